Source: an optimization exercise on an open RTL-to-GDS flow (aim: small area). Production flows keep margins and buffers that such runs may drop. Where RTL was checked, it was by simulation tests only, not by an equivalence proof against the original. Order is by start time. A run may have started before the one above it ended, and the first run may already hold edits. The series may have gaps, and a smaller design here may also do less where the tests do not look. No functional check of the RTL was part of runs 6 and 7.

--- design/flow/config.mk ---
export PLATFORM = sky130hd
export DESIGN_NAME = packet_timestamp_interpolator
export DESIGN_NICKNAME = packet_timestamp_interpolator
export VERILOG_FILES = /design/flow/design.v
export SDC_FILE = /design/flow/constraint.sdc
export NUM_CORES = 4
export LEC_CHECK = 0
export CAP_MARGIN = 35
export CORE_MARGIN = 2
export CORE_UTILIZATION = 40
export SLEW_MARGIN = 35
--- design/flow/constraint.sdc ---
create_clock -name core_clock -period 8.0 [get_ports {clk}]
set_input_delay 1.6000 -clock core_clock [delete_from_list [all_inputs] [get_ports {clk}]]
set_output_delay 1.6000 -clock core_clock [all_outputs]
set_load 0.01 [all_outputs]
--- design/flow/design.v ---
`timescale 1ns / 1ps
package pti_pkg;
    localparam int unsigned CALIBRATION_PERIOD = 64;
    localparam int unsigned UNITS_PER_SECOND   = 10000000;
    localparam int unsigned EXTRA_BYTES        = 24;
    localparam int TICK_W  = 34;
    localparam int TIME_W  = 64;
    localparam int LEN_W   = 16;
    localparam int CNT_W   = 16;
    localparam int BYTE_W  = 32;
    localparam int SPEED_W = 32;
    localparam int HALF_W  = 32;
    localparam logic [SPEED_W-1:0] SPEED_RESET = 32'd1250;
    localparam logic [TICK_W-1:0]  TICK_RESET  = 34'd1000000000;
    localparam int UPS_W  = $clog2(UNITS_PER_SECOND + 1);
    localparam int MUL_W  = HALF_W + UPS_W;
    localparam int PROD_W = TIME_W + UPS_W;
    localparam int STEP_W = $clog2(PROD_W + 1);
    localparam logic [STEP_W-1:0] STEPS_WIDE   = STEP_W'(PROD_W);
    localparam logic [STEP_W-1:0] STEPS_NARROW = STEP_W'(BYTE_W);
    localparam int CFG_IDX_W = 2;
    localparam logic [CFG_IDX_W-1:0] REG_TICK_RATE   = 2'd0;
    localparam logic [CFG_IDX_W-1:0] REG_BASE_CYCLES = 2'd1;
    localparam logic [CFG_IDX_W-1:0] REG_BASE_TIME   = 2'd2;
    typedef enum logic [1:0] {
        DIV_EST,
        DIV_TRUE,
        DIV_SPEED,
        DIV_OUT
    } div_sel_t;
    typedef enum logic [3:0] {
        S_IDLE,
        S_DECIDE,
        S_EST_GO,
        S_EST_WAIT,
        S_MUL_LO,
        S_MUL_HI,
        S_TT_GO,
        S_TT_WAIT,
        S_UPDATE,
        S_EL_CHECK,
        S_EL_GO,
        S_EL_WAIT,
        S_ACC,
        S_OUT_GO,
        S_OUT_WAIT
    } state_t;
    typedef struct packed {
        logic     capture;
        logic     div_start;
        div_sel_t div_sel;
        logic     est_load;
        logic     mul_lo;
        logic     mul_hi;
        logic     now_load;
        logic     update;
        logic     speed_load;
        logic     acc;
        logic     out_load;
    } pti_cmd_t;
    typedef struct packed {
        logic cal;
        logic div_busy;
        logic elapsed_zero;
    } pti_status_t;
endpackage
`timescale 1ns / 1ps
import pti_pkg::*;
module pti_divider
(
    input  logic                        clk,
    input  logic                        rst_n,
    input  logic                        start,
    input  logic [pti_pkg::PROD_W-1:0]  dividend,
    input  logic [pti_pkg::TIME_W-1:0]  divisor,
    input  logic [pti_pkg::STEP_W-1:0]  steps,
    output logic                        busy,
    output logic [pti_pkg::TIME_W-1:0]  quotient
);
    logic [STEP_W-1:0] cnt_reg;
    logic [STEP_W-1:0] cnt_next;
    logic [PROD_W-1:0] num_reg;
    logic [PROD_W-1:0] num_next;
    logic [TIME_W-1:0] rem_reg;
    logic [TIME_W-1:0] rem_next;
    logic [TIME_W-1:0] quot_reg;
    logic [TIME_W-1:0] quot_next;
    logic [TIME_W-1:0] div_reg;
    logic [TIME_W-1:0] div_next;
    logic [TIME_W:0]   rem_shift;
    logic [TIME_W:0]   rem_diff;
    logic              ge;
    always_comb
    begin
        rem_shift = {rem_reg, num_reg[PROD_W-1]};
        rem_diff  = rem_shift - {1'b0, div_reg};
        ge        = (rem_shift >= {1'b0, div_reg});
    end
    always_comb
    begin
        cnt_next  = cnt_reg;
        num_next  = num_reg;
        rem_next  = rem_reg;
        quot_next = quot_reg;
        div_next  = div_reg;
        if (start)
        begin
            cnt_next  = steps;
            num_next  = dividend;
            rem_next  = '0;
            quot_next = '0;
            div_next  = divisor;
        end
        else if (busy)
        begin
            cnt_next  = cnt_reg - 1'b1;
            num_next  = {num_reg[PROD_W-2:0], 1'b0};
            rem_next  = ge ? rem_diff[TIME_W-1:0] : rem_shift[TIME_W-1:0];
            quot_next = {quot_reg[TIME_W-2:0], ge};
        end
    end
    always_ff @(posedge clk or negedge rst_n)
    begin
        if (!rst_n)
        begin
            cnt_reg <= '0;
        end
        else
        begin
            cnt_reg <= cnt_next;
        end
    end
    always_ff @(posedge clk)
    begin
        num_reg  <= num_next;
        rem_reg  <= rem_next;
        quot_reg <= quot_next;
        div_reg  <= div_next;
    end
    assign busy     = (cnt_reg != '0);
    assign quotient = quot_reg;
endmodule
`timescale 1ns / 1ps
import pti_pkg::*;
module pti_ctrl
(
    input  logic                  clk,
    input  logic                  rst_n,
    input  logic                  in_valid,
    output logic                  in_ready,
    output logic                  out_valid,
    input  logic                  out_ready,
    input  pti_pkg::pti_status_t  status,
    output pti_pkg::pti_cmd_t     cmd
);
    pti_pkg::state_t state_reg;
    pti_pkg::state_t state_next;
    logic   out_valid_reg;
    logic   out_valid_next;
    logic   out_free;
    assign out_free = !out_valid_reg || out_ready;
    always_comb
    begin
        state_next = state_reg;
        unique case (state_reg)
            S_IDLE:     if (in_valid) state_next = S_DECIDE;
            S_DECIDE:   state_next = status.cal ? S_EST_GO : S_ACC;
            S_EST_GO:   state_next = S_EST_WAIT;
            S_EST_WAIT: if (!status.div_busy) state_next = S_MUL_LO;
            S_MUL_LO:   state_next = S_MUL_HI;
            S_MUL_HI:   state_next = S_TT_GO;
            S_TT_GO:    state_next = S_TT_WAIT;
            S_TT_WAIT:  if (!status.div_busy) state_next = S_UPDATE;
            S_UPDATE:   state_next = S_EL_CHECK;
            S_EL_CHECK: state_next = status.elapsed_zero ? S_ACC : S_EL_GO;
            S_EL_GO:    state_next = S_EL_WAIT;
            S_EL_WAIT:  if (!status.div_busy) state_next = S_ACC;
            S_ACC:      state_next = S_OUT_GO;
            S_OUT_GO:   state_next = S_OUT_WAIT;
            S_OUT_WAIT: if (!status.div_busy && out_free) state_next = S_IDLE;
            default:    state_next = S_IDLE;
        endcase
    end
    always_comb
    begin
        cmd         = '0;
        cmd.div_sel = DIV_EST;
        unique case (state_reg)
            S_IDLE:     cmd.capture = in_valid;
            S_DECIDE:   ;
            S_EST_GO:
            begin
                cmd.div_start = 1'b1;
                cmd.div_sel   = DIV_EST;
            end
            S_EST_WAIT: cmd.est_load = !status.div_busy;
            S_MUL_LO:   cmd.mul_lo = 1'b1;
            S_MUL_HI:   cmd.mul_hi = 1'b1;
            S_TT_GO:
            begin
                cmd.div_start = 1'b1;
                cmd.div_sel   = DIV_TRUE;
            end
            S_TT_WAIT:  cmd.now_load = !status.div_busy;
            S_UPDATE:   cmd.update = 1'b1;
            S_EL_CHECK: ;
            S_EL_GO:
            begin
                cmd.div_start = 1'b1;
                cmd.div_sel   = DIV_SPEED;
            end
            S_EL_WAIT:  cmd.speed_load = !status.div_busy;
            S_ACC:      cmd.acc = 1'b1;
            S_OUT_GO:
            begin
                cmd.div_start = 1'b1;
                cmd.div_sel   = DIV_OUT;
            end
            S_OUT_WAIT: cmd.out_load = !status.div_busy && out_free;
            default:    ;
        endcase
    end
    always_comb
    begin
        if (cmd.out_load)
        begin
            out_valid_next = 1'b1;
        end
        else if (out_ready)
        begin
            out_valid_next = 1'b0;
        end
        else
        begin
            out_valid_next = out_valid_reg;
        end
    end
    always_ff @(posedge clk or negedge rst_n)
    begin
        if (!rst_n)
        begin
            state_reg     <= S_IDLE;
            out_valid_reg <= 1'b0;
        end
        else
        begin
            state_reg     <= state_next;
            out_valid_reg <= out_valid_next;
        end
    end
    assign in_ready  = (state_reg == S_IDLE);
    assign out_valid = out_valid_reg;
endmodule
`timescale 1ns / 1ps
import pti_pkg::*;
module pti_datapath
(
    input  logic                            clk,
    input  logic                            rst_n,
    input  pti_pkg::pti_cmd_t               cmd,
    output pti_pkg::pti_status_t            status,
    input  logic                            cfg_write,
    input  logic [pti_pkg::CFG_IDX_W-1:0]   cfg_index,
    input  logic [pti_pkg::TIME_W-1:0]      cfg_data,
    input  logic [pti_pkg::LEN_W-1:0]       packet_length,
    input  logic [pti_pkg::TIME_W-1:0]      cycle_count,
    output logic [pti_pkg::TIME_W-1:0]      timestamp,
    output logic                            recalibrated
);
    logic [TICK_W-1:0]  tick_rate_reg;
    logic [TIME_W-1:0]  base_cycles_reg;
    logic [TIME_W-1:0]  base_time_reg;
    logic [CNT_W-1:0]   item_counter_reg;
    logic [TIME_W-1:0]  anchor_reg;
    logic [BYTE_W-1:0]  byte_total_reg;
    logic [SPEED_W-1:0] speed_reg;
    logic               cal_reg;
    logic [CNT_W-1:0]   item_counter_next;
    logic [TIME_W-1:0]  anchor_next;
    logic [BYTE_W-1:0]  byte_total_next;
    logic [SPEED_W-1:0] speed_next;
    logic               cal_next;
    logic [LEN_W-1:0]   len_reg;
    logic [TIME_W-1:0]  diff_reg;
    logic [MUL_W-1:0]   prod_lo_reg;
    logic [MUL_W-1:0]   prod_hi_reg;
    logic [TIME_W-1:0]  est_reg;
    logic [TIME_W-1:0]  now_reg;
    logic [TIME_W-1:0]  elapsed_reg;
    logic [TIME_W-1:0]  ts_reg;
    logic               recal_reg;
    logic [PROD_W-1:0]  div_dividend;
    logic [TIME_W-1:0]  div_divisor;
    logic [STEP_W-1:0]  div_steps;
    logic               div_busy;
    logic [TIME_W-1:0]  div_quot;
    logic [BYTE_W-1:0]  acc_base;
    logic [BYTE_W:0]    acc_sum;
    logic               is_cal;
    pti_divider u_div
    (
        .clk      (clk),
        .rst_n    (rst_n),
        .start    (cmd.div_start),
        .dividend (div_dividend),
        .divisor  (div_divisor),
        .steps    (div_steps),
        .busy     (div_busy),
        .quotient (div_quot)
    );
    always_comb
    begin
        case (cmd.div_sel)
            DIV_TRUE:
            begin
                div_dividend = {prod_hi_reg, {HALF_W{1'b0}}} + PROD_W'(prod_lo_reg);
                div_divisor  = TIME_W'(tick_rate_reg);
                div_steps    = STEPS_WIDE;
            end
            DIV_SPEED:
            begin
                div_dividend = {byte_total_reg, {(PROD_W-BYTE_W){1'b0}}};
                div_divisor  = elapsed_reg;
                div_steps    = STEPS_NARROW;
            end
            DIV_EST, DIV_OUT:
            begin
                div_dividend = {byte_total_reg, {(PROD_W-BYTE_W){1'b0}}};
                div_divisor  = TIME_W'(speed_reg);
                div_steps    = STEPS_NARROW;
            end
            default:
            begin
                div_dividend = {byte_total_reg, {(PROD_W-BYTE_W){1'b0}}};
                div_divisor  = TIME_W'(speed_reg);
                div_steps    = STEPS_NARROW;
            end
        endcase
    end
    always_comb
    begin
        acc_base = cal_reg ? '0 : byte_total_reg;
        acc_sum  = {1'b0, acc_base} + (BYTE_W+1)'(len_reg)
                   + (BYTE_W+1)'(EXTRA_BYTES);
    end
    assign is_cal = (item_counter_reg == CNT_W'(CALIBRATION_PERIOD));
    always_comb
    begin
        item_counter_next = item_counter_reg;
        cal_next          = cal_reg;
        anchor_next       = anchor_reg;
        byte_total_next   = byte_total_reg;
        speed_next        = speed_reg;
        if (cmd.capture)
        begin
            cal_next          = is_cal;
            item_counter_next = is_cal ? CNT_W'(1) : item_counter_reg + 1'b1;
        end
        if (cfg_write && (cfg_index == REG_BASE_TIME))
        begin
            anchor_next = cfg_data;
        end
        else if (cmd.update && (est_reg < now_reg))
        begin
            anchor_next = now_reg;
        end
        if (cmd.speed_load)
        begin
            speed_next = (div_quot == '0) ? SPEED_W'(1) : div_quot[SPEED_W-1:0];
        end
        if (cmd.acc)
        begin
            byte_total_next = acc_sum[BYTE_W] ? '1 : acc_sum[BYTE_W-1:0];
        end
    end
    always_ff @(posedge clk or negedge rst_n)
    begin
        if (!rst_n)
        begin
            tick_rate_reg   <= TICK_RESET;
            base_cycles_reg <= '0;
            base_time_reg   <= '0;
        end
        else if (cfg_write)
        begin
            unique case (cfg_index)
                REG_TICK_RATE:   tick_rate_reg   <= cfg_data[TICK_W-1:0];
                REG_BASE_CYCLES: base_cycles_reg <= cfg_data;
                REG_BASE_TIME:   base_time_reg   <= cfg_data;
                default:         ;
            endcase
        end
    end
    always_ff @(posedge clk or negedge rst_n)
    begin
        if (!rst_n)
        begin
            item_counter_reg <= '0;
            cal_reg          <= 1'b0;
            anchor_reg       <= '0;
            byte_total_reg   <= '0;
            speed_reg        <= SPEED_RESET;
        end
        else
        begin
            item_counter_reg <= item_counter_next;
            cal_reg          <= cal_next;
            anchor_reg       <= anchor_next;
            byte_total_reg   <= byte_total_next;
            speed_reg        <= speed_next;
        end
    end
    always_ff @(posedge clk)
    begin
        if (cmd.capture)
        begin
            len_reg  <= packet_length;
            diff_reg <= cycle_count - base_cycles_reg;
        end
        if (cmd.est_load)
        begin
            est_reg <= anchor_reg + div_quot;
        end
        if (cmd.mul_lo)
        begin
            prod_lo_reg <= MUL_W'(diff_reg[HALF_W-1:0]) * MUL_W'(UNITS_PER_SECOND);
        end
        if (cmd.mul_hi)
        begin
            prod_hi_reg <= MUL_W'(diff_reg[TIME_W-1:HALF_W]) * MUL_W'(UNITS_PER_SECOND);
        end
        if (cmd.now_load)
        begin
            now_reg <= div_quot + base_time_reg;
        end
        if (cmd.update)
        begin
            elapsed_reg <= now_reg - anchor_reg;
        end
        if (cmd.out_load)
        begin
            ts_reg    <= anchor_reg + div_quot;
            recal_reg <= cal_reg;
        end
    end
    assign status.cal          = cal_reg;
    assign status.div_busy     = div_busy;
    assign status.elapsed_zero = (elapsed_reg == '0);
    assign timestamp    = ts_reg;
    assign recalibrated = recal_reg;
endmodule
`timescale 1ns / 1ps
import pti_pkg::*;
module packet_timestamp_interpolator
(
    input  logic                            clk,
    input  logic                            rst_n,
    input  logic                            cfg_valid,
    output logic                            cfg_ready,
    input  logic [pti_pkg::CFG_IDX_W-1:0]   cfg_index,
    input  logic [pti_pkg::TIME_W-1:0]      cfg_data,
    input  logic                            in_valid,
    output logic                            in_ready,
    input  logic [pti_pkg::LEN_W-1:0]       packet_length,
    input  logic [pti_pkg::TIME_W-1:0]      cycle_count,
    output logic                            out_valid,
    input  logic                            out_ready,
    output logic [pti_pkg::TIME_W-1:0]      timestamp,
    output logic                            recalibrated
);
    pti_pkg::pti_cmd_t    cmd;
    pti_pkg::pti_status_t status;
    logic        cfg_write;
    assign cfg_ready = 1'b1;
    assign cfg_write = cfg_valid && cfg_ready;
    pti_ctrl u_ctrl
    (
        .clk       (clk),
        .rst_n     (rst_n),
        .in_valid  (in_valid),
        .in_ready  (in_ready),
        .out_valid (out_valid),
        .out_ready (out_ready),
        .status    (status),
        .cmd       (cmd)
    );
    pti_datapath u_dp
    (
        .clk           (clk),
        .rst_n         (rst_n),
        .cmd           (cmd),
        .status        (status),
        .cfg_write     (cfg_write),
        .cfg_index     (cfg_index),
        .cfg_data      (cfg_data),
        .packet_length (packet_length),
        .cycle_count   (cycle_count),
        .timestamp     (timestamp),
        .recalibrated  (recalibrated)
    );
endmodule
--- design/flow/run.sh ---
#!/bin/bash
# synth_recipe.tcl (not shown) runs the flow's synth.tcl, then flattens the netlist and writes it again
# the make line also repeats each setting of config.mk as NAME=value (left out here)
make -C /OpenROAD-flow-scripts/flow DESIGN_CONFIG=/design/flow/config.mk WORK_HOME=/design/flow/orfs CLKGATE_MAP_FILE= SYNTH_SCRIPT=/design/flow/synth_recipe.tcl finish
==> reports/results.txt, run 1 <==
The flow ran to the end and the layout has no timing, DRC or antenna violations. The logs give 40.33% for the starting density of the core and 100 for the number of library cell types mapped by synthesis. The number of hold-repair buffers added at the cts stage was 0; the post-synthesis to final-layout area growth was 11.72%. The setup TNS is 0 ns. Sorting the synthesized cells by area gives the leading types as edfxtp_1 (22%), ha_1 (15%), dfrtp_1 (9.7%). The die covers 198100 sq um. The count of nets after finishing was 9381; the synthesized area per cell was 9.916 sq um. The minimum clock period after layout was 6.727 ns; the timing-limited maximum frequency was 0.1487 GHz. The run gives 161 as the row count. The routed layout has 58240 vias.

TritonCTS built the clock tree. The number of flip-flops under the largest register name came out at 81. The longest clock path from root to sink contains 3 buffers. The share of the Yosys chip area taken by registers is 35.96%. STA classifies the critical path startpoint as a flip-flop. The tools report the initial antenna violation count as 12.

The number of iterations in the first detailed-routing pass was 6. Buffers added to address setup during post-CTS repair amount to 0. The wire length of the first global-routing pass is 357.6 mm, and the worst-case setup margin in the final layout is 1.273 ns. The H-tree generated during clock tree synthesis spans 3 levels.

The post-synthesis instance total came out at 7848. The die is 445.1 um tall. Once detail routing completed, the nets flagged for antenna violations numbered 0.

In this run the tightest slew margin relative to its limit is 36.41%. For this design the top-level I/O count stands at 219. The insertion delay of the later-clocked pin in the worst-skew pair was 0.82 ns; the number of buffers created by CTS was 120.

The hold violation count in the final report was 0; the share of the clock period used by the worst path after layout was 84.08%. The wire length after detailed routing came out at 236.0 mm. The most frequently used flop master after synthesis was edfxtp_1. The type of the tightest min-delay check was flip-flop to flip-flop. In this run, synthesis produced a sequential element count of 1027. The number of global-route vias before repair was 57510; the global placer's final weighted congestion was 0.9592. The synthesized design devotes to its leading area cell type 22.38% of total area.

The core box area is 193000 sq um, and the highest net fanout along the worst path is 7. The run gives 1027 as the sink count of the clock tree. Setup repair after global routing left no endpoint under its margin. For the setup clock skew after layout, the log shows 0.08313 ns. The floorplan step set the die width to 445.1 um. In this run the cell area of the synthesized design comes to 77820 sq um. During synthesis, Yosys emitted a total of 3 warnings. The clock transition at the registers of the reported paths came out at 0.06 ns. CTS placed an instance of clkbuf_16 at the clock tree root. STA puts the critical path data arrival time at 7.23 ns. STA classifies the critical path endpoint as a flip-flop. The vias per cell works out to 5.491. In the global route stage, overall resource usage came out at 23.53%. Before CTS, the worst setup slack after placement is 1.313 ns. The average routed wire per standard cell is 22.25 um, and the max-slew violation total from the final report is 0. Counting flops with a built-in enable in the synthesized netlist gives 580. Entering global routing, the biggest net connects 132 pins. In the final layout, the share of cells above drive strength 1 is 5.761%. The run gives 0 as the max capacitance violation total. In the synthesized netlist the async set-or-reset flop fraction comes to 31.06%. The number of input and output port buffers inserted is 217. At the pin with the least slew margin, the transition time is 0.9451 ns. After legalization and detailed placement, the total HPWL measured 188.4 mm. Aggregate global routing overflow: 0. Summed over all instances, the cell type with the most area after synthesis is edfxtp_1. Gates resized during post-CTS repair numbered 0. The number of nets handed over by synthesis was 9265. Data on the critical path is required at its endpoint by 8.50 ns. The tools report the count of unresolved DRC violations after routing as 0. Critical path start-end classification: flip-flop to flip-flop. The violation count after the first detailed-route iteration was 4627. The final setup violation count came out at 0.
==> Yosys cell counts (87+ instances only) <==
cell      instances
ha_1            931
a21oi_1         571
nand4_1         106
nor2_1          353
nand2_1         582
clkbuf_1        218
and2_1          133
a21o_1          336
xor2_1          178
dfxtp_1         128
nor3_1          106
mux2_2          131
edfxtp_1        580
nor2b_1          87
o21ai_0         350
inv_1          1048
xnor2_1         272
dfrtp_1         301
nand3_1         127
fa_1            335
==> placed cells by master, fill, tap and decap left out, types with 60 or more instances in the layout <==
master / instances
ha_1: 929
o21ai_0: 350
mux2_2: 131
edfxtp_1: 580
dfxtp_1: 128
nand4_1: 106
a31oi_1: 60
inv_1: 1046
nor3_1: 102
xnor2_1: 272
o21bai_1: 69
a21o_1: 335
nor2_1: 349
a221o_1: 74
xor2_1: 178
fa_1: 335
nor2b_1: 87
and2_1: 133
clkdlybuf4s50_1: 216
clkbuf_16: 121
nand3_1: 127
a211oi_1: 75
a21oi_1: 570
dfrtp_1: 301
nand2_1: 580
==> worst max-delay path, cell delays in order, from the launching register on <==
cell and delay, ns:
edfxtp_1 0.54, ha_1 0.38, ha_1 0.29, inv_1 0.06, fa_1 0.50, inv_1 0.05
fa_1 0.50, fa_1 0.49, inv_1 0.05, fa_1 0.47, inv_1 0.04, ha_1 0.37
a21o_1 0.19, a21o_1 0.18, nand2_1 0.06, nand4_1 0.10, a21oi_1 0.25, o31a_1 0.32
o31ai_1 0.20, a31oi_1 0.30, o221ai_1 0.21, a311o_1 0.43, a221oi_1 0.32, xnor2_1 0.11
==> metal layers <==
| metal | GRT usage [%] | routed length, um |
|---|---|---|
| met2 | 38.27 | 108600 |
| met1 | 32.48 | 106800 |
| met3 | 2.951 | 11870 |
| met5 | 0 | 13 |
| met4 | 7.657 | 8769 |
==> final cells by class <==
type	instances	area, sq um
well taps	2526	3161
repair buffers	259	2585
fillers	18410	106000
clock inverters	76	967.2
flip-flops and latches	1027	27980
clock buffers	154	3292
inverters	1048	3944
diodes	8	20.02
multi-input cells	5508	44990
==> path summary, 6_finish.rpt <==
| path | startpoint | endpoint | slack [ns] | cells after the start |
|---|---|---|---|---|
| hold reg to reg | u_dp.base_time_reg[54]$_DFFE_PN0P_ | u_dp.base_time_reg[54]$_DFFE_PN0P_ | 0.48 | 1 |
| max in group asynchronous | rst_n | u_dp.byte_total_reg[1]$_DFFE_PN0P_ | 5.78 | 3 |
| setup reg to reg | u_dp.diff_reg[16]$_DFFE_PP_ | u_dp.prod_lo_reg[55]$_DFFE_PP_ | 1.27 | 23 |
| min in group asynchronous | rst_n | u_dp.base_time_reg[6]$_DFFE_PN0P_ | 0.83 | 1 |
| hold / removal | u_dp.base_time_reg[54]$_DFFE_PN0P_ | u_dp.base_time_reg[54]$_DFFE_PN0P_ | 0.48 | 1 |
| setup / recovery | u_dp.diff_reg[16]$_DFFE_PP_ | u_dp.prod_lo_reg[55]$_DFFE_PP_ | 1.27 | 23 |
==> cells by family (layout without fill, tap and decap cells) <==
| family | Yosys count | in the layout | synth area share, % |
|---|---|---|---|
| buffers and inverters | 1313 | 1537 | 6.437 |
| and+or+nand+nor | 1744 | 1744 | 10.84 |
| adders and majority gates | 1266 | 1266 | 23.59 |
| AOI/OAI and AO/OA | 1881 | 1881 | 15.77 |
| xor gates and xnor gates | 450 | 450 | 5.064 |
| muxes | 166 | 166 | 2.346 |
| other | 1 | 9 | 0.004819 |
| DFF | 1027 | 1027 | 35.96 |
==> per-stage QoR <==
step | cells | instance area [sq um] | hold slack [ns] | util (%)
6_report | 10610 | 86950 | 0.4798 | 45.05
2_1_floorplan | 7848 | 77820 | 0.4454 | -
3_5_place_dp | 10370 | 82630 | 0.4703 | 42.82
3_3_place_gp | 10360 | 82510 | 0.4629 | 42.76
5_1_grt | 10600 | 86930 | 0.4853 | 45.05
4_1_cts | 10600 | 86890 | 0.4843 | 45.02
Power of run 1 is not shown: the default activity estimate is doubtful for this run.
==> run 2: changes to the inputs <==
==> design/flow/design.v (replaced) <==
`timescale 1ns / 1ps
module packet_timestamp_interpolator
(
    input  logic         clk,
    input  logic         rst_n,
    input  logic         cfg_valid,
    output logic         cfg_ready,
    input  logic [1:0]   cfg_index,
    input  logic [63:0]  cfg_data,
    input  logic         in_valid,
    output logic         in_ready,
    input  logic [15:0]  packet_length,
    input  logic [63:0]  cycle_count,
    output logic         out_valid,
    input  logic         out_ready,
    output logic [63:0]  timestamp,
    output logic         recalibrated
);
    localparam logic [33:0] TICK_RESET  = 34'd1000000000;
    localparam logic [31:0] SPEED_RESET = 32'd1250;
    localparam logic [3:0] P_IDLE  = 4'd0;
    localparam logic [3:0] P_ZERO  = 4'd1;    
    localparam logic [3:0] P_MUL   = 4'd2;    
    localparam logic [3:0] P_WDIV  = 4'd3;    
    localparam logic [3:0] P_NOW   = 4'd4;    
    localparam logic [3:0] P_Q1DIV = 4'd5;    
    localparam logic [3:0] P_CMP   = 4'd6;    
    localparam logic [3:0] P_UPD   = 4'd7;    
    localparam logic [3:0] P_SDIV  = 4'd8;    
    localparam logic [3:0] P_SCOPY = 4'd9;    
    localparam logic [3:0] P_ACC   = 4'd10;   
    localparam logic [3:0] P_SAT   = 4'd11;   
    localparam logic [3:0] P_ODIV  = 4'd12;   
    localparam logic [3:0] P_FIN   = 4'd13;   
    localparam logic [3:0] P_ACPT  = 4'd14;   
    logic [33:0] tick_r;
    logic [63:0] bc_r;
    logic [63:0] bt_r;
    logic        tick_set, bc_set, bt_set;
    logic        a_reg, a_bt;           
    logic        b_set, s_set;
    logic [63:0] A;                     
    logic [31:0] B;                     
    logic [31:0] S;                     
    logic [31:0] X;                     
    logic [31:0] TH, TL;                
    logic [34:0] R;                     
    logic [6:0]  items;
    logic        ov_r, rc_r;
    logic [3:0]  ph;
    logic [6:0]  j;                     
    logic [6:0]  k;                     
    logic        first, rneg, rprev;
    logic [1:0]  cy;
    logic [2:0]  mc;
    logic        c2, lt, nz, hinz, upd, qnz;
    assign cfg_ready    = 1'b1;
    assign timestamp    = {TH, TL};
    assign recalibrated = rc_r;
    assign out_valid    = ov_r;
    assign in_ready     = (ph == P_ACPT);
    logic cal;
    assign cal = (items == 7'd64);
    logic is_div, is_64;
    assign is_div = (ph == P_WDIV) || (ph == P_Q1DIV) || (ph == P_SDIV) || (ph == P_ODIV);
    assign is_64  = (ph == P_NOW) || (ph == P_CMP) || (ph == P_UPD) || (ph == P_FIN);
    logic last_j;
    always_comb
    begin
        if (is_div || ph == P_ZERO) last_j = (j == 7'd34);
        else if (ph == P_MUL)       last_j = (j == 7'd87);
        else if (is_64)             last_j = (j == 7'd63);
        else                        last_j = (j == 7'd31);
    end
    logic last_k;
    assign last_k = (ph == P_WDIV) ? (k == 7'd87) : (k == 7'd31);
    logic rot;                          
    assign rot = (j >= 7'd4);
    logic jlo;
    assign jlo = (j < 7'd32);
    logic [5:0] bi;
    assign bi = j[5:0];
    logic tick_bit, bc_bit, bt_bit, cyc_bit, len_bit, spd_bit, anc_bit;
    logic [63:0] tick_x, tick_rst_x;
    assign tick_x     = {30'b0, tick_r};
    assign tick_rst_x = {30'b0, TICK_RESET};
    assign tick_bit = (j < 7'd34) & (tick_set ? tick_x[bi] : tick_rst_x[bi]);
    assign bc_bit   = bc_set & bc_r[bi];
    assign bt_bit   = bt_set & bt_r[bi];
    assign cyc_bit  = cycle_count[bi];
    assign len_bit  = (j < 7'd16) & packet_length[bi[3:0]];
    assign spd_bit  = jlo & (s_set ? S[0] : SPEED_RESET[bi[4:0]]);
    assign anc_bit  = a_reg ? A[0] : (a_bt & bt_bit);
    logic tick_zero;
    assign tick_zero = tick_set & (tick_r == '0);
    logic dbit;
    always_comb
    begin
        if (ph == P_WDIV)
        begin
            if (k < 7'd24)      dbit = X[31];
            else if (k < 7'd56) dbit = TH[31];
            else                dbit = TL[31];
        end
        else
        begin
            dbit = b_set & B[31];
        end
    end
    logic       sub;
    assign sub = first | !rneg;
    logic       alu_a, alu_b, alu_k, cinit;
    always_comb
    begin
        alu_a = 1'b0;
        alu_b = 1'b0;
        alu_k = 1'b0;
        cinit = 1'b0;
        unique case (ph)
            P_MUL:
            begin
                alu_a = cyc_bit;
                alu_b = !bc_bit;
                cinit = 1'b1;
            end
            P_WDIV, P_Q1DIV, P_SDIV, P_ODIV:
            begin
                alu_a = (j == 7'd0) ? dbit : (!first & rprev);
                alu_b = ((ph == P_WDIV) ? tick_bit : spd_bit) ^ sub;
                cinit = sub;
            end
            P_NOW:
            begin
                alu_a = tick_zero | (jlo ? TH[0] : X[0]);
                alu_b = bt_bit;
            end
            P_CMP, P_UPD:
            begin
                alu_a = TL[0];
                alu_b = !anc_bit;
                cinit = 1'b1;
            end
            P_ACC:
            begin
                alu_a = !cal & b_set & B[0];
                alu_b = len_bit;
                alu_k = (j == 7'd3) || (j == 7'd4);
            end
            P_FIN:
            begin
                alu_a = anc_bit;
                alu_b = jlo & X[0];
            end
            default: ;
        endcase
    end
    logic [1:0] cin;
    logic [2:0] asum;
    logic       s;
    assign cin  = (j == 7'd0) ? {1'b0, cinit} : cy;
    assign asum = {2'b0, alu_a} + {2'b0, alu_b} + {2'b0, alu_k} + {1'b0, cin};
    assign s    = asum[0];
    logic q;                            
    assign q = !s;
    logic [3:0] tsum;
    assign tsum = {3'b0, R[28]} + {3'b0, R[26]} + {3'b0, R[25]} + {3'b0, R[23]}
                + {3'b0, R[20]} + {3'b0, R[16]} + {3'b0, R[15]} + {3'b0, R[12]}
                + {1'b0, mc};
    logic pbit;
    assign pbit = tsum[0];
    logic q1b, c2in, c2out;
    assign q1b   = jlo & X[0];
    assign c2in  = (j == 7'd0) ? 1'b0 : c2;
    assign c2out = (anc_bit & q1b) | (anc_bit & c2in) | (q1b & c2in);
    logic nz_n, hinz_n, lt_n, upd_n;
    assign nz_n   = ((j == 7'd0) ? 1'b0 : nz) | s;
    assign hinz_n = ((j == 7'd0) ? 1'b0 : hinz) | (s & !jlo);
    assign lt_n   = jlo ? ((s & !q1b) | (!(s ^ q1b) & ((j == 7'd0) ? 1'b0 : lt))) : lt;
    assign upd_n  = (c2out & asum[1]) | ((c2out ^ asum[1]) & (hinz_n | lt));
    logic start;
    assign start = (ph == P_IDLE) && in_valid && !ov_r;
    logic [3:0] ph_next;
    always_comb
    begin
        ph_next = ph;
        unique case (ph)
            P_IDLE:  if (start) ph_next = cal ? P_ZERO : P_ACC;
            P_ZERO:  if (last_j) ph_next = P_MUL;
            P_MUL:   if (last_j) ph_next = P_WDIV;
            P_WDIV:  if (last_j && last_k) ph_next = P_NOW;
            P_NOW:   if (last_j) ph_next = P_Q1DIV;
            P_Q1DIV: if (last_j && last_k) ph_next = P_CMP;
            P_CMP:   if (last_j) ph_next = P_UPD;
            P_UPD:   if (last_j) ph_next = (nz && !hinz) ? P_SDIV : P_ACC;
            P_SDIV:  if (last_j && last_k) ph_next = P_SCOPY;
            P_SCOPY: if (last_j) ph_next = P_ACC;
            P_ACC:   if (last_j) ph_next = (asum[2:1] != 2'b0) ? P_SAT : P_ODIV;
            P_SAT:   if (last_j) ph_next = P_ODIV;
            P_ODIV:  if (last_j && last_k) ph_next = P_FIN;
            P_FIN:   if (last_j) ph_next = P_ACPT;
            P_ACPT:  ph_next = P_IDLE;
            default: ph_next = P_IDLE;
        endcase
    end
    always_ff @(posedge clk or negedge rst_n)
    begin
        if (!rst_n)
        begin
            ph    <= P_IDLE;
            j     <= '0;
            k     <= '0;
            items <= '0;
            ov_r  <= 1'b0;
        end
        else
        begin
            ph <= ph_next;
            if (ph == P_IDLE || last_j)
                j <= '0;
            else
                j <= j + 7'd1;
            if (ph_next != ph)
                k <= '0;
            else if (is_div && last_j)
                k <= k + 7'd1;
            if (ph == P_ACPT)
            begin
                items <= cal ? 7'd1 : items + 7'd1;
                ov_r  <= 1'b1;
            end
            else if (out_ready)
            begin
                ov_r  <= 1'b0;
            end
        end
    end
    always_ff @(posedge clk or negedge rst_n)
    begin
        if (!rst_n)
        begin
            tick_set <= 1'b0;
            bc_set   <= 1'b0;
            bt_set   <= 1'b0;
            a_reg    <= 1'b0;
            a_bt     <= 1'b0;
            b_set    <= 1'b0;
            s_set    <= 1'b0;
        end
        else
        begin
            if (cfg_valid && cfg_index == 2'd0) tick_set <= 1'b1;
            if (cfg_valid && cfg_index == 2'd1) bc_set   <= 1'b1;
            if (cfg_valid && cfg_index == 2'd2)
            begin
                bt_set <= 1'b1;
                a_bt   <= 1'b1;
                a_reg  <= 1'b0;
            end
            else if (ph == P_UPD && last_j && upd)
            begin
                a_reg  <= 1'b1;
            end
            if (ph == P_ACC && last_j) b_set <= 1'b1;
            if (ph == P_UPD && last_j && nz) s_set <= 1'b1;
        end
    end
    always_ff @(posedge clk)
    begin
        if (cfg_valid && cfg_index == 2'd0) tick_r <= cfg_data[33:0];
        if (cfg_valid && cfg_index == 2'd1) bc_r   <= cfg_data;
        if (cfg_valid && cfg_index == 2'd2) bt_r   <= cfg_data;
    end
    always_ff @(posedge clk)
    begin
        rprev <= R[0];
        R     <= {((ph == P_ZERO) || (ph == P_MUL && j[6])) ? 1'b0 : s, R[34:1]};
        cy    <= asum[2:1];
        c2    <= c2out;
        if (ph == P_ZERO)
            mc <= '0;
        else
            mc <= tsum[3:1];
        if (ph == P_CMP)
        begin
            nz   <= nz_n;
            hinz <= hinz_n;
            lt   <= lt_n;
            if (last_j) upd <= upd_n;
        end
        if (ph_next != ph)
            first <= 1'b1;
        else if (is_div && last_j)
            first <= 1'b0;
        if (is_div && last_j)
            rneg <= s;
        if (ph == P_SDIV && k == 7'd0 && j == 7'd0)
            qnz <= 1'b0;
        else if (ph == P_SDIV && last_j)
            qnz <= qnz | q;
        if (ph == P_ACPT)
            rc_r <= cal;
    end
    always_ff @(posedge clk)
    begin
        if ((ph == P_CMP) || (ph == P_FIN))
            A <= {A[0], A[63:1]};
        else if (ph == P_UPD)
            A <= {upd ? TL[0] : A[0], A[63:1]};
    end
    always_ff @(posedge clk)
    begin
        if (ph == P_ACC)
            B <= {s, B[31:1]};
        else if (ph == P_SAT)
            B <= {1'b1, B[31:1]};
        else if ((ph == P_Q1DIV || ph == P_SDIV || ph == P_ODIV) && rot)
            B <= {B[0], B[31:1]};
    end
    always_ff @(posedge clk)
    begin
        if ((ph == P_Q1DIV || ph == P_SDIV || ph == P_ODIV) && jlo)
            S <= {S[0], S[31:1]};
        else if (ph == P_UPD && jlo && nz)
            S <= {hinz ? (j == 7'd0) : s, S[31:1]};
        else if (ph == P_SCOPY)
            S <= {X[0] | ((j == 7'd0) & !qnz), S[31:1]};
    end
    logic x_ins;
    assign x_ins = (j == 7'd34) &&
                   ((ph == P_WDIV && k >= 7'd24) || ph == P_Q1DIV || ph == P_SDIV || ph == P_ODIV);
    always_ff @(posedge clk)
    begin
        if (ph == P_MUL && j[6])
            X <= {pbit, X[31:1]};
        else if ((ph == P_WDIV && k < 7'd56) || ph == P_Q1DIV || ph == P_SDIV || ph == P_ODIV)
        begin
            if (rot)
                X <= {X[0], X[31:2], x_ins ? q : X[1]};
        end
        else if (((ph == P_NOW) && !jlo) || (((ph == P_CMP) || (ph == P_SCOPY) || (ph == P_FIN)) && jlo))
            X <= {X[0], X[31:1]};
    end
    logic th_ins;
    assign th_ins = (j == 7'd34) && (ph == P_WDIV) && (k >= 7'd56);
    always_ff @(posedge clk)
    begin
        if ((ph == P_MUL && !j[6]) || ph == P_NOW || ph == P_FIN)
        begin
            TH <= {(ph == P_MUL) ? pbit : s, TH[31:1]};
            TL <= {TH[0], TL[31:1]};
        end
        else if (ph == P_CMP || ph == P_UPD)
        begin
            TH <= {TL[0], TH[31:1]};
            TL <= {TH[0], TL[31:1]};
        end
        else if (ph == P_WDIV)
        begin
            if (k >= 7'd24 && rot)
                TH <= {TH[0], TH[31:2], th_ins ? q : TH[1]};
            if (k >= 7'd56 && rot)
                TL <= {TL[0], TL[31:1]};
        end
    end
endmodule
==> reports/results.txt, run 2 <==
The min-delay analysis places its worst path in the category flip-flop to flip-flop. The count of nets after finishing came out at 1453 (-85%). Sink count of the clock tree: 468 (-54%).

The number of global-route vias before repair is 10050 (-83%), and the worst relative slew slack is 42.34% (+5.9 points). Among cell families on the critical path, the largest total delay comes from compound AO/OA/AOI/OAI gates. The tree is rooted in a clkbuf_16. The startpoint identified for the worst hold timing path is R[32]$_DFF_P_. Hold violation count in the final report: 0 (unchanged).

The delay of the slowest cell on the worst path came out at 0.68 ns (+0.14 ns). The run gives 0 (unchanged) as the count of unresolved DRC violations after routing. The run gives 18000 sq um (-77%) as the area of the mapped netlist. Cell with the biggest individual delay on the critical path: dfrtp_4.

The setup TNS is 0 ns (unchanged). Fraction of layout cells with a size suffix above 1: 13.42% (+7.7 points). Most frequently used cell type in the post-synthesis netlist: edfxtp_1. The initial antenna violation count came out at 0 (-12). After synthesis, the most frequently instantiated cells are edfxtp_1 (392), nor2_1 (53), mux4_2 (46).

The area of combinational cells with multiple inputs was 4217 sq um (-91%). Sorting the synthesized cells by area gives the leading types as edfxtp_1 (65%), mux4_2 (5.8%), dfxtp_1 (4.9%). The fraction of the mapped netlist area in simple logic gates works out to 6.285% (-4.6 points). The logs give 8.48 ns (-0.02 ns) for the required time of the critical path and 24.66 mm (-87%) for the total half-perimeter wirelength after legalization and detailed placement.

The library cells used most frequently in the layout, excluding fill and tap cells, are edfxtp_1 (392), clkdlybuf4s50_1 (217), nor2_1 (52), clkbuf_16 (52), mux4_2 (46). The buffering stage count on the worst path with inverters included came out at 4 (unchanged). The start point of the critical path was j[0]$_DFF_PN0_. The row count was 77 (-52%); the number of enable flip-flop cells after synthesis was 392 (-32%).

The synthesized design spends more area on one cell type than any other, namely edfxtp_1. The largest net degree at the start of global routing is 67 (-49%). The number of setup buffers added after CTS was 0 (unchanged); the timing-limited maximum frequency was 0.1848 GHz (+24%). The signal on the critical path passes through buf_4, mux4_2, a22oi_1, a21oi_1, or3_1, nand3_1, o21ai_1, a221oi_1, fa_1, inv_1, ha_1, inv_1, fa_1, inv_1, o21ai_0, a21oi_1, a311oi_1, nor3_1, a21oi_1, o21ai_0. The I/O pin total was 219 (unchanged). STA classifies the critical path endpoint as a flip-flop. The compound-cell area share of the yosys netlist was 5.354% (-10 points).

The clock transition at the registers of the reported paths is 0.07 ns (about the same). The fraction of registers with async set/reset was 6.838% (-24 points). The tools report the arrival time at the worst endpoint as 5.89 ns (-1.34 ns). The run finished with no timing, DRC or antenna violations. The wire length of the first global-routing pass is 58.37 mm (-84%), and the share of the clock period used by the worst path after layout is 67.63% (-16 points). Remaining antenna violation count: 0 (unchanged). The number of flip-flops and latches in the synthesized netlist is 468 (-54%).

The logs give 0 (unchanged) for the final setup violation count and 37.40 mm (-84%) for the wire length after detailed routing. The run gives 16.11% (-7.4 points) as the combined global-route utilization of all metal layers. The startpoint of the lowest-slack register-to-register path is j[0]$_DFF_PN0_.

The run gives 40.61% (+0.28 points) as the starting density of the core. Most frequently used flop master after synthesis: edfxtp_1. The logs give 0.9003 (-6.1%) for the global placer's final weighted congestion and 793 (-83%) for the violation count after the first detailed-route iteration. The xor and xnor fraction of the mapped netlist area was 1.022% (-4.0 points); the core box area was 44320 sq um (-77%). The tools report the worst-case setup margin in the final layout as 2.590 ns (+1.316 ns). The number of hold-repair buffers added at the cts stage was 0 (unchanged).

The largest registers in the layout are A: 64 flops, bc_r: 64 flops, bt_r: 64 flops. The number of buffers created by CTS is 49 (-59%), and the aggregate global routing overflow is 0 (unchanged). The worst setup slack before clock tree synthesis came out at 2.083 ns (+0.7704 ns).

The combinational family with the most area after synthesis is multiplexers. The number of input and output port buffers inserted works out to 217 (unchanged). The logs give 77 (-23%) for the number of library cell types mapped by synthesis and 5 (-1) for the number of iterations in the first detailed-routing pass. The max capacitance violation total was 0 (unchanged). The run gives 0 (unchanged) as the post-cts repair resize count. The tools report the total number of yosys warnings as 1 (-2). The run gives 9896 (-83%) as the total vias in the final route. Relative to the synthesized area, the layout overhead comes to 25.11%.

The width of the die came out at 216.1 um (-51%). The portion of netlist area occupied by mux cells is 8.454% (+6.1 points). The synthesized area per cell works out to 17.32 sq um (+75%). The critical path start-end classification was flip-flop to flip-flop. For the fill cell instance count of the final layout, the log shows 3715 (-80%).

The most common cell after layout, fill and taps aside was edfxtp_1. The run gives 13460 sq um (-52%) as the sequential cell area. The post-synthesis instance total was 1039 (-87%); the minimum clock period after layout was 5.410 ns (-1.316 ns).

The vias per cell is 5.176 (-5.7%), and the average routed wire per standard cell is 19.56 um (-12%). The H-tree level count is 2 (-1), and the highest net fanout along the worst path is 31 (+24). The synthesized net count was 1214 (-87%). TritonCTS built the clock tree.

The logs give 0 (unchanged) for the max-slew violation total from the final report and 0.59 ns (-0.23 ns) for the insertion delay of the later-clocked pin in the worst-skew pair. The share of synthesized cell area in full adder, half adder and majority cells is 2.016% (-22 points). The tools report the die area as 46700 sq um (-76%). The top-area cell type share of the netlist area was 65.41% (+43 points). The measured slew at the worst slew-check pin works out to 0.8650 ns (-0.08011 ns). The tools report the setup clock skew after layout as 0.02900 ns (-0.05413 ns). Share of synthesized area occupied by flip-flops and latches: 74.75% (+39 points). The worst setup path is launched from a flip-flop.

The vertical die dimension is 216.1 um (-51%), and the number of buffers on the longest clock path is 3 (unchanged). Setup repair after global routing left no endpoint under its margin.
## run 2: cell count changes in the layout (fill, tap and decap cells not counted), sizes merged, moves of 333 or more
cell,delta
inv,-1023
ha,-914
o21ai,-335
a21oi,-544
a21o,-333
nand2,-554
## run 2: worst reg2reg max path: cells and delay by family (launching register included)
kind | cells | cell delay (ns)
multiplexers | 1 | 0.62
AO/OA/AOI/OAI | 9 | 1.51
AND/OR/NAND/NOR | 3 | 0.66
adder cells (fa/ha/maj) | 3 | 1.10
flip-flops | 1 | 0.68
buffers and inverters | 4 | 0.74
## run 2: final timing paths
check / end / slack (ns) / cells past startpoint
min: R[31]$_DFF_P_ / 0.31 / 0
min reg2reg: R[31]$_DFF_P_ / 0.31 / 0
max in group asynchronous: j[0]$_DFF_PN0_ / 6.16 / 2
min in group asynchronous: k[5]$_DFFE_PN0P_ / 1.45 / 2
max: ph[0]$_DFF_PN0_ / 2.59 / 20
max reg2reg: ph[0]$_DFF_PN0_ / 2.59 / 20
## run 2: logic make-up (layout without fill, tap and decap cells)
group,Yosys count,in the layout
DFF,468,468
and+or+nand+nor,205,205
AOI/OAI and AO/OA,144,144
muxes,94,94
buffers and inverters,81,361
adders and majority gates,25,25
xor gates and xnor gates,21,21
other,1,2
## run 2: area by class of cell
| type | instances | share of cell area, % |
|---|---|---|
| clock inverter | 27 | 1.167 |
| antenna | 1 | 0.01111 |
| sequential | 468 | 59.78 |
| multi-input combinational | 490 | 18.73 |
| inverter | 31 | 0.5168 |
| timing repair buffer | 238 | 10.36 |
| clock buffer | 65 | 6.146 |
| tap | 592 | 3.290 |
## run 2: routing by layer
metal | global-route usage, % | share of wire [%]
met2 | 24.86 | 46
met3 | 4.323 | 6.3
met4 | 4.452 | 1.8
met1 | 22.61 | 46
met5 | 0 | 0
## run 2: stage by stage
stage                     hold WS, ns  util, %  area [sq um]  std cells
final                          0.3133    50.80         22520       1912
after global routing           0.3304    50.80         22510       1911
after CTS                      0.3241    50.79         22510       1911
after detailed placement       0.3132    47.08         20860       1819
after global placement         0.3107    47.08         20860       1819
after floorplan                0.3096        -         18000       1039
Power of run 2 is not shown: the default activity estimate is doubtful for this run.
==> run 3: changes to the inputs <==
--- a/design/flow/config.mk
+++ b/design/flow/config.mk
@@ -7,5 +7,5 @@
 export LEC_CHECK = 0
 export CAP_MARGIN = 35
 export CORE_MARGIN = 2
-export CORE_UTILIZATION = 40
+export CORE_UTILIZATION = 70
 export SLEW_MARGIN = 35
==> reports/results.txt, run 3 <==
The run stopped with a tool error. The flow stopped in 4_1_cts. The first error in the log reads "[ERROR DPL-0033] detailed placement checks failed during check placement". The number of hold-repair buffers added at the cts stage came out at 0 (unchanged). The sink count of the clock tree was 468 (unchanged).

For the total number of yosys warnings, the log shows 1 (unchanged). The portion of netlist area occupied by mux cells is 8.454% (unchanged). For the number of setup buffers added after CTS, the log shows 0 (unchanged). The run gives 26.76 mm (+8.5%) as the total half-perimeter wirelength after legalization and detailed placement. For the post-synthesis instance total, the log shows 1039 (unchanged). The fraction of registers with async set/reset works out to 6.838% (unchanged). The number of enable flip-flop cells after synthesis is 392 (unchanged). The clock root buffer master was clkbuf_16. The number of buffers on the longest clock path is 3 (unchanged), and the fraction of the mapped netlist area in simple logic gates is 6.285% (unchanged). Number of library cell types mapped by synthesis: 77 (unchanged).

The starting density of the core was 71.46% (+31 points); the top-area cell type share of the netlist area was 65.41% (unchanged). After synthesis, the cell types taking the most area are edfxtp_1 (65%), mux4_2 (5.8%), dfxtp_1 (4.9%). The xor and xnor fraction of the mapped netlist area is 1.022% (unchanged), and the share of synthesized area occupied by flip-flops and latches is 74.75% (unchanged). The row count was 58 (-25%); the number of flip-flops and latches in the synthesized netlist was 468 (unchanged). For the area of the mapped netlist, the log shows 18000 sq um (unchanged).

The compound-cell area share of the yosys netlist works out to 5.354% (unchanged). The I/O pin total is 219 (unchanged). In the synthesized netlist, the cells that appear most often are edfxtp_1 (392), nor2_1 (53), mux4_2 (46). The synthesized area per cell is 17.32 sq um (unchanged), and the share of synthesized cell area in full adder, half adder and majority cells is 2.016% (unchanged).

The H-tree level count is 2 (unchanged). By area, the combinational part of the netlist is dominated by multiplexers. Synthesized net count: 1214 (unchanged).

The synthesized design spends more area on one cell type than any other, namely edfxtp_1. The tools report the global placer's final weighted congestion as 0.9119 (+1.3%). The number of buffers created by CTS came out at 44 (-10%). The vertical die dimension is 164.3 um (-24%), and the post-cts repair resize count is 0 (unchanged).

The width of the die works out to 164.3 um (-24%). Most frequently used flop master after synthesis: edfxtp_1. Number of input and output port buffers inserted: 217 (unchanged).

In the post-synthesis netlist, the cell with the most instances is edfxtp_1.
run 3: worst max path at each step:
| stage | start | to | slack [ns] | cells past startpoint |
|---|---|---|---|---|
| floorplan | packet_length[7] | ph[0]$_DFF_PN0_ | 2.85 | 19 |
| detailed placement | packet_length[7] | ph[0]$_DFF_PN0_ | 2.08 | 20 |
| global placement | packet_length[7] | ph[0]$_DFF_PN0_ | 2.22 | 20 |
run 3: per-stage QoR:
| step | std cells | setup slack (ns) | hold WS [ns] | instance area (sq um) | utilization, % |
|---|---|---|---|---|---|
| 2_1_floorplan | 1039 | 2.855 | 0.3096 | 18000 | - |
| 3_3_place_gp | 1556 | 2.221 | 0.3113 | 20530 | 81.52 |
| 3_5_place_dp | 1556 | 2.076 | 0.3121 | 20530 | 81.52 |
run 3: cell families after synthesis:
group / Yosys count
flops: 468
simple gates: 205
compound gates: 144
mux: 94
buf+inv: 81
fa+ha+maj: 25
xor+xnor: 21
other cells: 1
==> run 4: changes to the inputs <==
--- a/design/flow/config.mk
+++ b/design/flow/config.mk
@@ -7,5 +7,6 @@
 export LEC_CHECK = 0
 export CAP_MARGIN = 35
 export CORE_MARGIN = 2
-export CORE_UTILIZATION = 70
+export CORE_UTILIZATION = 40
+export CTS_BUF_LIST = sky130_fd_sc_hd__clkbuf_4
 export SLEW_MARGIN = 35
==> reports/results.txt, run 4 <==
The number of library cell types mapped by synthesis is 77 (unchanged). For the area of the mapped netlist, the log shows 18000 sq um (unchanged). By area the synthesized netlist is led by edfxtp_1 (65%), mux4_2 (5.8%), dfxtp_1 (4.9%). The top-area cell type share of the netlist area was 65.41% (unchanged); the clock transition at the registers of the reported paths was 0.07 ns. Summing all flip-flop and latch instances after layout gives 13460 sq um. The share of synthesized area occupied by flip-flops and latches was 74.75% (unchanged); the max capacitance violation total was 0.

edfxtp_1 takes more of the synthesized area than any other cell. The run gives 4217 sq um as the area of combinational cells with multiple inputs. Share of the clock period used by the worst path after layout: 67.61%. Detailed routing inserted a total of 10330 vias. The number of flip-flops and latches in the synthesized netlist came out at 468 (unchanged). Insertion delay of the later-clocked pin in the worst-skew pair: 0.86 ns. The run gives 1 (unchanged) as the total number of yosys warnings.

The tools report the violation count after the first detailed-route iteration as 705. The tools report the number of hold-repair buffers added at the cts stage as 0 (unchanged). Most crowded layer after global routing: met2. The fraction of layout cells with a size suffix above 1 was 19.67%.

The largest registers in the layout are A: 64 flops, bc_r: 64 flops, bt_r: 64 flops. The H-tree level count was 3 (+1); the global-route track usage on met3 was 5.740%. After the last flow step, the layout net total stands at 1520. Along the worst path, the maximum fanout reaches 31.

Number of setup buffers added after CTS: 0 (unchanged). TritonCTS built the clock tree. Leaving out fill and tap cells, the most frequent cell in the layout is edfxtp_1. Timing would allow up to 0.1849 GHz. Across the routed clock network, the largest skew measured is 0.07660 ns.

The total area inside the core boundary comes to 44320 sq um. The synthesized area per cell was 17.32 sq um (unchanged). In the global route stage, overall resource usage came out at 16.47%.

The logs give 0 ns for the setup TNS and 0.9003 (-1.3%) for the global placer's final weighted congestion. The starting density of the core came out at 40.61% (-31 points). The number of buffers on the longest clock path is 3 (unchanged), and the synthesized net count is 1214 (unchanged). The flow ran to the end and the layout has no timing, DRC or antenna violations. The fill cell instance count of the final layout was 3812.

The row count is 77 (+33%), and the smallest hold slack is 0.3038 ns. The number of input and output port buffers inserted works out to 217 (unchanged). The clock root buffer master was clkbuf_4. Dividing the detail-routed wire length by the instance count gives 18.53 um. At the end of the flow the core is filled with cells to 50.55%.

For the worst setup path, the data arrival time is 6.14 ns. In the global route stage, met2 resource usage came out at 24.46%. The worst setup path is of the flip-flop to flip-flop kind. The number of enable flip-flop cells after synthesis works out to 392 (unchanged). Global routing consumed, on the met1 layer, 22.16% of the routing resources. Leaving out fill and tap cells, the most frequent cells in the layout are edfxtp_1 (392), clkdlybuf4s50_1 (217), clkbuf_4 (172). STA puts the critical path data required time at 8.73 ns.

The area growth from synthesis to layout is 24.49%. The post-synthesis instance total is 1039 (unchanged). Before antenna repair, the detailed router went through 4 iterations. The most frequently used flop master after synthesis was edfxtp_1. Measured against its own limit, the worst slew margin works out to 41.07%. Sink count of the clock tree: 468 (unchanged). Type of the tightest min-delay check: flip-flop to flip-flop. The floorplan step defined a die boundary enclosing 46700 sq um.

For the max-slew violation total from the final report, the log shows 0. The tools report the count of unresolved DRC violations after routing as 0. The measured slew at the worst slew-check pin was 0.8839 ns. The hold violation count in the final report came out at 0. The wire length of the first global-routing pass was 59.46 mm.

For the number of global-route vias before repair, the log shows 10620. Setup violations remaining at the end of the flow were counted as 0. Sorting the synthesized cells by how often they occur yields edfxtp_1 (392), nor2_1 (53), mux4_2 (46). The I/O pin total is 219 (unchanged), and the vias per cell is 5.064.

The total half-perimeter wirelength after legalization and detailed placement was 24.66 mm (-7.8%); the minimum clock period after layout was 5.409 ns. The width of the die was 216.1 um (+32%). Setup repair after global routing left no endpoint under its margin. Sort of element at the end of the critical path: a flip-flop.

The post-cts repair resize count is 0 (unchanged), and the aggregate global routing overflow is 0. The critical path startpoint category is a flip-flop. Remaining antenna violation count: 0.

The logs give 3 for the initial antenna violation count and 67 for the largest net degree at the start of global routing. Most frequently used cell type in the post-synthesis netlist: edfxtp_1. The vertical die dimension was 216.1 um (+32%); the number of buffers created by CTS was 116 (+160%).

For this block, the routed nets add up to 37.81 mm of wire. The fraction of registers with async set/reset works out to 6.838% (unchanged).
-- run 4: final timing paths --
kind	from	end	slack, ns	cells past startpoint
min in group asynchronous	rst_n	ph[3]$_DFF_PN0_	1.20	2
max in group asynchronous	rst_n	s_set$_DFFE_PN0P_	6.39	2
worst min register to register	R[3]$_DFF_P_	R[2]$_DFF_P_	0.30	0
worst max register to register	j[0]$_DFF_PN0_	ph[0]$_DFF_PN0_	2.59	20
worst max-delay path	j[0]$_DFF_PN0_	ph[0]$_DFF_PN0_	2.59	20
worst min-delay path	R[3]$_DFF_P_	R[2]$_DFF_P_	0.30	0
-- run 4: cell families after synthesis --
logic type / share of synthesized area (%)
flops: 74.75
simple gates: 6.285
compound gates: 5.353
mux: 8.454
buf+inv: 2.093
fa+ha+maj: 2.016
xor+xnor: 1.022
other cells: 0.02084
-- run 4: layer usage --
layer | share of wire (%) | vias to the layer above
li1 | - | 4769
met1 | 44 | 5101
met2 | 46 | 381
met3 | 7.6 | 77
met4 | 2.7 | 2
met5 | 0.034 | -
-- run 4: cell type report --
type	count	area share, %
diodes	4	0.04468
clock buffers	172	5.763
clock inverters	45	1.056
inverters	31	0.5194
multi-input cells	490	18.82
flip-flops and latches	468	60.07
well taps	592	3.306
repair buffers	238	10.42
-- run 4: critical path: stages, from the launching register on --
cell,delay [ns]
dfrtp_4,0.68
buf_4,0.54
mux4_2,0.59
a22oi_1,0.23
a21oi_1,0.09
or3_1,0.47
nand3_1,0.13
o21ai_1,0.10
a221oi_1,0.38
fa_1,0.45
inv_1,0.06
ha_1,0.13
inv_1,0.05
fa_1,0.52
inv_1,0.08
o21ai_0,0.17
a21oi_1,0.09
a311oi_1,0.26
nor3_1,0.07
a21oi_1,0.11
o21ai_0,0.08
-- run 4: through the flow --
stage | setup slack, ns | instance area (sq um) | std cells
after floorplan | 2.855 | 18000 | 1039
after global placement | 2.112 | 20860 | 1819
after detailed placement | 2.083 | 20860 | 1819
after CTS | 2.555 | 22390 | 2036
after global routing | 2.283 | 22400 | 2039
final | 2.591 | 22400 | 2040
Power of run 4 is not shown: the default activity estimate is doubtful for this run.
==> run 5: changes to the inputs <==
==> design/flow/flow/run.sh (new file) <==
#!/bin/bash
# Standard ORFS layout; the only change is the cell used to buffer the ports
# (sky130_fd_sc_hd__buf_1 instead of the one buffer_ports picks by itself).
set -euo pipefail
bash standard.sh finish "BUFFER_PORTS_ARGS=-buffer_cell sky130_fd_sc_hd__buf_1" > flow_make.log 2>&1
==> design/flow/standard.sh (new file) <==
#!/bin/bash
# synth_recipe.tcl (not shown) runs the flow's synth.tcl, then flattens the netlist and writes it again
# the make line also repeats each setting of config.mk as NAME=value (left out here)
make -C /OpenROAD-flow-scripts/flow DESIGN_CONFIG=/design/flow/config.mk WORK_HOME=/design/flow/orfs CLKGATE_MAP_FILE= SYNTH_SCRIPT=/design/flow/synth_recipe.tcl "${@:-finish}"
removed: design/flow/run.sh
==> reports/results.txt, run 5 <==
The run finished with no timing, DRC or antenna violations. The clock transition at the registers of the reported paths was 0.08 ns (about the same); the max-slew violation total from the final report was 0 (unchanged). The synthesized area per cell was 17.32 sq um (unchanged); the post-synthesis instance total was 1039 (unchanged). The most common cell after layout, fill and taps aside was edfxtp_1.

The cell depth of the worst flop-to-flop path is 20 (unchanged). The run gives 44320 sq um (unchanged) as the core box area. The tools report the number of iterations in the first detailed-routing pass as 8 (+4).

The logs give 77 (unchanged) for the row count and 3 (unchanged) for the H-tree level count. The width of the die is 216.1 um (unchanged). The run gives 77 (unchanged) as the number of library cell types mapped by synthesis. The violation count after the first detailed-route iteration is 797 (+13%).

In the layout the commonest cells are edfxtp_1 (392), buf_1 (216), clkbuf_4 (181). The logs give 40.61% (unchanged) for the starting density of the core and 0 (unchanged) for the post-cts repair resize count. The worst hold path endpoint was R[26]$_DFF_P_. Number of global-route vias before repair: 10780 (+1.4%). The global placer's final weighted congestion is 0.8930 (-0.81%), and the vias per cell is 5.106 (+0.84%).

The top-area cell type share of the netlist area was 65.41% (unchanged). Fraction of layout cells with a size suffix above 1: 20.33% (+0.66 points). The run gives 0.05383 ns (-0.02277 ns) as the setup clock skew after layout.

In the final layout, the registers with the most flip-flops are A: 64 flops, bc_r: 64 flops, bt_r: 64 flops. The logs give 1 (unchanged) for the total number of yosys warnings and 0 (unchanged) for the remaining antenna violation count. The vertical die dimension was 216.1 um (unchanged). Yosys attributes the largest share of cell area to edfxtp_1 (65%), mux4_2 (5.8%), dfxtp_1 (4.9%). The worst hold path begins at R[27]$_DFF_P_. TritonCTS built the clock tree. The highest net fanout along the worst path was 27 (-13%); the final setup violation count was 0 (unchanged). The logs give 468 (unchanged) for the sink count of the clock tree and 0.85 ns (about the same) for the insertion delay of the later-clocked pin in the worst-skew pair. Critical path startpoint category: a flip-flop. The run gives 10460 (+1.3%) as the total vias in the final route. Counting instances in the post-synthesis netlist gives the leading cell types as edfxtp_1 (392), nor2_1 (53), mux4_2 (46).

Among all flip-flop cells after synthesis, the most frequent one is edfxtp_1. The worst register-to-register path ends at ph[0]$_DFF_PN0_. The setup slack of the most critical reg-to-reg path was 2.84 ns (+0.25 ns). The delay of the slowest cell on the worst path came out at 0.67 ns (about the same). The die area was 46700 sq um (unchanged); the worst relative slew slack was 43.38% (+2.3 points). The path class of the tightest hold or removal check is flip-flop to flip-flop.

The number of setup buffers added after CTS is 0 (unchanged). The count of cells along the worst hold path came out at 0 (unchanged). STA classifies the critical path endpoint as a flip-flop.

The tools report the setup TNS as 0 ns (unchanged). The logs give 37.46 mm (-0.91%) for the wire length after detailed routing and 3961 (+3.9%) for the fill cell instance count of the final layout. The timing-limited maximum frequency was 0.1939 GHz (+4.9%). Total half-perimeter wirelength after legalization and detailed placement: 23.88 mm (-3.1%). The I/O pin total came out at 219 (unchanged). Average routed wire per standard cell: 18.28 um (-1.3%).

The arrival time at the worst endpoint was 5.89 ns (-0.25 ns). The biggest area consumer among synthesized cells is edfxtp_1. The cell with the most instances on the worst path was inv_1. The max capacitance violation total is 0 (unchanged). The run gives 8.74 ns (about the same) as the required time of the critical path. For the combined global-route utilization of all metal layers, the log shows 16.38% (-0.088 points). The clock root buffer master is clkbuf_4. The minimum clock period after layout was 5.156 ns (-0.2525 ns); the count of nets after finishing was 1521 (+0.066%). The number of input and output port buffers inserted was 217 (unchanged); the number of buffers on the longest clock path was 3 (unchanged). By instance count, the leading cell after synthesis is edfxtp_1.

The number of hold-repair buffers added at the cts stage was 0 (unchanged). Setup repair after global routing left no endpoint under its margin. Number of flip-flops and latches in the synthesized netlist: 468 (unchanged). For the sequential cell area, the log shows 13460 sq um (about the same). The run gives 0 (unchanged) as the aggregate global routing overflow. The largest individual stage delay along the critical path comes from the cell dfrtp_4. The fraction of registers with async set/reset works out to 6.838% (unchanged). Traced cell by cell, the critical path runs through buf_4, mux4_2, o21a_1, nor4_1, nor4_1, nor4bb_1, and3_1, o221a_2, fa_1, inv_1, ha_1, inv_1, fa_1, inv_1, o21ai_0, a21oi_1, a311oi_1, nor3_1, a21oi_1, o21ai_0. The logs give 67 (unchanged) for the largest net degree at the start of global routing and 4217 sq um (unchanged) for the area of combinational cells with multiple inputs. The share of the clock period used by the worst path after layout is 64.45% (-3.2 points). The critical path start-end classification is flip-flop to flip-flop. The count of unresolved DRC violations after routing is 0 (unchanged), and the measured slew at the worst slew-check pin is 0.8493 ns (-0.03457 ns). The number of buffers created by CTS is 119 (+2.6%), and the hold violation count in the final report is 0 (unchanged). Compared with the post-synthesis result, the final layout area differs by 17.39%. Wire length of the first global-routing pass: 59.48 mm (about the same). The startpoint identified for the worst register-to-register timing path is j[0]$_DFF_PN0_.

The run gives 74.75% (unchanged) as the share of synthesized area occupied by flip-flops and latches. The number of enable flip-flop cells after synthesis is 392 (unchanged), and the synthesized net count is 1214 (unchanged). For the area of the mapped netlist, the log shows 18000 sq um (unchanged). The tools report the initial antenna violation count as 4 (+1).
==> run 5: cell types whose count changed in the layout (fill, tap and decap cells not counted), moves of 2 or more <==
cell / delta
clkinv_4: -4
buf_1: +216
clkinv_2: +4
clkinv_1: -2
diode_2: +2
clkbuf_4: +9
clkdlybuf4s50_1: -217
buf_4: -4
buf_12: +2
inv_6: +2
==> run 5: worst max path at each step <==
| stage | slack [ns] | start | depth (start not counted) | to |
|---|---|---|---|---|
| final | 2.84 | j[0]$_DFF_PN0_ | 20 | ph[0]$_DFF_PN0_ |
| after global routing | 2.42 | j[0]$_DFF_PN0_ | 20 | ph[0]$_DFF_PN0_ |
| after CTS | 2.41 | j[0]$_DFF_PN0_ | 20 | ph[0]$_DFF_PN0_ |
| after detailed placement | 2.38 | cycle_count[23] | 19 | ph[0]$_DFF_PN0_ |
| after global placement | 2.45 | cycle_count[23] | 19 | ph[0]$_DFF_PN0_ |
| after floorplan | 2.85 | packet_length[7] | 19 | ph[0]$_DFF_PN0_ |
==> run 5: layer usage <==
layer	global-route usage [%]	share of wire [%]	up-vias
li1	-	-	4781
met1	22.89	46	5239
met2	23.86	45	364
met3	5.291	6.8	77
met4	6.393	2.4	2
met5	0	0.035	-
==> run 5: cells by family (layout without fill, tap and decap cells) <==
group           count (synthesis)  count (layout)  synth area share, %
other cells                     1               7              0.02084
compound gates                144             144                5.353
mux                            94              94                8.454
xor+xnor                       21              21                1.022
flops                         468             468                74.75
simple gates                  205             205                6.285
fa+ha+maj                      25              25                2.016
buf+inv                        81             493                2.093
==> run 5: per-stage QoR <==
stage | hold slack [ns] | setup WS, ns | utilization (%) | std cells | area (sq um)
after global routing | 0.3281 | 2.418 | 47.67 | 2049 | 21130
after floorplan | 0.3096 | 2.855 | - | 1039 | 18000
after CTS | 0.3201 | 2.405 | 47.58 | 2042 | 21090
final | 0.3131 | 2.844 | 47.67 | 2049 | 21130
after detailed placement | 0.3121 | 2.377 | 44.00 | 1816 | 19500
after global placement | 0.3112 | 2.448 | 43.99 | 1816 | 19500
==> run 5: area by class of cell <==
type | instances | area share, %
antenna | 6 | 0.07107
tap | 592 | 3.506
timing repair buffer | 236 | 4.685
clock buffer | 180 | 6.397
sequential | 468 | 63.72
multi-input combinational | 490 | 19.96
clock inverter | 46 | 1.113
inverter | 31 | 0.5508
==> run 5: critical path: cells and delay by family, from the launching register on <==
kind            cells  cell delay (ns)
mux                 1             0.55
flops               1             0.67
compound gates      7             1.12
buf+inv             4             0.66
fa+ha+maj           3             1.07
simple gates        5             0.93
Power of run 5 is not shown: the default activity estimate is doubtful for this run.
==> run 6: changes to the inputs <==
--- a/design/flow/design.v
+++ b/design/flow/design.v
@@ -18,21 +18,23 @@
 );
     localparam logic [33:0] TICK_RESET  = 34'd1000000000;
     localparam logic [31:0] SPEED_RESET = 32'd1250;
-    localparam logic [3:0] P_IDLE  = 4'd0;
-    localparam logic [3:0] P_ZERO  = 4'd1;    
-    localparam logic [3:0] P_MUL   = 4'd2;    
-    localparam logic [3:0] P_WDIV  = 4'd3;    
-    localparam logic [3:0] P_NOW   = 4'd4;    
-    localparam logic [3:0] P_Q1DIV = 4'd5;    
-    localparam logic [3:0] P_CMP   = 4'd6;    
-    localparam logic [3:0] P_UPD   = 4'd7;    
-    localparam logic [3:0] P_SDIV  = 4'd8;    
-    localparam logic [3:0] P_SCOPY = 4'd9;    
-    localparam logic [3:0] P_ACC   = 4'd10;   
-    localparam logic [3:0] P_SAT   = 4'd11;   
-    localparam logic [3:0] P_ODIV  = 4'd12;   
-    localparam logic [3:0] P_FIN   = 4'd13;   
-    localparam logic [3:0] P_ACPT  = 4'd14;   
+    localparam logic [4:0] P_IDLE  = 5'd0;
+    localparam logic [4:0] P_ZERO  = 5'd1;    
+    localparam logic [4:0] P_MUL   = 5'd2;    
+    localparam logic [4:0] P_WDIV  = 5'd3;    
+    localparam logic [4:0] P_NOW   = 5'd4;    
+    localparam logic [4:0] P_Q1DIV = 5'd5;    
+    localparam logic [4:0] P_CMP   = 5'd6;    
+    localparam logic [4:0] P_UPD   = 5'd7;    
+    localparam logic [4:0] P_SDIV  = 5'd8;    
+    localparam logic [4:0] P_SCOPY = 5'd9;    
+    localparam logic [4:0] P_ACC   = 5'd10;   
+    localparam logic [4:0] P_SAT   = 5'd11;   
+    localparam logic [4:0] P_ODIV  = 5'd12;   
+    localparam logic [4:0] P_FIN   = 5'd13;   
+    localparam logic [4:0] P_ACPT  = 5'd14;   
+    localparam logic [4:0] P_WCMP  = 5'd15;   
+    localparam logic [4:0] P_WFIN  = 5'd16;   
     logic [33:0] tick_r;
     logic [63:0] bc_r;
     logic [63:0] bt_r;
@@ -40,6 +42,7 @@
     logic        a_reg, a_bt;           
     logic        b_set, s_set;
     logic [63:0] A;                     
+    logic [5:0]  ap;                    
     logic [31:0] B;                     
     logic [31:0] S;                     
     logic [31:0] X;                     
@@ -47,7 +50,7 @@
     logic [34:0] R;                     
     logic [6:0]  items;
     logic        ov_r, rc_r;
-    logic [3:0]  ph;
+    logic [4:0]  ph;
     logic [6:0]  j;                     
     logic [6:0]  k;                     
     logic        first, rneg, rprev;
@@ -179,7 +182,7 @@
     assign upd_n  = (c2out & asum[1]) | ((c2out ^ asum[1]) & (hinz_n | lt));
     logic start;
     assign start = (ph == P_IDLE) && in_valid && !ov_r;
-    logic [3:0] ph_next;
+    logic [4:0] ph_next;
     always_comb
     begin
         ph_next = ph;
@@ -189,40 +192,45 @@
             P_MUL:   if (last_j) ph_next = P_WDIV;
             P_WDIV:  if (last_j && last_k) ph_next = P_NOW;
             P_NOW:   if (last_j) ph_next = P_Q1DIV;
-            P_Q1DIV: if (last_j && last_k) ph_next = P_CMP;
+            P_Q1DIV: if (last_j && last_k) ph_next = P_WCMP;
+            P_WCMP:  if (ap == 6'd63) ph_next = P_CMP;
             P_CMP:   if (last_j) ph_next = P_UPD;
             P_UPD:   if (last_j) ph_next = (nz && !hinz) ? P_SDIV : P_ACC;
             P_SDIV:  if (last_j && last_k) ph_next = P_SCOPY;
             P_SCOPY: if (last_j) ph_next = P_ACC;
             P_ACC:   if (last_j) ph_next = (asum[2:1] != 2'b0) ? P_SAT : P_ODIV;
             P_SAT:   if (last_j) ph_next = P_ODIV;
-            P_ODIV:  if (last_j && last_k) ph_next = P_FIN;
+            P_ODIV:  if (last_j && last_k) ph_next = P_WFIN;
+            P_WFIN:  if (ap == 6'd63) ph_next = P_FIN;
             P_FIN:   if (last_j) ph_next = P_ACPT;
             P_ACPT:  ph_next = P_IDLE;
             default: ph_next = P_IDLE;
         endcase
     end
+    always_ff @(posedge clk)
+    begin
+        if (ph == P_IDLE || ph == P_WCMP || ph == P_WFIN || last_j)
+            j <= '0;
+        else
+            j <= j + 7'd1;
+        if (ph_next != ph)
+            k <= '0;
+        else if (is_div && last_j)
+            k <= k + 7'd1;
+    end
     always_ff @(posedge clk or negedge rst_n)
     begin
         if (!rst_n)
         begin
             ph    <= P_IDLE;
-            j     <= '0;
-            k     <= '0;
+            ap    <= '0;
             items <= '0;
             ov_r  <= 1'b0;
         end
         else
         begin
             ph <= ph_next;
-            if (ph == P_IDLE || last_j)
-                j <= '0;
-            else
-                j <= j + 7'd1;
-            if (ph_next != ph)
-                k <= '0;
-            else if (is_div && last_j)
-                k <= k + 7'd1;
+            ap <= ap + 6'd1;
             if (ph == P_ACPT)
             begin
                 items <= cal ? 7'd1 : items + 7'd1;
@@ -302,10 +310,7 @@
     end
     always_ff @(posedge clk)
     begin
-        if ((ph == P_CMP) || (ph == P_FIN))
-            A <= {A[0], A[63:1]};
-        else if (ph == P_UPD)
-            A <= {upd ? TL[0] : A[0], A[63:1]};
+        A <= {(ph == P_UPD && upd) ? TL[0] : A[0], A[63:1]};
     end
     always_ff @(posedge clk)
     begin
==> design/flow/flow/run.sh (replaced) <==
#!/bin/bash
# Standard ORFS layout with two changes: ports are buffered with
# sky130_fd_sc_hd__buf_1, and clock tree synthesis uses clkbuf_4 with
# sink clusters of at most 10 flip-flops and no dummy loads.
set -euo pipefail
bash standard.sh finish \
  "BUFFER_PORTS_ARGS=-buffer_cell sky130_fd_sc_hd__buf_1" \
  "CTS_ARGS=-sink_clustering_enable -repair_clock_nets -dont_use_dummy_load -buf_list sky130_fd_sc_hd__clkbuf_4 -sink_clustering_size 10 -sink_clustering_max_diameter 40" \
  > flow_make.log 2>&1
--- a/design/flow/config.mk
+++ b/design/flow/config.mk
@@ -8,5 +8,4 @@
 export CAP_MARGIN = 35
 export CORE_MARGIN = 2
 export CORE_UTILIZATION = 40
-export CTS_BUF_LIST = sky130_fd_sc_hd__clkbuf_4
 export SLEW_MARGIN = 35
==> reports/results.txt, run 6 <==
The met1 wire length is 16.24 mm (-5.5%). The hold violation count in the final report is 0 (unchanged). The synthesized area per cell came out at 16.34 sq um (-5.7%). In this run the worst hold path is classified as flip-flop to flip-flop. Walking the worst path, the cells encountered are buf_12, mux4_2, mux2i_1, o22ai_1, a2111oi_0, a311oi_1, o21ai_0, a311oi_1, fa_1, inv_1, ha_1, inv_1, fa_1, nand3_1, a21oi_1, nor3_1, inv_1, o221a_2, o32ai_1, or4_1, a21o_1. The top-area cell type share of the netlist area is 55.51% (-9.9 points), and the post-route core utilization is 44.93% (-2.7 points). Wire length after detailed routing: 35.33 mm (-5.7%). The tools report the clock root buffer master as clkbuf_4. The tools report the synthesized net count as 1262 (+4.0%).

The insertion delay of the later-clocked pin in the worst-skew pair was 0.80 ns (-0.05 ns); the number of enable flip-flop cells after synthesis was 328 (-16%). The worst relative slew slack was 42.75% (-0.63 points). Leaving out fill and tap cells, the most frequent cell in the layout is edfxtp_1.

The clock transition at the registers of the reported paths is 0.10 ns (+0.02 ns). The biggest area consumer among synthesized cells was edfxtp_1. The setup TNS came out at 0 ns (unchanged). Number of placed cells counting well taps: 1866 (+2.8%).

Fill cell instance count of the final layout: 3948 (-0.33%). The cell family contributing the most delay on the critical path is compound AO/OA/AOI/OAI gates. For the initial antenna violation count, the log shows 4 (unchanged). The setup slack of the most critical reg-to-reg path was 1.98 ns (-0.86 ns); the setup clock skew after layout was 0.1022 ns (+0.04836 ns).

The buffering stage count on the worst path with inverters included works out to 4 (unchanged). Cell depth of the worst flop-to-flop path: 21 (+5.0%). The worst setup path is captured at a flip-flop.

Cell with the most instances on the worst path: inv_1. The tools report the post-synthesis instance total as 1086 (+4.5%). The share of synthesized area occupied by flip-flops and latches is 72.80% (-2.0 points), and the number of buffers created by CTS is 67 (-44%). The width of the die is 214.6 um (-0.69%). TritonCTS built the clock tree. The run finished with no timing, DRC or antenna violations. The timing-limited maximum frequency came out at 0.1661 GHz (-14%). The fraction of registers with async set/reset works out to 5.263% (-1.6 points).

The tools report the core box area as 44030 sq um (-0.65%). The number of flip-flops and latches in the synthesized netlist was 475 (+1.5%); the post-cts repair resize count was 0 (unchanged). The run gives 77 (unchanged) as the number of library cell types mapped by synthesis.

The number of hold-repair buffers added at the cts stage was 0 (unchanged). The logs give 67 (unchanged) for the largest net degree at the start of global routing and 10070 (-6.6%) for the number of global-route vias before repair. The area of combinational cells with multiple inputs is 4491 sq um (+6.5%). Among all cell types in the netlist, the one instantiated most often is edfxtp_1. Uppermost metal layer occupied by signal nets: met5. The arrival time at the worst endpoint was 6.70 ns (+0.81 ns); the global placer's final weighted congestion was 0.8984 (+0.60%).

The die area is 46060 sq um (-1.4%), and the vertical die dimension is 214.6 um (-0.69%). The number of cells on the critical path was 21 (+5.0%). The required time of the critical path was 8.68 ns (-0.06 ns).

The remaining antenna violation count is 0 (unchanged). The tools report the H-tree level count as 3 (unchanged). The starting density of the core was 40.30% (-0.30 points); the area of the mapped netlist was 17740 sq um (-1.4%). The delay of the slowest cell on the worst path is 0.79 ns (+0.12 ns). Fraction of layout cells with a size suffix above 1: 13.57% (-6.8 points). The terminus of the critical flop-to-flop path is first$_SDFFE_PP1P_.

The sequential cell area is 12920 sq um (-4.0%), and the cell area after placement is 19260 sq um (-1.2%). The post-synthesis to final-layout area growth works out to 11.48%. For the number of buffers on the longest clock path, the log shows 3 (unchanged).

The combined global-route utilization of all metal layers came out at 15.59% (-0.80 points). The largest registers in the layout are A: 64 flops, bc_r: 64 flops, bt_r: 64 flops. By area the synthesized netlist is led by edfxtp_1 (56%), dfxtp_1 (14%), mux4_2 (7.9%). STA classifies the critical path startpoint as a flip-flop. The row count is 77 (unchanged).

The total vias in the final route was 10080 (-3.7%); the total half-perimeter wirelength after legalization and detailed placement was 23.56 mm (-1.4%). The met2 wire length came out at 15.72 mm (-6.5%). Ranked by instance count, the synthesized netlist is headed by edfxtp_1 (328), dfxtp_1 (122), mux4_2 (62).

The wire length of the first global-routing pass was 56.26 mm (-5.4%). In this run the critical register-to-register path is launched from j[0]$_SDFF_PP0_. The run gives 5 (-3) as the number of iterations in the first detailed-routing pass. The run gives 0 (unchanged) as the max-slew violation total from the final report. The run gives 0 (unchanged) as the count of unresolved DRC violations after routing.

The final setup violation count was 0 (unchanged); the met3 wire length was 2.437 mm (-3.9%). The capture point of the worst path is first$_SDFFE_PP1P_. The number of input and output port buffers inserted was 217 (unchanged); the area of all placed cells without fillers was 19780 sq um (-6.4%). The most frequently used flop master after synthesis was edfxtp_1.

The measured slew at the worst slew-check pin came out at 0.8522 ns (+0.002921 ns). The slowest stage of the critical path is the dfxtp_4 cell. The average routed wire per standard cell came out at 18.24 um (-0.23%). The violation count after the first detailed-route iteration was 629 (-21%); the share of the clock period used by the worst path after layout was 75.25% (+11 points). The start point of the critical path was j[0]$_SDFF_PP0_. The critical path is of the flip-flop to flip-flop type. The I/O pin total is 219 (unchanged), and the vias per cell is 5.201 (+1.9%). The run gives 1937 (-5.5%) as the non-filler instance count after layout.

The number of setup buffers added after CTS was 0 (unchanged); the minimum clock period after layout was 6.020 ns (+0.8641 ns). The run gives 475 (+1.5%) as the sink count of the clock tree. Setup repair after global routing left no endpoint under its margin. The top cell types in the final layout, fill and taps aside, are edfxtp_1 (328), buf_1 (217), dfxtp_1 (120). Aggregate global routing overflow: 0 (unchanged). For the max capacitance violation total, the log shows 0 (unchanged).

The highest net fanout along the worst path is 42 (+56%). For the count of nets after finishing, the log shows 1519 (-0.13%). The total number of yosys warnings came out at 1 (unchanged).
-- run 6: cell types whose count changed after synthesis, moves of 5 or more --
cell and delta:
clkbuf_1 -7, nor2b_1 -6, dfxtp_1 +78, mux2i_1 -18
nand2_1 +28, inv_1 +6, nor2_1 +5, dfrtp_1 -7
edfxtp_1 -64, a22oi_1 -5, mux4_2 +16
-- run 6: worst register-to-register path: stages (launching register included) --
cell,delay (ns)
dfxtp_4,0.79
buf_12,0.36
mux4_2,0.58
mux2i_1,0.28
o22ai_1,0.19
a2111oi_0,0.53
a311oi_1,0.11
o21ai_0,0.12
a311oi_1,0.10
fa_1,0.50
inv_1,0.07
ha_1,0.13
inv_1,0.05
fa_1,0.54
nand3_1,0.09
a21oi_1,0.17
nor3_1,0.07
inv_1,0.11
o221a_2,0.18
o32ai_1,0.07
or4_1,0.67
a21o_1,0.23
-- run 6: cells by family (layout without fill, tap and decap cells) --
family,after synthesis,after routing,synth area share [%]
xor gates and xnor gates,22,22,1.086
other,1,5,0.02113
adders and majority gates,26,26,2.115
DFF,475,475,72.80
muxes,94,94,9.717
and+or+nand+nor,249,249,7.256
buffers and inverters,86,341,2.129
AOI/OAI and AO/OA,133,133,4.879
-- run 6: worst min path at each step --
stage / from / to / slack, ns / depth (start not counted)
after detailed placement: R[29]$_DFF_P_ / R[28]$_DFF_P_ / 0.31 / 0
after CTS: A[42]$_DFF_P_ / A[41]$_DFF_P_ / 0.30 / 0
after global routing: A[42]$_DFF_P_ / A[41]$_DFF_P_ / 0.30 / 0
after floorplan: A[1]$_DFF_P_ / A[0]$_DFF_P_ / 0.31 / 0
final: A[42]$_DFF_P_ / A[41]$_DFF_P_ / 0.30 / 0
after global placement: R[27]$_DFF_P_ / R[26]$_DFF_P_ / 0.31 / 0
-- run 6: metrics by stage --
| stage | worst slack (ns) | hold slack [ns] |
|---|---|---|
| 2_1_floorplan | 2.221 | 0.3096 |
| 5_1_grt | 1.599 | 0.3014 |
| 4_1_cts | 1.890 | 0.3005 |
| 3_5_place_dp | 1.609 | 0.3121 |
| 6_report | 1.980 | 0.2979 |
| 3_3_place_gp | 1.675 | 0.3124 |
-- run 6: final cells by class --
type                            instances  share of cell area [%]
Multi-Input combinational cell        525                   22.70
Tap cell                              592                   3.744
Timing Repair Buffer                  235                   4.883
Clock buffer                           67                   2.543
Inverter                               39                  0.7400
Sequential cell                       475                   65.34
Antenna cell                            4                 0.05060
-- run 6: routing by layer --
layer  track usage, %  up-vias
met5                0        -
met4            5.486        2
met3            4.922       79
met2            22.97      349
met1            21.83     5000
li1                 -     4645
Power of run 6 is not shown: the default activity estimate is doubtful for this run.
==> run 7: changes to the inputs <==
==> design/flow/flow/run.sh (replaced) <==
#!/bin/bash
# Standard ORFS layout with two changes: ports are buffered with
# sky130_fd_sc_hd__buf_1, and clock tree synthesis uses clkbuf_8 with
# sink clusters of at most 14 flip-flops and no dummy loads.
set -euo pipefail
bash standard.sh finish \
  "BUFFER_PORTS_ARGS=-buffer_cell sky130_fd_sc_hd__buf_1" \
  "CTS_ARGS=-sink_clustering_enable -repair_clock_nets -dont_use_dummy_load -buf_list sky130_fd_sc_hd__clkbuf_8 -sink_clustering_size 14 -sink_clustering_max_diameter 45" \
  > flow_make.log 2>&1
==> reports/results.txt, run 7 <==
The run finished with no timing, DRC or antenna violations. The critical path start-end classification is flip-flop to flip-flop. Fraction of registers with async set/reset: 5.263% (unchanged). The tools report the timing-limited maximum frequency as 0.1642 GHz (-1.1%). The tools report the wire length after detailed routing as 35.03 mm (-0.85%). The run gives 46060 sq um (unchanged) as the die area. The run gives 15.23% (-0.36 points) as the combined global-route utilization of all metal layers.

The most frequently used flop master after synthesis is edfxtp_1. The global-route met2 utilization is 22.79% (-0.17 points). Vias per cell: 5.187 (-0.28%). Highest net fanout along the worst path: 42 (unchanged).

The total vias in the final route was 9938 (-1.4%). For the number of buffers on the longest clock path, the log shows 3 (unchanged). In the layout the commonest cells are edfxtp_1 (328), buf_1 (217), dfxtp_1 (120).

The fill cell instance count of the final layout was 3903 (-1.1%). The post-synthesis instance total is 1086 (unchanged), and the arrival time at the worst endpoint is 6.54 ns (-0.16 ns). The endpoint identified for the worst register-to-register timing path is first$_SDFFE_PP1P_. The synthesized area per cell is 16.34 sq um (unchanged).

The number of flip-flops and latches in the synthesized netlist was 475 (unchanged); the number of library cell types mapped by synthesis was 77 (unchanged). The post-cts repair resize count came out at 0 (unchanged). The top-area cell type share of the netlist area works out to 55.51% (unchanged). The share of the clock period used by the worst path after layout is 76.11% (+0.86 points).

The count of cells along the worst hold path was 0 (unchanged). For the total half-perimeter wirelength after legalization and detailed placement, the log shows 23.56 mm (unchanged). The width of the die was 214.6 um (unchanged); the count of unresolved DRC violations after routing was 0 (unchanged). The insertion delay of the later-clocked pin in the worst-skew pair is 0.62 ns (-0.18 ns), and the minimum clock period after layout is 6.089 ns (+0.06850 ns).

In this run the clock root is driven by a clkbuf_8. The logs give 5 (unchanged) for the number of iterations in the first detailed-routing pass and 55.69 mm (-1.0%) for the wire length of the first global-routing pass. In the post-synthesis netlist, the biggest area contributors are edfxtp_1 (56%), dfxtp_1 (14%), mux4_2 (7.9%). The vertical die dimension is 214.6 um (unchanged). The number of input and output port buffers inserted was 217 (unchanged). The logs give 0 ns (unchanged) for the setup TNS and 44030 sq um (unchanged) for the core box area.

The cell depth of the worst flop-to-flop path was 21 (unchanged). The tools report the sort of element at the end of the critical path as a flip-flop. Aggregate global routing overflow: 0 (unchanged). The largest net degree at the start of global routing came out at 67 (unchanged). Number of buffers created by CTS: 49 (-27%). For the initial antenna violation count, the log shows 2 (-2). The biggest area consumer among synthesized cells is edfxtp_1. The required time of the critical path is 8.45 ns (-0.23 ns). The tools report the number of hold-repair buffers added at the cts stage as 0 (unchanged). Starting density of the core: 40.30% (unchanged).

The run gives 77 (unchanged) as the row count. The delay of the slowest cell on the worst path is 0.79 ns (about the same), and the fraction of layout cells with a size suffix above 1 is 12.40% (-1.2 points). For the global placer's final weighted congestion, the log shows 0.8984 (unchanged). The measured slew at the worst slew-check pin works out to 0.8401 ns (-0.01211 ns). The remaining antenna violation count came out at 0 (unchanged). Traced cell by cell, the critical path runs through buf_12, mux4_2, mux4_2, nand2_1, nand3_1, nand3_1, o21ai_0, a311oi_1, fa_1, inv_1, ha_1, inv_1, fa_1, nand3_1, a21oi_1, nor3_1, inv_1, o221a_2, o32ai_1, or4_1, a21o_1. The final setup violation count is 0 (unchanged). Worst relative slew slack: 43.56% (+0.81 points). TritonCTS built the clock tree.

The synthesized net count was 1262 (unchanged). The number of enable flip-flop cells after synthesis is 328 (unchanged), and the violation count after the first detailed-route iteration is 585 (-7.0%). Relative to the synthesized area, the layout overhead comes to 12.40%. Total number of yosys warnings: 1 (unchanged).

The run gives 219 (unchanged) as the I/O pin total. The average routed wire per standard cell was 18.28 um (+0.23%); the setup clock skew after layout was 0.07296 ns (-0.02923 ns). The clock transition at the registers of the reported paths was 0.08 ns (-0.02 ns). Setup repair after global routing left no endpoint under its margin. The tools report the sink count of the clock tree as 475 (unchanged).

The most critical setup path has its startpoint at j[0]$_SDFF_PP0_. The tools report the max capacitance violation total as 0 (unchanged). The number of setup buffers added after CTS is 0 (unchanged). The area of the mapped netlist is 17740 sq um (unchanged).

The H-tree level count is 2 (-1), and the max-slew violation total from the final report is 0 (unchanged). The logs give 0 (unchanged) for the hold violation count in the final report and 21.93% (+0.095 points) for the met1 track demand over resource. The commonest cells after synthesis are edfxtp_1 (328), dfxtp_1 (122), mux4_2 (62). The largest registers in the layout are A: 64 flops, bc_r: 64 flops, bt_r: 64 flops. Among all cell types in the netlist, the one instantiated most often is edfxtp_1. The run gives 3.730% (-1.2 points) as the global-route track usage on met3.

Family of cells with the greatest summed delay on the critical path: simple AND/OR/NAND/NOR gates. The beginning of the worst hold path is R[13]$_DFF_P_. The most common cell after layout, fill and taps aside was edfxtp_1.

The number of global-route vias before repair was 9951 (-1.1%). The buffering stage count on the worst path with inverters included was 4 (unchanged). The min-delay analysis places its worst path in the category flip-flop to flip-flop.

The worst setup path is launched from a flip-flop. For hold timing, the worst endpoint is R[12]$_DFF_P_. The slowest stage of the critical path is the dfxtp_4 cell. Setup slack of the most critical reg-to-reg path: 1.91 ns (-0.07 ns). The share of synthesized area occupied by flip-flops and latches was 72.80% (unchanged). For the count of nets after finishing, the log shows 1501 (-1.2%). In this run the critical register-to-register path is launched from j[0]$_SDFF_PP0_. The most crowded layer after global routing was met2.
==> run 7: area by class of cell <==
class	count	area [sq um]	area share (%)
Multi-Input combinational cell	525	4491	22.51
Inverter	39	146.4	0.7340
Tap cell	592	740.7	3.714
Sequential cell	475	12920	64.80
Timing Repair Buffer	235	965.9	4.843
Clock buffer	49	674.4	3.381
Antenna cell	1	2.502	0.01255
==> run 7: metrics by stage <==
stage | area, sq um | hold WS [ns] | std cells | utilization (%) | setup WS (ns)
2_1_floorplan | 17740 | 0.3096 | 1086 | - | 2.221
3_3_place_gp | 19250 | 0.3124 | 1866 | 43.71 | 1.675
3_5_place_dp | 19260 | 0.3121 | 1866 | 43.76 | 1.609
4_1_cts | 19940 | 0.2624 | 1915 | 45.29 | 1.844
5_1_grt | 19940 | 0.2921 | 1915 | 45.30 | 1.539
6_report | 19950 | 0.2729 | 1916 | 45.30 | 1.911
==> run 7: worst max path at each step <==
stage                                     to  slack, ns  depth (start not counted)
final                     first$_SDFFE_PP1P_       1.91                         21
after global routing      first$_SDFFE_PP1P_       1.54                         21
after CTS                 first$_SDFFE_PP1P_       1.84                         21
after detailed placement  first$_SDFFE_PP1P_       1.61                         21
after global placement    first$_SDFFE_PP1P_       1.68                         20
after floorplan           first$_SDFFE_PP1P_       2.22                         19
==> run 7: cell families after synthesis <==
family / after synthesis / synth area share, %
other cells: 1 / 0.02113
xor+xnor: 22 / 1.086
simple gates: 249 / 7.256
buf+inv: 86 / 2.129
fa+ha+maj: 26 / 2.115
flops: 475 / 72.80
mux: 94 / 9.717
compound gates: 133 / 4.879
==> run 7: per-layer routing <==
| layer | vias up | share of wire (%) |
|---|---|---|
| li1 | 4585 | - |
| met1 | 4948 | 46 |
| met2 | 333 | 45 |
| met3 | 70 | 6.9 |
| met4 | 2 | 2.3 |
| met5 | - | 0.037 |
Power of run 7 is not shown: the default activity estimate is doubtful for this run.
==> run 8: changes to the inputs <==
--- a/design/flow/design.v
+++ b/design/flow/design.v
@@ -35,9 +35,12 @@
     localparam logic [4:0] P_ACPT  = 5'd14;   
     localparam logic [4:0] P_WCMP  = 5'd15;   
     localparam logic [4:0] P_WFIN  = 5'd16;   
+    localparam logic [4:0] P_WMUL  = 5'd17;   
+    localparam logic [4:0] P_WNOW  = 5'd18;   
     logic [33:0] tick_r;
-    logic [63:0] bc_r;
-    logic [63:0] bt_r;
+    logic [63:0] bc_r;                  
+    logic [63:0] bt_r;                  
+    logic [5:0]  bco, bto;              
     logic        tick_set, bc_set, bt_set;
     logic        a_reg, a_bt;           
     logic        b_set, s_set;
@@ -88,8 +91,8 @@
     assign tick_x     = {30'b0, tick_r};
     assign tick_rst_x = {30'b0, TICK_RESET};
     assign tick_bit = (j < 7'd34) & (tick_set ? tick_x[bi] : tick_rst_x[bi]);
-    assign bc_bit   = bc_set & bc_r[bi];
-    assign bt_bit   = bt_set & bt_r[bi];
+    assign bc_bit   = bc_set & bc_r[0];
+    assign bt_bit   = bt_set & bt_r[0];
     assign cyc_bit  = cycle_count[bi];
     assign len_bit  = (j < 7'd16) & packet_length[bi[3:0]];
     assign spd_bit  = jlo & (s_set ? S[0] : SPEED_RESET[bi[4:0]]);
@@ -180,6 +183,11 @@
     assign hinz_n = ((j == 7'd0) ? 1'b0 : hinz) | (s & !jlo);
     assign lt_n   = jlo ? ((s & !q1b) | (!(s ^ q1b) & ((j == 7'd0) ? 1'b0 : lt))) : lt;
     assign upd_n  = (c2out & asum[1]) | ((c2out ^ asum[1]) & (hinz_n | lt));
+    logic [5:0] ap_n;
+    logic       al_bc, al_bt;
+    assign ap_n  = ap + 6'd1;
+    assign al_bc = !bc_set || (ap_n == bco);
+    assign al_bt = (ap_n == (bt_set ? bto : 6'd0));
     logic start;
     assign start = (ph == P_IDLE) && in_valid && !ov_r;
     logic [4:0] ph_next;
@@ -188,12 +196,14 @@
         ph_next = ph;
         unique case (ph)
             P_IDLE:  if (start) ph_next = cal ? P_ZERO : P_ACC;
-            P_ZERO:  if (last_j) ph_next = P_MUL;
+            P_ZERO:  if (last_j) ph_next = P_WMUL;
+            P_WMUL:  if (al_bc) ph_next = P_MUL;
             P_MUL:   if (last_j) ph_next = P_WDIV;
-            P_WDIV:  if (last_j && last_k) ph_next = P_NOW;
+            P_WDIV:  if (last_j && last_k) ph_next = P_WNOW;
+            P_WNOW:  if (al_bt) ph_next = P_NOW;
             P_NOW:   if (last_j) ph_next = P_Q1DIV;
             P_Q1DIV: if (last_j && last_k) ph_next = P_WCMP;
-            P_WCMP:  if (ap == 6'd63) ph_next = P_CMP;
+            P_WCMP:  if (al_bt) ph_next = P_CMP;
             P_CMP:   if (last_j) ph_next = P_UPD;
             P_UPD:   if (last_j) ph_next = (nz && !hinz) ? P_SDIV : P_ACC;
             P_SDIV:  if (last_j && last_k) ph_next = P_SCOPY;
@@ -201,7 +211,7 @@
             P_ACC:   if (last_j) ph_next = (asum[2:1] != 2'b0) ? P_SAT : P_ODIV;
             P_SAT:   if (last_j) ph_next = P_ODIV;
             P_ODIV:  if (last_j && last_k) ph_next = P_WFIN;
-            P_WFIN:  if (ap == 6'd63) ph_next = P_FIN;
+            P_WFIN:  if (al_bt) ph_next = P_FIN;
             P_FIN:   if (last_j) ph_next = P_ACPT;
             P_ACPT:  ph_next = P_IDLE;
             default: ph_next = P_IDLE;
@@ -209,7 +219,7 @@
     end
     always_ff @(posedge clk)
     begin
-        if (ph == P_IDLE || ph == P_WCMP || ph == P_WFIN || last_j)
+        if (ph == P_IDLE || ph == P_WCMP || ph == P_WFIN || ph == P_WMUL || ph == P_WNOW || last_j)
             j <= '0;
         else
             j <= j + 7'd1;
@@ -230,7 +240,7 @@
         else
         begin
             ph <= ph_next;
-            ap <= ap + 6'd1;
+            ap <= ap_n;
             if (ph == P_ACPT)
             begin
                 items <= cal ? 7'd1 : items + 7'd1;
@@ -275,8 +285,24 @@
     always_ff @(posedge clk)
     begin
         if (cfg_valid && cfg_index == 2'd0) tick_r <= cfg_data[33:0];
-        if (cfg_valid && cfg_index == 2'd1) bc_r   <= cfg_data;
-        if (cfg_valid && cfg_index == 2'd2) bt_r   <= cfg_data;
+        if (cfg_valid && cfg_index == 2'd1)
+        begin
+            bc_r <= cfg_data;
+            bco  <= ap_n;
+        end
+        else
+        begin
+            bc_r <= {bc_r[0], bc_r[63:1]};
+        end
+        if (cfg_valid && cfg_index == 2'd2)
+        begin
+            bt_r <= cfg_data;
+            bto  <= ap_n;
+        end
+        else
+        begin
+            bt_r <= {bt_r[0], bt_r[63:1]};
+        end
     end
     always_ff @(posedge clk)
     begin
==> design/flow/flow/run.sh (replaced) <==
#!/bin/bash
# Standard ORFS layout with two changes: ports are buffered with
# sky130_fd_sc_hd__buf_1, and clock tree synthesis uses clkbuf_4 with
# sink clusters of at most 10 flip-flops and no dummy loads.
set -euo pipefail
bash standard.sh finish \
  "BUFFER_PORTS_ARGS=-buffer_cell sky130_fd_sc_hd__buf_1" \
  "CTS_ARGS=-sink_clustering_enable -repair_clock_nets -dont_use_dummy_load -buf_list sky130_fd_sc_hd__clkbuf_4 -sink_clustering_size 10 -sink_clustering_max_diameter 40" \
  > flow_make.log 2>&1
==> reports/results.txt, run 8 <==
Vertical die dimension: 214.0 um (-0.30%). The share of the clock period used by the worst path after layout was 73.98% (-2.1 points); the aggregate global routing overflow was 0 (unchanged). The compound-cell area share of the yosys netlist came out at 5.349% (+0.47 points). Yosys attributes the largest share of cell area to edfxtp_1 (36%), dfxtp_1 (28%), nand2_1 (9.5%).

Average routed wire per standard cell: 16.24 um (-11%). The critical path startpoint category was a flip-flop. The remaining antenna violation count is 0 (unchanged), and the fraction of layout cells with a size suffix above 1 is 8.406% (-4.0 points). edfxtp_1 takes more of the synthesized area than any other cell.

The run finished with no timing, DRC or antenna violations. The logs give 25.42 mm (+7.9%) for the total half-perimeter wirelength after legalization and detailed placement and 0 (unchanged) for the post-cts repair resize count. The sequential cell area was 12000 sq um (-7.2%); the highest net fanout along the worst path was 21 (-50%). The count of unresolved DRC violations after routing came out at 0 (unchanged). The number of global-route vias before repair was 11200 (+13%). Non-filler instance count after layout: 2314 (+21%). The timing-limited maximum frequency is 0.1690 GHz (+2.9%), and the required time of the critical path is 8.63 ns (+0.18 ns).

Synthesized area per cell: 11.82 sq um (-28%). The sort of element at the end of the critical path was a flip-flop. The tools report the total number of yosys warnings as 1 (unchanged). The vias per cell came out at 4.941 (-4.7%). The logs give 0 (unchanged) for the max capacitance violation total and 45.25% (-0.050 points) for the post-route core utilization. In the layout the commonest cells are nand2_1 (448), dfxtp_1 (247), buf_1 (216). TritonCTS built the clock tree.

The number of flip-flops and latches in the synthesized netlist works out to 487 (+2.5%). The logs give 1668 (+32%) for the synthesized net count and 487 (+2.5%) for the sink count of the clock tree. The area growth from synthesis to layout is 11.02%. The fraction of registers with async set/reset is 5.133% (-0.13 points).

The initial antenna violation count is 2 (unchanged), and the number of iterations in the first detailed-routing pass is 5 (unchanged). The commonest cells after synthesis are nand2_1 (448), dfxtp_1 (250), edfxtp_1 (212). The final setup violation count is 0 (unchanged), and the total vias in the final route is 11430 (+15%). Leaving out fill and tap cells, the most frequent cell in the layout is nand2_1. For the starting density of the core, the log shows 40.76% (+0.46 points). The largest registers in the layout are A: 64 flops, bc_r: 64 flops, bt_r: 64 flops.

Row count: 76 (-1.3%). Setup repair after global routing left no endpoint under its margin. For the hold violation count in the final report, the log shows 0 (unchanged). The share of synthesized area occupied by flip-flops and latches is 68.02% (-4.8 points). For the count of nets after finishing, the log shows 1903 (+27%). The area of the mapped netlist was 17640 sq um (-0.61%). The logs give 43270 sq um (-1.7%) for the core box area and 1492 (+37%) for the post-synthesis instance total. The top-area cell type share of the netlist area was 36.10% (-19 points). The logs give 5244 sq um (+17%) for the area of combinational cells with multiple inputs and 4078 (+4.5%) for the fill cell instance count of the final layout. Among all cell types in the netlist, the one instantiated most often is nand2_1. The run gives 45790 sq um (-0.60%) as the die area. The xor and xnor fraction of the mapped netlist area came out at 2.057% (+0.97 points). The fraction of the mapped netlist area in simple logic gates works out to 15.67% (+8.4 points). The number of library cell types mapped by synthesis came out at 77 (unchanged). For the insertion delay of the later-clocked pin in the worst-skew pair, the log shows 0.81 ns (+0.19 ns). The tools report the setup TNS as 0 ns (unchanged).

The wire length after detailed routing came out at 37.59 mm (+7.3%). The minimum clock period after layout is 5.918 ns (-0.1704 ns), and the number of setup buffers added after CTS is 0 (unchanged). Width of the die: 214.0 um (-0.30%).

The number of hold-repair buffers added at the cts stage is 0 (unchanged). The number of buffers on the longest clock path was 3 (unchanged); the share of synthesized cell area in full adder, half adder and majority cells was 2.128% (+0.013 points). I/O pin total: 219 (unchanged).

The measured slew at the worst slew-check pin works out to 0.8388 ns (-0.001323 ns). The tools report the wire length of the first global-routing pass as 59.91 mm (+7.6%). By area, the combinational part of the netlist is dominated by simple AND/OR/NAND/NOR gates. The worst relative slew slack was 43.96% (+0.40 points). The critical path is of the flip-flop to flip-flop type. Setup clock skew after layout: 0.1063 ns (+0.03338 ns). The number of placed cells counting well taps is 2242 (+20%).

The setup slack of the most critical reg-to-reg path was 2.08 ns (+0.17 ns). The largest net degree at the start of global routing was 67 (unchanged); the arrival time at the worst endpoint was 6.55 ns (about the same). The run gives 836 (+43%) as the violation count after the first detailed-route iteration.

The H-tree level count is 3 (+1), and the portion of netlist area occupied by mux cells is 4.363% (-5.4 points). Among all flip-flop cells after synthesis, the most frequent one is dfxtp_1. The number of enable flip-flop cells after synthesis works out to 212 (-35%). The logs give 68 (+39%) for the number of buffers created by CTS and 0 (unchanged) for the max-slew violation total from the final report. The global placer's final weighted congestion was 0.8821 (-1.8%). The root buffer cell chosen for the clock tree is clkbuf_4.

The number of input and output port buffers inserted was 217 (unchanged); the clock transition at the registers of the reported paths was 0.09 ns (about the same). The worst hold path belongs to the class flip-flop to flip-flop. The combined global-route utilization of all metal layers is 16.38% (+1.1 points).
run 8: cell count changes after synthesis, moves of 8 or more:
cell	delta
clkbuf_1	+28
dfxtp_1	+128
edfxtp_1	-116
mux2i_1	-11
mux4_2	-38
nand2_1	+392
nor2_1	+9
xnor2_1	+8
run 8: per-stage QoR:
step	hold slack [ns]	instance area [sq um]	setup slack [ns]
after floorplan	0.3096	17640	2.117
after global placement	0.3102	19060	1.541
after detailed placement	0.3121	19060	1.470
after CTS	0.2884	19570	1.955
after global routing	0.2782	19580	1.733
final	0.2849	19580	2.082
run 8: metal layers:
| layer | vias up | track usage [%] | routed length [um] |
|---|---|---|---|
| li1 | 5563 | - | - |
| met1 | 5435 | 22.14 | 17200 |
| met2 | 354 | 25.11 | 16890 |
| met3 | 82 | 4.928 | 2582 |
| met4 | 0 | 5.664 | 911 |
| met5 | - | 0 | 0 |
run 8: worst paths after layout:
check | start | endpoint | cells after the start
max in group asynchronous | rst_n | s_set$_DFFE_PN0P_ | 1
min in group asynchronous | rst_n | ap[3]$_DFF_PN0_ | 1
hold / removal | R[27]$_DFF_P_ | R[26]$_DFF_P_ | 0
hold reg to reg | R[27]$_DFF_P_ | R[26]$_DFF_P_ | 0
setup reg to reg | j[0]$_SDFF_PP0_ | k[1]$_SDFFE_PP0P_ | 17
setup / recovery | j[0]$_SDFF_PP0_ | k[1]$_SDFFE_PP0P_ | 17
run 8: worst max-delay path: stages (launching register included):
cell	delay [ns]
dfxtp_2	0.66
buf_4	0.44
mux4_2	0.55
mux4_2	0.49
mux4_2	0.51
a221o_1	0.39
fa_1	0.54
ha_1	0.14
inv_1	0.05
fa_1	0.50
nand2_1	0.10
a22oi_1	0.15
o31ai_1	0.09
o32ai_1	0.14
o311a_1	0.25
mux2i_1	0.33
nand4_4	0.23
a211oi_2	0.24
run 8: kinds of logic (layout without fill, tap and decap cells):
logic type               Yosys count  after routing
buffers and inverters            107            340
XOR/XNOR                          38             38
multiplexers                      46             46
flip-flops                       487            487
adder cells (fa/ha/maj)           26             26
AO/OA/AOI/OAI                    143            143
other                              1              5
AND/OR/NAND/NOR                  644            644
run 8: area by class of cell:
cell class	count	share of cell area, %
diodes	4	0.05112
clock buffers	68	2.607
inverters	39	0.7477
multi-input cells	898	26.78
flip-flops and latches	487	61.29
well taps	585	3.738
repair buffers	233	4.780
Power of run 8 is not shown: the default activity estimate is doubtful for this run.
==> run 9: changes to the inputs <==
==> design/flow/flow/run.sh (replaced) <==
#!/bin/bash
# Standard ORFS layout with two changes: ports are buffered with
# sky130_fd_sc_hd__buf_1, and clock tree synthesis uses clkbuf_4 with
# sink clusters of at most 12 flip-flops and no dummy loads.
set -euo pipefail
bash standard.sh finish \
  "BUFFER_PORTS_ARGS=-buffer_cell sky130_fd_sc_hd__buf_1" \
  "CTS_ARGS=-sink_clustering_enable -repair_clock_nets -dont_use_dummy_load -buf_list sky130_fd_sc_hd__clkbuf_4 -sink_clustering_size 12 -sink_clustering_max_diameter 40" \
  > flow_make.log 2>&1
==> reports/results.txt, run 9 <==
Number of hold-repair buffers added at the cts stage: 0 (unchanged). The buffering stage count on the worst path with inverters included is 2 (unchanged), and the number of buffers created by CTS is 60 (-12%). Yosys instantiated no cell more often than nand2_1. The cell depth of the worst flop-to-flop path was 17 (unchanged). Most frequently used flop master after synthesis: dfxtp_1. For this design, the slowest cell found on the critical path is dfxtp_2. Hold violation count in the final report: 0 (unchanged). Critical path start-end classification: flip-flop to flip-flop. The fraction of the mapped netlist area in simple logic gates came out at 15.67% (unchanged).

Vertical die dimension: 214.0 um (unchanged). The capture point of the worst path is k[1]$_SDFFE_PP0P_. For the number of iterations in the first detailed-routing pass, the log shows 6 (+1).

The met1 track demand over resource came out at 22.23% (+0.095 points). Number of flip-flops and latches in the synthesized netlist: 487 (unchanged). After synthesis, the largest family of logic cells by area is simple AND/OR/NAND/NOR gates. The minimum clock period after layout came out at 5.958 ns (+0.03930 ns). Type of the tightest min-delay check: flip-flop to flip-flop.

The insertion delay of the later-clocked pin in the worst-skew pair is 0.83 ns (+0.02 ns), and the number of setup buffers added after CTS is 0 (unchanged). Xor and xnor fraction of the mapped netlist area: 2.057% (unchanged). The compound-cell area share of the yosys netlist is 5.349% (unchanged), and the timing-limited maximum frequency is 0.1678 GHz (-0.66%).

The portion of netlist area occupied by mux cells was 4.363% (unchanged). The synthesized area per cell came out at 11.82 sq um (unchanged). Total number of yosys warnings: 1 (unchanged). STA classifies the critical path startpoint as a flip-flop. The global-route met2 utilization came out at 25.10% (about the same). The tools report the wire length after detailed routing as 37.45 mm (-0.36%). The library cell used most frequently in the layout, excluding fill and tap cells, is nand2_1. The remaining antenna violation count is 0 (unchanged), and the core box area is 43270 sq um (unchanged). The worst setup path is captured at a flip-flop. The share of the clock period used by the worst path after layout works out to 74.47% (+0.49 points). The run gives 789 (-5.6%) as the violation count after the first detailed-route iteration.

Among the stages of the critical path, the cell type that occurs most often is mux4_2. Fraction of layout cells with a size suffix above 1: 7.979% (-0.43 points). The tools report the setup slack of the most critical reg-to-reg path as 2.04 ns (-0.04 ns).

The fraction of registers with async set/reset is 5.133% (unchanged). The tools report the required time of the critical path as 8.65 ns (+0.02 ns). The number of library cell types mapped by synthesis is 77 (unchanged), and the final setup violation count is 0 (unchanged). The logs give 68.02% (unchanged) for the share of synthesized area occupied by flip-flops and latches and 76 (unchanged) for the row count. Vias per cell: 4.937 (about the same). The I/O pin total came out at 219 (unchanged). The total vias in the final route came out at 11370 (-0.56%).

The layer flagged by global routing as most heavily used is met2. The sink count of the clock tree came out at 487 (unchanged). The width of the die works out to 214.0 um (unchanged). The flow ran to the end and the layout has no timing, DRC or antenna violations.

Setup repair after global routing left no endpoint under its margin. The max capacitance violation total came out at 0 (unchanged). CTS placed an instance of clkbuf_4 at the clock tree root.

Leaving out fill and tap cells, the most frequent cells in the layout are nand2_1 (448), dfxtp_1 (247), buf_1 (216). Die area: 45790 sq um (unchanged). The startpoint identified for the worst register-to-register timing path is j[0]$_SDFF_PP0_. Of all cell types, the one taking the most synthesized area is edfxtp_1. Clock transition at the registers of the reported paths: 0.11 ns (+0.02 ns). The share of synthesized cell area in full adder, half adder and majority cells was 2.128% (unchanged); the largest net degree at the start of global routing was 67 (unchanged). The fill cell instance count of the final layout is 4082 (+0.098%), and the combined global-route utilization of all metal layers is 16.30% (-0.077 points). The setup TNS came out at 0 ns (unchanged). The number of enable flip-flop cells after synthesis was 212 (unchanged); the average routed wire per standard cell was 16.26 um (+0.12%).

The tools report the arrival time at the worst endpoint as 6.61 ns (+0.06 ns). The total half-perimeter wirelength after legalization and detailed placement was 25.42 mm (unchanged); the worst relative slew slack was 45.88% (+1.9 points). The number of buffers on the longest clock path was 3 (unchanged). The count of nets after finishing was 1895 (-0.42%). The tools report the area of the mapped netlist as 17640 sq um (unchanged). Setup clock skew after layout: 0.1013 ns (-0.005078 ns). The number of input and output port buffers inserted came out at 217 (unchanged). Aggregate global routing overflow: 0 (unchanged). The run gives 0 (unchanged) as the post-cts repair resize count. The highest net fanout along the worst path works out to 21 (unchanged).

The H-tree level count is 2 (-1), and the top-area cell type share of the netlist area is 36.10% (unchanged). Measured slew at the worst slew-check pin: 0.8107 ns (-0.02812 ns). In the post-synthesis netlist, the biggest area contributors are edfxtp_1 (36%), dfxtp_1 (28%), nand2_1 (9.5%). The logs give 59.87 mm (about the same) for the wire length of the first global-routing pass and 1668 (unchanged) for the synthesized net count. The family of cells with the greatest summed delay on the critical path is multiplexers. Walking the worst path, the cells encountered are buf_4, mux4_2, mux4_2, mux4_2, a221o_1, fa_1, ha_1, inv_1, fa_1, nand2_1, a22oi_1, o31ai_1, o32ai_1, o311a_1, mux2i_1, nand4_4, a211oi_2. The tools report the max-slew violation total from the final report as 0 (unchanged). The post-synthesis instance total is 1492 (unchanged). Global-route track usage on met3: 4.047% (-0.88 points).

For the number of global-route vias before repair, the log shows 11170 (-0.30%). The initial antenna violation count is 1 (-1). In the final layout, the registers with the most flip-flops are A: 64 flops, bc_r: 64 flops, bt_r: 64 flops. Starting density of the core: 40.76% (unchanged). The number of cells on the critical path was 17 (unchanged); the count of unresolved DRC violations after routing was 0 (unchanged). The global placer's final weighted congestion is 0.8821 (unchanged), and the delay of the slowest cell on the worst path is 0.67 ns (about the same).

The start point of the critical path is j[0]$_SDFF_PP0_. The commonest cells after synthesis are nand2_1 (448), dfxtp_1 (250), edfxtp_1 (212). The post-synthesis to final-layout area growth works out to 10.63%. The terminus of the critical flop-to-flop path was k[1]$_SDFFE_PP0P_.

TritonCTS built the clock tree.
-- run 9: cell count changes in the layout (fill, tap and decap cells not counted), sizes merged --
cell and change:
diode -3, clkbuf -8
-- run 9: metrics by stage --
step                      setup WS, ns  util, %  hold WS, ns  cell area [sq um]  instances
after global placement           1.541    44.05       0.3102              19060       2242
after global routing             1.695    45.10       0.2701              19510       2303
after detailed placement         1.470    44.05       0.3121              19060       2242
final                            2.042    45.10       0.2671              19510       2303
after floorplan                  2.117        -       0.3096              17640       1492
after CTS                        1.925    45.09       0.2721              19510       2302
-- run 9: worst register-to-register path: stages (launching register included) --
cell      delay [ns]
dfxtp_2         0.67
buf_4           0.44
mux4_2          0.56
mux4_2          0.49
mux4_2          0.51
a221o_1         0.39
fa_1            0.54
ha_1            0.14
inv_1           0.05
fa_1            0.50
nand2_1         0.10
a22oi_1         0.15
o31ai_1         0.09
o32ai_1         0.14
o311a_1         0.25
mux2i_1         0.32
nand4_4         0.23
a211oi_2        0.24
-- run 9: per-layer routing --
metal,up-vias,share of wire (%)
li1,5546,-
met1,5403,46
met2,348,45
met3,73,6.6
met4,0,2.6
met5,-,0
-- run 9: final cells by class --
class                           instances  area [sq um]  area share, %
Timing Repair Buffer                  233         935.9          4.797
Sequential cell                       487         12000          61.50
Multi-Input combinational cell        898          5244          26.88
Inverter                               39         146.4         0.7503
Clock buffer                           60         450.4          2.309
Tap cell                              585         732.0          3.751
Antenna cell                            1         2.502        0.01283
-- run 9: worst min-delay path by stage --
stage	from	end	slack (ns)	cells after the start
floorplan	A[1]$_DFF_P_	A[0]$_DFF_P_	0.31	0
global placement	R[8]$_DFF_P_	R[7]$_DFF_P_	0.31	0
detailed placement	A[35]$_DFF_P_	A[34]$_DFF_P_	0.31	0
CTS	A[44]$_DFF_P_	A[43]$_DFF_P_	0.27	0
global route	A[44]$_DFF_P_	A[43]$_DFF_P_	0.27	0
finish	A[44]$_DFF_P_	A[43]$_DFF_P_	0.27	0
-- run 9: cell families (layout without fill, tap and decap cells) --
kind of cell,count (synthesis),count (layout)
adder cells (fa/ha/maj),26,26
AND/OR/NAND/NOR,644,644
multiplexers,46,46
other,1,2
buffers and inverters,107,332
XOR/XNOR,38,38
AO/OA/AOI/OAI,143,143
flip-flops,487,487
Power of run 9 is not shown: the default activity estimate is doubtful for this run.
==> run 10: changes to the inputs <==
==> design/flow/run.sh (new file) <==
#!/bin/bash
# synth_recipe.tcl (not shown) runs the flow's synth.tcl, then flattens the netlist and writes it again
# the make line also repeats each setting of config.mk as NAME=value (left out here)
make -C /OpenROAD-flow-scripts/flow DESIGN_CONFIG=/design/flow/config.mk WORK_HOME=/design/flow/orfs CLKGATE_MAP_FILE= SYNTH_SCRIPT=/design/flow/synth_recipe.tcl finish
removed: design/flow/flow/run.sh
removed: design/flow/standard.sh
==> reports/results.txt, run 10 <==
The run gives 1492 (unchanged) as the post-synthesis instance total. Ranked by total cell area, the synthesized netlist is headed by edfxtp_1 (36%), dfxtp_1 (28%), nand2_1 (9.5%). The fraction of registers with async set/reset was 5.133% (unchanged); the aggregate global routing overflow was 0 (unchanged).

The tree is rooted in a clkbuf_16. In the synthesized netlist the dominant register cell turns out to be dfxtp_1. For the setup TNS, the log shows 0 ns (unchanged). The area of all placed cells without fillers is 22050 sq um (+13%).

The vias per cell is 4.904 (-0.68%). The number of global-route vias before repair is 11290 (+1.1%), and the number of setup buffers added after CTS is 0 (unchanged). The synthesized area per cell is 11.82 sq um (unchanged), and the number of buffers created by CTS is 48 (-20%). The sequential cell area is 12000 sq um (about the same). Count of cells along the worst hold path: 0 (unchanged). STA classifies the critical path startpoint as an input pin.

The run gives 38.28 mm (+2.2%) as the wire length after detailed routing. Global-route met2 utilization: 26.26% (+1.2 points). The core box area is 43270 sq um (unchanged). The wire length of the first global-routing pass was 61.52 mm (+2.8%).

Clock transition at the registers of the reported paths: 0.06 ns (-0.05 ns). The share of the clock period used by the worst path after layout was 76.56% (+2.1 points); the sink count of the clock tree was 487 (unchanged). The row count was 76 (unchanged); the measured slew at the worst slew-check pin was 0.8266 ns (+0.01586 ns).

The max-slew violation total from the final report was 0 (unchanged). The most common cell in the synthesized netlist is nand2_1. The run gives 219 (unchanged) as the I/O pin total.

The tools report the max capacitance violation total as 0 (unchanged). The tools report the startpoint of the lowest-slack register-to-register path as j[0]$_SDFF_PP0_. The average routed wire per standard cell was 16.40 um (+0.86%); the vertical die dimension was 214.0 um (unchanged). TritonCTS built the clock tree.

The synthesized net count is 1668 (unchanged), and the number of flip-flops and latches in the synthesized netlist is 487 (unchanged). For the die area, the log shows 45790 sq um (unchanged). The minimum clock period after layout came out at 6.125 ns (+0.1674 ns). The combined global-route utilization of all metal layers was 16.64% (+0.34 points). Number of hold-repair buffers added at the cts stage: 0 (unchanged). The starting density of the core is 40.76% (unchanged), and the number of input and output port buffers inserted is 217 (unchanged). For the share of synthesized area occupied by flip-flops and latches, the log shows 68.02% (unchanged). The run gives 3842 (-5.9%) as the fill cell instance count of the final layout. The arrival time at the worst endpoint came out at 6.62 ns (about the same).

The total half-perimeter wirelength after legalization and detailed placement is 25.83 mm (+1.6%). The remaining antenna violation count was 0 (unchanged); the met1 track demand over resource was 22.95% (+0.72 points). After synthesis, the most frequently instantiated cells are nand2_1 (448), dfxtp_1 (250), edfxtp_1 (212). The library cell used most frequently in the layout, excluding fill and tap cells, is nand2_1. The worst relative slew slack was 44.82% (-1.1 points); the global placer's final weighted congestion was 0.9048 (+2.6%). The run gives 0.57 ns (-0.26 ns) as the insertion delay of the later-clocked pin in the worst-skew pair. The timing-limited maximum frequency was 0.1633 GHz (-2.7%); the cell depth of the worst flop-to-flop path was 17 (unchanged).

The width of the die is 214.0 um (unchanged). For the setup slack of the most critical reg-to-reg path, the log shows 2.13 ns (+0.09 ns). The logs give 11450 (+0.66%) for the total vias in the final route and 0 (unchanged) for the count of unresolved DRC violations after routing. The global-route track usage on met3 is 3.721% (-0.33 points), and the number of buffers on the longest clock path is 3 (unchanged). The highest net fanout along the worst path came out at 8 (-62%).

In this run the worst hold path is classified as flip-flop to flip-flop. H-tree level count: 2 (unchanged). The largest registers in the layout are A: 64 flops, bc_r: 64 flops, bt_r: 64 flops. The fraction of layout cells with a size suffix above 1 was 8.753% (+0.77 points); the cell area after placement was 20420 sq um (+7.2%). The critical path start-end classification was input pin to flip-flop.

The hold violation count in the final report was 0 (unchanged); the count of nets after finishing was 1884 (-0.58%). The logs give 0.01236 ns (-0.08891 ns) for the setup clock skew after layout and 8.49 ns (-0.16 ns) for the required time of the critical path. The most crowded layer after global routing was met2. The run gives 1 (unchanged) as the total number of yosys warnings. The beginning of the worst hold path is A[43]$_DFF_P_. For the post-cts repair resize count, the log shows 0 (unchanged). The biggest area consumer among synthesized cells was edfxtp_1. Post-synthesis to final-layout area growth: 25.02%. The top-area cell type share of the netlist area was 36.10% (unchanged); the violation count after the first detailed-route iteration was 865 (+9.6%). For hold timing, the worst endpoint is A[42]$_DFF_P_. The number of enable flip-flop cells after synthesis was 212 (unchanged); the area of the mapped netlist was 17640 sq um (unchanged).

Setup repair after global routing left no endpoint under its margin. The endpoint identified for the worst register-to-register timing path is k[1]$_SDFFE_PP0P_. The flow ran to the end and the layout has no timing, DRC or antenna violations. The largest net degree at the start of global routing came out at 67 (unchanged).

In the layout the commonest cells are nand2_1 (448), dfxtp_1 (247), clkdlybuf4s50_1 (217). The run gives 2 (+1) as the initial antenna violation count. The final setup violation count was 0 (unchanged). For the number of library cell types mapped by synthesis, the log shows 77 (unchanged). Number of iterations in the first detailed-routing pass: 5 (-1). The area of combinational cells with multiple inputs came out at 5244 sq um (unchanged).

STA classifies the critical path endpoint as a flip-flop.
run 10: cell counts after synthesis:
No cell type changed its count.
run 10: logic make-up after synthesis:
logic type,share of synthesized area (%)
AOI/OAI and AO/OA,5.350
xor gates and xnor gates,2.057
adders and majority gates,2.128
buffers and inverters,2.391
DFF,68.02
muxes,4.363
other,0.02126
and+or+nand+nor,15.67
run 10: area by class of cell:
type / count / area share, %
clock buffer: 74 / 6.583
clock inverter: 16 / 0.7661
antenna: 1 / 0.01135
inverter: 39 / 0.6640
multi-input combinational: 898 / 23.78
sequential: 487 / 54.44
tap: 585 / 3.320
timing repair buffer: 234 / 10.43
run 10: critical path, stage by stage:
cell and delay (ns):
clkdlybuf4s50_1 0.39, mux4_2 0.46, mux2i_1 0.35, a21oi_1 0.17
mux4_2 0.53, a221o_1 0.39, fa_1 0.54, ha_1 0.14
inv_1 0.05, fa_1 0.49, nand2_1 0.09, a22oi_1 0.16
o31ai_1 0.10, o32ai_1 0.16, o311a_1 0.25, mux2i_1 0.28
nand4_4 0.23, a211oi_2 0.24
run 10: metal layers:
layer / vias up / wire (um) / share of wire (%)
met1: 5528 / 17640 / 46
li1: 5549 / - / -
met4: 2 / 1021 / 2.7
met3: 75 / 2289 / 6.0
met2: 291 / 17320 / 45
met5: - / 11 / 0.029
run 10: worst max path at each step:
stage	start	end	slack [ns]	depth (start not counted)
4_1_cts	cycle_count[19]	k[2]$_SDFFE_PP0P_	1.90	18
3_3_place_gp	cycle_count[23]	first$_SDFFE_PP1P_	1.31	18
5_1_grt	cycle_count[4]	k[1]$_SDFFE_PP0P_	1.60	19
2_1_floorplan	cycle_count[31]	first$_SDFFE_PP1P_	2.12	16
3_5_place_dp	cycle_count[19]	k[2]$_SDFFE_PP0P_	1.29	18
6_report	cycle_count[23]	k[1]$_SDFFE_PP0P_	1.87	18
run 10: per-stage QoR:
| step | setup WS, ns | hold slack [ns] | utilization [%] | cells |
|---|---|---|---|---|
| 6_report | 1.875 | 0.3197 | 50.96 | 2334 |
| 5_1_grt | 1.602 | 0.3211 | 50.95 | 2333 |
| 4_1_cts | 1.903 | 0.3173 | 50.94 | 2333 |
| 3_5_place_dp | 1.290 | 0.3121 | 47.20 | 2243 |
| 3_3_place_gp | 1.315 | 0.3120 | 47.20 | 2243 |
| 2_1_floorplan | 2.117 | 0.3096 | - | 1492 |
Power of run 10 is not shown: the default activity estimate is doubtful for this run.

## port drivers added, routing unchanged
The results above use ideal ports. As a check the final layouts listed here were re-extracted and re-timed, cells and wires unchanged.
Step 1 (the two cells are an assumption about what drives the block):
set clk [get_ports {clk}]
set_driving_cell -lib_cell sky130_fd_sc_hd__clkbuf_16 $clk
set_driving_cell -lib_cell sky130_fd_sc_hd__buf_2 [delete_from_list [all_inputs] $clk]
Step 2 times the ports against the registers' clock, not the clock port: input delays grow and output delays shrink by t, the midpoint of the rising clock arrivals with the driver on.
a / b / c = no drivers / after step 1 / after step 2; a / b = the first two.
run	shift t [ns]	slack for setup (ns)	hold WS [ns]	worst slew at a driven data input, ns
run 1	0.873	1.273 / 1.273 / 1.273	0.480 / 0.480 / 0.480	0.21
run 2	0.627	2.590 / 2.590 / 2.110	0.313 / 0.313 / 0.313	0.08
run 4	0.868	2.591 / 2.591 / 2.087	0.304 / 0.304 / 0.304	0.11
run 5	0.879	2.844 / 2.844 / 2.423	0.313 / 0.313 / 0.313	0.07
run 6	0.796	1.980 / 1.980 / 1.612	0.298 / 0.298 / 0.298	0.07
run 7	0.626	1.911 / 1.911 / 1.511	0.273 / 0.273 / 0.273	0.08
run 8	0.802	2.082 / 2.082 / 1.448	0.285 / 0.285 / 0.285	0.08
run 9	0.831	2.042 / 2.042 / 1.431	0.267 / 0.267 / 0.267	0.08
run 10	0.620	1.875 / 1.907 / 1.287	0.320 / 0.320 / 0.320	0.09
After both steps setup and hold are still met in every run listed. For run 8, which loses most, drivers alone change the setup slack by 0.000 ns; drivers and shift together by -0.634 ns.
